This design comes from an exercise in tuning for small area on the open sky130 flow, not from production work.
Only simulation tests tie the RTL to the original design; equivalence was not proved.
Runs are listed by start time; runs that overlapped did not see each other's results, and the first one shown may already differ from the original design.
Some runs may be left out. An edit can pass the tests and still lose a function that they never use.

===== design/flow/run.sh =====
#!/bin/bash
# synth_recipe.tcl (not shown) runs the flow's synth.tcl, then flattens the netlist and writes it again
# the make line also repeats each setting of config.mk as NAME=value (left out here)
make -C /OpenROAD-flow-scripts/flow DESIGN_CONFIG=/design/flow/config.mk WORK_HOME=/design/flow/orfs CLKGATE_MAP_FILE= SYNTH_SCRIPT=/design/flow/synth_recipe.tcl finish

===== design/flow/config.mk =====
export PLATFORM = sky130hd
export DESIGN_NAME = ascon_hmac_engine
export DESIGN_NICKNAME = ascon_hmac_engine
export VERILOG_FILES = /design/flow/design.v
export SDC_FILE = /design/flow/constraint.sdc
export NUM_CORES = 4
export LEC_CHECK = 0
export CAP_MARGIN = 20
export CORE_MARGIN = 2
export CORE_UTILIZATION = 40
export SLEW_MARGIN = 20

===== design/flow/constraint.sdc =====
create_clock -name core_clock -period 7.0 [get_ports {clk}]
set_input_delay 1.4000 -clock core_clock [delete_from_list [all_inputs] [get_ports {clk}]]
set_output_delay 1.4000 -clock core_clock [all_outputs]
set_load 0.01 [all_outputs]

===== design/flow/design.v =====
package ascon_hmac_pkg;
  localparam int WORD_W = 64;
  localparam int HASH_W = 256;
  localparam int HASH_WORDS = HASH_W / WORD_W;
  localparam logic [WORD_W-1:0] IPAD = {8{8'h36}};
  localparam logic [WORD_W-1:0] OPAD = {8{8'h5c}};
  typedef enum logic [2:0] {
    IDLE,
    IKEY,
    IMSG,
    IWAIT,
    OKEY,
    OHASH,
    OWAIT,
    DONE
  } state_t;
endpackage
import ascon_hmac_pkg::*;
module hmac_word_seq
#(
  parameter int KEY_WORDS = 2
) (
  input  logic                        clk,
  input  logic                        rst_n,
  input  logic                        clear,
  input  logic                        advance,
  input  logic                        hash_mode,
  input  logic [WORD_W-1:0]           pad,
  input  logic [WORD_W*KEY_WORDS-1:0] key,
  input  logic [HASH_W-1:0]           inner,
  output logic [WORD_W-1:0]           word,
  output logic                        first,
  output logic                        final_word
);
  logic [1:0]        idx;
  logic [WORD_W-1:0] key_w   [4];
  logic [WORD_W-1:0] inner_w [4];
  for (genvar k = 0; k < 4; k++) begin : g_words
    if (k < KEY_WORDS) begin : g_key_used
      assign key_w[k] = key[WORD_W*(KEY_WORDS-k)-1 -: WORD_W];
    end else begin : g_key_unused
      assign key_w[k] = '0;
    end
    assign inner_w[k] = inner[HASH_W-1-WORD_W*k -: WORD_W];
  end
  assign word       = hash_mode ? inner_w[idx] : (key_w[idx] ^ pad);
  assign first      = (idx == 2'd0);
  assign final_word = hash_mode ? (idx == 2'(HASH_WORDS-1)) : (idx == 2'(KEY_WORDS-1));
  always_ff @(posedge clk or negedge rst_n) begin
    if (!rst_n) begin
      idx <= 2'd0;
    end else if (clear) begin
      idx <= 2'd0;
    end else if (advance) begin
      idx <= final_word ? 2'd0 : idx + 2'd1;
    end
  end
endmodule
import ascon_hmac_pkg::*;
module ascon_hmac_engine
#(
  parameter int KEY_WORDS = 2,
  parameter int VERIFY_EN = 1,
  parameter int CNT_W     = 16
) (
  input  logic                        clk,
  input  logic                        rst_n,
  input  logic                        hmac_start,
  input  logic                        hmac_abort,
  input  logic [WORD_W*KEY_WORDS-1:0] key_in,
  input  logic [HASH_W-1:0]           tag_in,
  input  logic [WORD_W-1:0]           msg_in,
  input  logic                        msg_valid,
  input  logic                        msg_last,
  output logic                        msg_ready,
  output logic [WORD_W-1:0]           hc_msg,
  output logic                        hc_valid,
  output logic                        hc_start,
  output logic                        hc_last,
  input  logic                        hc_ready,
  input  logic [HASH_W-1:0]           hc_hash,
  input  logic                        hc_done,
  output logic                        hc_abort,
  output logic [HASH_W-1:0]           hmac_out,
  output logic                        hmac_done,
  output logic                        tag_ok,
  output logic                        busy,
  output logic [CNT_W-1:0]            msg_count
);
  ascon_hmac_pkg::state_t      state;
  logic [WORD_W*KEY_WORDS-1:0] key_r;
  logic [HASH_W-1:0]           tag_r;
  logic [HASH_W-1:0]           inner_r;
  logic              seq_phase;
  logic              seq_adv;
  logic              seq_clear;
  logic [WORD_W-1:0] seq_word;
  logic              seq_first;
  logic              seq_final;
  logic              hs;
  assign seq_phase = (state == IKEY) || (state == OKEY) || (state == OHASH);
  assign hs        = hc_valid && hc_ready;
  assign seq_adv   = seq_phase && hs;
  assign seq_clear = hmac_abort || (state == IDLE);
  hmac_word_seq #(
    .KEY_WORDS(KEY_WORDS)
  ) u_seq (
    .clk       (clk),
    .rst_n     (rst_n),
    .clear     (seq_clear),
    .advance   (seq_adv),
    .hash_mode (state == OHASH),
    .pad       ((state == OKEY) ? OPAD : IPAD),
    .key       (key_r),
    .inner     (inner_r),
    .word      (seq_word),
    .first     (seq_first),
    .final_word(seq_final)
  );
  always_comb begin
    hc_msg    = '0;
    hc_valid  = 1'b0;
    hc_start  = 1'b0;
    hc_last   = 1'b0;
    msg_ready = 1'b0;
    case (state)
      IKEY, OKEY: begin
        hc_msg   = seq_word;
        hc_valid = 1'b1;
        hc_start = seq_first;
      end
      OHASH: begin
        hc_msg   = seq_word;
        hc_valid = 1'b1;
        hc_last  = seq_final;
      end
      IMSG: begin
        hc_msg    = msg_in;
        hc_valid  = msg_valid;
        hc_last   = msg_last;
        msg_ready = hc_ready;
      end
      default: ;
    endcase
  end
  always_ff @(posedge clk or negedge rst_n) begin
    if (!rst_n) begin
      state     <= IDLE;
      key_r     <= '0;
      tag_r     <= '0;
      inner_r   <= '0;
      hmac_out  <= '0;
      tag_ok    <= 1'b0;
      hmac_done <= 1'b0;
      busy      <= 1'b0;
      msg_count <= '0;
      hc_abort  <= 1'b0;
    end else begin
      hmac_done <= 1'b0;
      hc_abort  <= 1'b0;
      if (hmac_abort) begin
        state    <= IDLE;
        busy     <= 1'b0;
        hc_abort <= (state != IDLE) && (state != DONE);
      end else begin
        case (state)
          IDLE: begin
            if (hmac_start) begin
              key_r     <= key_in;
              tag_r     <= tag_in;
              msg_count <= '0;
              busy      <= 1'b1;
              state     <= IKEY;
            end
          end
          IKEY: begin
            if (hs && seq_final) state <= IMSG;
          end
          IMSG: begin
            if (msg_valid && hc_ready) begin
              msg_count <= msg_count + CNT_W'(1);
              if (msg_last) state <= IWAIT;
            end
          end
          IWAIT: begin
            if (hc_done) begin
              inner_r <= hc_hash;
              state   <= OKEY;
            end
          end
          OKEY: begin
            if (hs && seq_final) state <= OHASH;
          end
          OHASH: begin
            if (hs && seq_final) state <= OWAIT;
          end
          OWAIT: begin
            if (hc_done) begin
              hmac_out  <= hc_hash;
              tag_ok    <= (VERIFY_EN != 0) && (hc_hash == tag_r);
              hmac_done <= 1'b1;
              state     <= DONE;
            end
          end
          DONE: begin
            busy  <= 1'b0;
            state <= IDLE;
          end
          default: begin
            busy  <= 1'b0;
            state <= IDLE;
          end
        endcase
      end
    end
  end
endmodule

==> results of run 1 <==
-- critical path, stage by stage (launching register included) --
cell and delay, ns:
dfrtp_1 0.45, inv_1 0.19, ha_4 0.52, buf_4 0.52, a222oi_1 0.25, o21ai_0 0.78
mux2_2 0.30, a22oi_1 0.07, o21ai_0 0.31, clkdlybuf4s50_1 0.60
-- per-stage QoR --
step / cells / util / setup slack (ns)
2_1_floorplan: 3012 / - / 3.581
3_3_place_gp: 5285 / 0.5198 / 1.660
3_5_place_dp: 5285 / 0.5198 / 1.663
4_1_cts: 5483 / 0.5558 / 0.8839
5_1_grt: 5503 / 0.5563 / 0.7769
6_report: 5510 / 0.5565 / 0.8454
-- registers in the layout, summed over array words and instances, names as in the netlist, 2 cells and up --
register / flops
key_r: 128
msg_count: 16
tag_r: 256
state: 3
u_seq.idx: 2
hmac_out: 256
inner_r: 256
-- path summary, 6_finish.rpt --
kind	to	start	cells past startpoint	slack, ns
setup / recovery	hc_msg[10]	u_seq.idx[1]$_DFFE_PN0P_	9	0.85
max in group asynchronous	tag_r[16]$_DFFE_PN0P_	rst_n	3	4.73
hold / removal	inner_r[200]$_DFFE_PN0P_	inner_r[200]$_DFFE_PN0P_	1	0.50
min in group asynchronous	key_r[70]$_DFFE_PN0P_	rst_n	1	0.78
setup reg to reg	hmac_out[9]$_DFFE_PN0P_	state[2]$_DFFE_PN0P_	5	3.45
hold reg to reg	inner_r[200]$_DFFE_PN0P_	inner_r[200]$_DFFE_PN0P_	1	0.50
-- cell families (layout without fill, tap and decap cells) --
kind of cell | Yosys count | in the layout
xor+xnor | 255 | 255
other cells | 0 | 27
compound gates | 350 | 350
buf+inv | 212 | 1315
fa+ha+maj | 6 | 6
flops | 921 | 921
mux | 938 | 938
simple gates | 330 | 330
-- cells in the final DEF (no fill, tap or decap), drive strengths merged, types with 33 or more instances in the layout --
cell type | netlist | final
o21ai | 83 | 83
clkbuf | 61 | 158
dfrtp | 921 | 921
mux2 | 904 | 904
nor2 | 53 | 53
xor2 | 189 | 189
mux2i | 34 | 34
a21oi | 41 | 41
nor4 | 53 | 53
buf | 132 | 44
a22oi | 81 | 81
xnor2 | 66 | 66
nand2 | 137 | 137
a222oi | 64 | 64
nand4 | 33 | 33
clkdlybuf4s50 | 0 | 1054
-- cell type report --
class | count | area [sq um]
antenna | 27 | 67.56
clock buffer | 158 | 3148
clock inverter | 40 | 516.7
fill | 8782 | 45190
inverter | 19 | 71.32
multi-input combinational | 1879 | 17060
sequential | 921 | 23060
tap | 1368 | 1712
timing repair buffer | 1098 | 11060
-- metal layers --
metal	global-route usage	vias to the layer above	routed length (um)
li1	-	13000	-
met1	0.4536	16320	76740
met2	0.5855	1480	92840
met3	0.08280	248	14030
met4	0.1031	22	5385
met5	0	-	135
==> run summary, run 1 <==
- DRT antenna net count: 0
- Final HPWL DP: 147,900 um
- Worst hold slack: about 0.5 ns
- Synth top area share: 0.5597
- Main combinational cell family by area after synthesis: multiplexers
- RSZ-0062 raised after global routing: false
- Max Cap Viol: 0
- Rel. slew slack: 0.1813
- Post-CTS sizing: 0
- Initial Util: 0.4041
- Top-count cell post-synth: dfrtp_1
- #FFs+latches synth: 921
- Total GRT Usage: 0.3509
- Post-synth net total: 3,730
- Initial drt markers: around 3,000
- XOR/XNOR Fraction of Synth Area: 0.05424
- Port Buf Inserts: ~1,100
- Setup TNS: 0 ns
- HP Class: reg -> reg
- Compound-Gate Fraction of Synth Area: 0.06123
- Final #Nets: 4,742
- TritonCTS buffer count: about 110
- Initial antenna violation count: between 60 and 70
- Crit path max fanout: 38
- Hold buffer count at cts: 0
- Top FF cell, synth: dfrtp_1
- Maximum clock frequency: about 160 MHz
- Clock transition at path regs: 0.06 ns
- Top cells by area, synth: dfrtp_1, mux2_2, xor2_1
- Layout cell share with drive strength beyond 1: 0.2785
- Clk latency of the worst-skew pair: 0.71 ns
- Critical Path AT: 4.75 ns
- Post-DP Area: 0.05297 sq mm
- Max-slew violations: 0
- Congestion Overflow GR: 0
- Final wirelength: 189,100 um
- DR WL/cell: 34.32 um
- Multiplexer share of the synthesized area: 0.2555
- Final Skew: 0.02863 ns
- Post-synth EDFFs: 0
- Row cnt: 117
- Min Tclk post-route: 6.155 ns
- DRC Markers: 0
- Worst slew pin tran: 1.217 ns
- Die Y-Extent: 324.8 um
- CP endpoint kind: output port
- Core area: 0.1019 sq mm
- Warnings, synthesis: 4
- Cell taking the most area after synthesis: dfrtp_1
- Final Setup Violations: 0
- Fin. Hold Viols: 0
- Number of global-route vias before repair: 31,330
- Fin crit share: 0.8792
- CTS tree: done
- Clock Path Buffers: 3
- Setup Fix Bufs, Post-CTS: 0
- CP startpoint kind: flip-flop
- Worst EP required: 5.60 ns
- H-tree depth: 3
- First-pass GRT wire length: 257,900 um
- Synth async-reset ratio: 1.000
- Die Width: ~320 um
- Synth top cells by count: dfrtp_1, mux2_2, xor2_1
- Distinct cells, synth: 49
- Post-Syn Area per Cell: 13.67 sq um
- Seq/Total Area, Yosys: 0.5597
- Post-Syn Area: just over 0.04 sq mm
- Ports: between 1,000 and 1,500
- Die area: between 0.1 and 0.15 sq mm
- Via/cell ratio: 5.638
- Simple-Gate Fraction of Synth Area: 0.03929
- Critical path type: reg -> out
- Syn Inst Count: 3,012
- # clock sinks: 921
- Status: timing/DRC/antenna clean
- Area growth syn-to-layout: 37.69%
- DR pass1 iterations: 15
- Vias: ~31,000
- Adder-cell share of the synthesized area: 0.001823
- Root buffer cell: clkbuf_16
- Pin count of the biggest net entering global routing: 150
- Cell area after layout: between 0.05 and 0.06 sq mm
- Gpl congestion: 0.9066
Power of run 1 is not shown: the default activity estimate is doubtful for this run.
==> inputs of run 2 (changes only) <==
==> design/flow/design.v (replaced) <==
package ascon_hmac_pkg;
  localparam int WORD_W = 64;
  localparam int HASH_W = 256;
  localparam int HASH_WORDS = HASH_W / WORD_W;
  localparam logic [WORD_W-1:0] IPAD = {8{8'h36}};
  localparam logic [WORD_W-1:0] OPAD = {8{8'h5c}};
endpackage
import ascon_hmac_pkg::*;
module hmac_word_seq (
  input  logic [WORD_W-1:0]   key0,
  input  logic [WORD_W-1:0]   key1,
  input  logic [HASH_W-1:0]   inner,
  input  logic [WORD_W-1:0]   msg,
  input  logic                okey,
  input  logic [6:0]          sel,    
  output logic [WORD_W-1:0]   word
);
  logic [WORD_W-1:0] pad;
  assign pad = okey ? OPAD : IPAD;
  assign word = ({WORD_W{sel[0]}} & (key0 ^ pad))
              | ({WORD_W{sel[1]}} & (key1 ^ pad))
              | ({WORD_W{sel[2]}} & inner[255:192])
              | ({WORD_W{sel[3]}} & inner[191:128])
              | ({WORD_W{sel[4]}} & inner[127:64])
              | ({WORD_W{sel[5]}} & inner[63:0])
              | ({WORD_W{sel[6]}} & msg);
endmodule
import ascon_hmac_pkg::*;
module ascon_hmac_engine
#(
  parameter int KEY_WORDS = 2,
  parameter int VERIFY_EN = 1,
  parameter int CNT_W     = 16
) (
  input  logic                        clk,
  input  logic                        rst_n,
  input  logic                        hmac_start,
  input  logic                        hmac_abort,
  input  logic [WORD_W*KEY_WORDS-1:0] key_in,
  input  logic [HASH_W-1:0]           tag_in,
  input  logic [WORD_W-1:0]           msg_in,
  input  logic                        msg_valid,
  input  logic                        msg_last,
  output logic                        msg_ready,
  output logic [WORD_W-1:0]           hc_msg,
  output logic                        hc_valid,
  output logic                        hc_start,
  output logic                        hc_last,
  input  logic                        hc_ready,
  input  logic [HASH_W-1:0]           hc_hash,
  input  logic                        hc_done,
  output logic                        hc_abort,
  output logic [HASH_W-1:0]           hmac_out,
  output logic                        hmac_done,
  output logic                        tag_ok,
  output logic                        busy,
  output logic [CNT_W-1:0]            msg_count
);
  localparam logic [3:0] S_IDLE  = 4'd0,
                         S_IK0   = 4'd1,
                         S_IK1   = 4'd2,
                         S_IMSG  = 4'd3,
                         S_IWAIT = 4'd4,
                         S_OK0   = 4'd5,
                         S_OK1   = 4'd6,
                         S_OH0   = 4'd7,
                         S_OH1   = 4'd8,
                         S_OH2   = 4'd9,
                         S_OH3   = 4'd10,
                         S_OWAIT = 4'd11,
                         S_DONE  = 4'd12;
  logic [3:0]       state, state_nx;
  logic [127:0]     key_r;
  logic [HASH_W-1:0] tag_r;
  logic [HASH_W-1:0] inner_r;
  logic s_idle, s_ik0, s_ik1, s_imsg, s_iwait, s_ok0, s_ok1;
  logic s_oh0, s_oh1, s_oh2, s_oh3, s_owait, s_done;
  assign s_idle  = (state == S_IDLE);
  assign s_ik0   = (state == S_IK0);
  assign s_ik1   = (state == S_IK1);
  assign s_imsg  = (state == S_IMSG);
  assign s_iwait = (state == S_IWAIT);
  assign s_ok0   = (state == S_OK0);
  assign s_ok1   = (state == S_OK1);
  assign s_oh0   = (state == S_OH0);
  assign s_oh1   = (state == S_OH1);
  assign s_oh2   = (state == S_OH2);
  assign s_oh3   = (state == S_OH3);
  assign s_owait = (state == S_OWAIT);
  assign s_done  = (state == S_DONE);
  logic fixed_word;   
  assign fixed_word = s_ik0 | s_ik1 | s_ok0 | s_ok1 | s_oh0 | s_oh1 | s_oh2 | s_oh3;
  hmac_word_seq u_seq (
    .key0 (key_r[127:64]),
    .key1 (key_r[63:0]),
    .inner(inner_r),
    .msg  (msg_in),
    .okey (s_ok0 | s_ok1),
    .sel  ({s_imsg, s_oh3, s_oh2, s_oh1, s_oh0, s_ik1 | s_ok1, s_ik0 | s_ok0}),
    .word (hc_msg)
  );
  assign hc_valid  = fixed_word | (s_imsg & msg_valid);
  assign hc_start  = s_ik0 | s_ok0;
  assign hc_last   = s_oh3 | (s_imsg & msg_last);
  assign msg_ready = s_imsg & hc_ready;
  always_comb begin
    state_nx = state;
    if (hmac_abort) begin
      state_nx = S_IDLE;
    end else begin
      case (state)
        S_IDLE:  if (hmac_start) state_nx = S_IK0;
        S_IMSG:  if (msg_valid && hc_ready && msg_last) state_nx = S_IWAIT;
        S_IWAIT: if (hc_done) state_nx = S_OK0;
        S_OWAIT: if (hc_done) state_nx = S_DONE;
        S_DONE:  state_nx = S_IDLE;
        default: if (hc_ready) state_nx = state + 4'd1;
      endcase
    end
  end
  always_ff @(posedge clk or negedge rst_n) begin
    if (!rst_n) begin
      state     <= S_IDLE;
      hmac_out  <= '0;
      tag_ok    <= 1'b0;
      hmac_done <= 1'b0;
      busy      <= 1'b0;
      msg_count <= '0;
      hc_abort  <= 1'b0;
    end else begin
      state     <= state_nx;
      busy      <= (state_nx != S_IDLE);
      hc_abort  <= hmac_abort & ~s_idle & ~s_done;
      hmac_done <= ~hmac_abort & s_owait & hc_done;
      if (~hmac_abort & s_owait & hc_done) begin
        hmac_out <= hc_hash;
        tag_ok   <= (hc_hash == tag_r);
      end
      if (~hmac_abort & s_idle & hmac_start)
        msg_count <= '0;
      else if (~hmac_abort & s_imsg & msg_valid & hc_ready)
        msg_count <= msg_count + CNT_W'(1);
    end
  end
  always_ff @(posedge clk) begin
    if (s_idle) begin
      key_r <= key_in;
      tag_r <= tag_in;
    end
    if (s_iwait) inner_r <= hc_hash;
  end
endmodule
==> design/flow/flow/run.sh (new file) <==
#!/bin/bash
# Standard layout, with a small buffer (buf_1) on every port instead of the
# resizer's default pick; the resizer may still upsize any that need it.
set -euo pipefail
export BUFFER_PORTS_ARGS="-buffer_cell sky130_fd_sc_hd__buf_1"
bash standard.sh > make_finish.log 2>&1
==> design/flow/standard.sh (new file) <==
#!/bin/bash
# synth_recipe.tcl (not shown) runs the flow's synth.tcl, then flattens the netlist and writes it again
# the make line also repeats each setting of config.mk as NAME=value (left out here)
make -C /OpenROAD-flow-scripts/flow DESIGN_CONFIG=/design/flow/config.mk WORK_HOME=/design/flow/orfs CLKGATE_MAP_FILE= SYNTH_SCRIPT=/design/flow/synth_recipe.tcl "${@:-finish}"
--- a/design/flow/config.mk
+++ b/design/flow/config.mk
@@ -7,5 +7,5 @@
 export LEC_CHECK = 0
 export CAP_MARGIN = 20
 export CORE_MARGIN = 2
-export CORE_UTILIZATION = 40
+export CORE_UTILIZATION = 65
 export SLEW_MARGIN = 20
removed: design/flow/run.sh
==> run 2 against run 1 <==
The run now fails in 3_2_place_iop; synthesized cell count fell by 31%; synthesized area shrank 13%.
==> run summary, run 2 <==
- Status: stopped before the end
- Syn Inst Count: 2,089
- Top cells by area, synth: edfxtp_1, dfrtp_1, mux2_2
- Row cnt: 85
- Post-Syn Area: 0.03569 sq mm
- Synth async-reset ratio: 0.3043
- Initial Util: 0.6606
- Synth top cells by count: edfxtp_1, dfrtp_1, mux2_2
- Err: [ERROR PPL-0024] Number of IO pins (1056) exceeds maximum number of available positions (856). Increase the die perimeter from 953.32um to 1436.16um.
- Synth top area share: 0.5385
- #FFs+latches synth: 920
- Post-Syn Area per Cell: approximately 17 sq um
- Post-synth net total: 2,806
- Warnings, synthesis: 1
- Distinct cells, synth: just over 50
- Cell taking the most area after synthesis: edfxtp_1
- Top-count cell post-synth: edfxtp_1
- Die Y-Extent: 238.3 um
- Die Width: 238.3 um
- Top FF cell, synth: edfxtp_1
- Post-synth EDFFs: 640
- Failed at: 3_2_place_iop
- Seq/Total Area, Yosys: 0.7348
[run 2: cell families after synthesis]
| logic type | count (synthesis) | share of synthesized area |
|---|---|---|
| AOI/OAI and AO/OA | 248 | 0.05371 |
| DFF | 920 | 0.7348 |
| and+or+nand+nor | 226 | 0.03562 |
| buffers and inverters | 110 | 0.01388 |
| xor gates and xnor gates | 324 | 0.07951 |
| muxes | 256 | 0.08077 |
| adders and majority gates | 5 | 0.001753 |
==> inputs of run 3 (changes only) <==
==> design/flow/flow/run.sh (replaced) <==
#!/bin/bash
# Standard layout, with a small buffer (buf_1) on every port instead of the
# resizer's default pick (the resizer may still upsize any that need it), and
# IO pins allowed one track apart so that a smaller die fits all 1056 pins.
set -euo pipefail
export BUFFER_PORTS_ARGS="-buffer_cell sky130_fd_sc_hd__buf_1"
export PLACE_PINS_ARGS="-min_distance 1 -min_distance_in_tracks"
bash standard.sh > make_finish.log 2>&1
--- a/design/flow/config.mk
+++ b/design/flow/config.mk
@@ -7,5 +7,6 @@
 export LEC_CHECK = 0
 export CAP_MARGIN = 20
 export CORE_MARGIN = 2
-export CORE_UTILIZATION = 65
+export CORE_UTILIZATION = 60
+export CTS_BUF_LIST = sky130_fd_sc_hd__clkbuf_4 sky130_fd_sc_hd__clkbuf_8
 export SLEW_MARGIN = 20
==> run 3 against run 2 <==
The run now finishes clean; synthesized area is the same; synthesized cell count did not move.
==> run summary, run 3 <==
- Status: timing/DRC/antenna clean
- Port Buf Inserts: 1,055
- Max-slew violations: 0
- Syn Inst Count: 2,089
- DR WL/cell: roughly 31 um
- DR pass1 iterations: 8
- Clk latency of the worst-skew pair: roughly 0.80 ns
- Cell taking the most area after synthesis: edfxtp_1
- Max incr delay on CP: 1.13 ns
- Row cnt: 89
- Die area: slightly above 0.06 sq mm
- Distinct cells, synth: 51
- Crit path max fanout: 34
- DRT antenna net count: 0
- CP endpoint kind: output port
- Root buffer cell: clkbuf_8
- Min Tclk post-route: 5.356 ns
- Top-count cell post-synth: edfxtp_1
- Initial drt markers: 3,035
- Fin. Hold Viols: 0
- Rel. slew slack: 0.1742
- Final #Nets: about 4,000
- Warnings, synthesis: 1
- CP startpoint kind: flip-flop
- Post-synth net total: 2,806
- Setup Fix Bufs, Post-CTS: 0
- Synth top cells by count: edfxtp_1, dfrtp_1, mux2_2
- Most frequent cells in the layout: buf_1, edfxtp_1, dfrtp_1
- DRC Markers: 0
- Clock Path Buffers: 3
- Critical path cell sequence: inv_1 -> ha_1 -> and2_4 -> buf_4 -> a222oi_1 -> nand3_1 -> buf_1
- Hold buffer count at cts: 0
- RSZ-0062 raised after global routing: false
- Synth top area share: 0.5385
- Largest registers: hmac_out x256, inner_r x256, tag_r x256
- Core area: 0.05891 sq mm
- Worst slew pin tran: 1.239 ns
- Die Width: 247.9 um
- Synth async-reset ratio: 0.3043
- Post-Syn Area: 0.03569 sq mm
- Initial antenna violation count: 76
- Post-Syn Area per Cell: 17.09 sq um
- Crit path max-delay cell type: a222oi_1
- Final HPWL DP: 96,130 um
- Top FF cell, synth: edfxtp_1
- Final wirelength: 131,100 um
- Worst EP required: 5.60 ns
- Critical Path AT: between 3 and 4 ns
- Critical path type: reg -> out
- Gpl congestion: ~1.0
- First-pass GRT wire length: 174,700 um
- Ports: 1,056
- Post-CTS sizing: 0
- #FFs+latches synth: 920
- Die Y-Extent: 247.9 um
- Maximum clock frequency: between 150 and 200 MHz
- Internal reg-to-reg setup slack: roughly 3.6 ns
- Congestion Overflow GR: 0
- HP Class: reg -> reg
- Fin crit share: 0.7651
- Commonest non-fill, non-tap cell in the layout: buf_1
- Final Skew: between 0.02 and 0.025 ns
- # clock sinks: 920
- Pin count of the biggest net entering global routing: 193
- Final Setup Violations: 0
- Via/cell ratio: 6.148
- Fill cells: 3,892
- Worst Hold Depth: 1
- Top cells by area, synth: edfxtp_1, dfrtp_1, mux2_2
- CTS tree: done
- Post-synth EDFFs: 640
- Layout cell share with drive strength beyond 1: 0.1655
- TritonCTS buffer count: between 100 and 150
- Initial Util: 0.6059
- R2r worst-path depth: 9
- Total GRT Usage: 0.4157
- Max Cap Viol: 0
- Number of global-route vias before repair: 24,650
- Seq/Total Area, Yosys: 0.7348
- Clock transition at path regs: 0.06 ns
- Vias: 25,810
- Fin util: 0.7431
- H-tree depth: 4
- Area growth syn-to-layout: 22.65%
[run 3: cell counts after synthesis]
Identical to the previous run, type by type.
[run 3: per-layer routing]
metal  up-vias  global-route usage  routed length, um
met2      2147              0.5852              56180
met5         -            0.005564                235
li1      10450                   -                  -
met3       484              0.1837              20230
met1     12700              0.5294              45460
met4        36              0.2571               9046
[run 3: critical path: cells and delay by family, from the launching register on]
| family | cells | cell delay [ns] |
|---|---|---|
| buf+inv | 3 | 0.67 |
| flops | 1 | 0.44 |
| compound gates | 1 | 1.13 |
| fa+ha+maj | 1 | 0.37 |
| simple gates | 2 | 0.51 |
[run 3: kinds of logic (layout without fill, tap and decap cells)]
group | count (synthesis) | after routing | synth area share
flip-flops | 920 | 920 | 0.7348
AND/OR/NAND/NOR | 226 | 226 | 0.03562
AO/OA/AOI/OAI | 248 | 248 | 0.05371
XOR/XNOR | 324 | 324 | 0.07951
other | 0 | 73 | 0
multiplexers | 256 | 256 | 0.08077
adder cells (fa/ha/maj) | 5 | 5 | 0.001753
buffers and inverters | 110 | 1374 | 0.01388
[run 3: area by class of cell]
type | instances | area, sq um | share of cell area
Sequential cell | 920 | 26230 | 0.5991
Multi-Input combinational cell | 1059 | 9030 | 0.2063
Inverter | 19 | 78.83 | 0.001801
Antenna cell | 73 | 182.7 | 0.004173
Clock buffer | 229 | 2745 | 0.06271
Clock inverter | 46 | 304.0 | 0.006945
Tap cell | 773 | 967.2 | 0.02209
Timing Repair Buffer | 1080 | 4244 | 0.09695
[run 3: worst paths after layout]
| path | end | startpoint |
|---|---|---|
| setup / recovery | hc_msg[27] | state[0]$_DFF_PN0_ |
| hold / removal | hmac_out[111]$_DFFE_PN0P_ | hmac_out[111]$_DFFE_PN0P_ |
| setup reg to reg | msg_count[12]$_DFFE_PN0P_ | state[0]$_DFF_PN0_ |
| hold reg to reg | hmac_out[111]$_DFFE_PN0P_ | hmac_out[111]$_DFFE_PN0P_ |
| max in group asynchronous | hmac_out[104]$_DFFE_PN0P_ | rst_n |
| min in group asynchronous | msg_count[7]$_DFFE_PN0P_ | rst_n |
[run 3: through the flow]
step	instance area (sq um)	worst slack (ns)	hold slack (ns)	TNS, ns	instances
after global routing	43700	1.541	0.5147	0	4169
final	43780	1.644	0.5032	0	4199
after detailed placement	40510	2.521	0.4929	0	3850
after floorplan	35710	-5.386	0.5497	-1506.48	2089
after CTS	43560	1.661	0.5052	0	4125
after global placement	40500	2.450	0.4867	0	3849
Power of run 3 is not shown: the default activity estimate is doubtful for this run.
==> inputs of run 4 (changes only) <==
--- a/design/flow/design.v
+++ b/design/flow/design.v
@@ -17,12 +17,14 @@
 );
   logic [WORD_W-1:0] pad;
   assign pad = okey ? OPAD : IPAD;
-  assign word = ({WORD_W{sel[0]}} & (key0 ^ pad))
-              | ({WORD_W{sel[1]}} & (key1 ^ pad))
-              | ({WORD_W{sel[2]}} & inner[255:192])
-              | ({WORD_W{sel[3]}} & inner[191:128])
-              | ({WORD_W{sel[4]}} & inner[127:64])
-              | ({WORD_W{sel[5]}} & inner[63:0])
+  logic [WORD_W-1:0] kw, iw;
+  assign kw = sel[1] ? key1 : key0;
+  assign iw = ({WORD_W{sel[2]}} & inner[255:192])
+            | ({WORD_W{sel[3]}} & inner[191:128])
+            | ({WORD_W{sel[4]}} & inner[127:64])
+            | ({WORD_W{sel[5]}} & inner[63:0]);
+  assign word = ({WORD_W{sel[0] | sel[1]}} & (kw ^ pad))
+              | iw
               | ({WORD_W{sel[6]}} & msg);
 endmodule
 import ascon_hmac_pkg::*;
==> design/flow/flow/run.sh (replaced) <==
#!/bin/bash
# Standard layout (standard.sh, standard synthesis) with three changes:
#  - a small buffer (buf_1) on every port instead of the resizer's default pick
#    (the resizer may still upsize any that need it);
#  - IO pins allowed one track apart, so that a smaller die fits all 1056 pins;
#  - a clock tree of clkbuf_8 with larger sink clusters and no dummy loads.
set -euo pipefail
export BUFFER_PORTS_ARGS="-buffer_cell sky130_fd_sc_hd__buf_1"
export PLACE_PINS_ARGS="-min_distance 1 -min_distance_in_tracks"
export CTS_ARGS="-sink_clustering_enable -repair_clock_nets -dont_use_dummy_load -buf_list sky130_fd_sc_hd__clkbuf_8 -sink_clustering_size 16 -sink_clustering_max_diameter 100"
bash standard.sh > make_finish.log 2>&1
--- a/design/flow/config.mk
+++ b/design/flow/config.mk
@@ -8,5 +8,4 @@
 export CAP_MARGIN = 20
 export CORE_MARGIN = 2
 export CORE_UTILIZATION = 60
-export CTS_BUF_LIST = sky130_fd_sc_hd__clkbuf_4 sky130_fd_sc_hd__clkbuf_8
 export SLEW_MARGIN = 20
==> run 4 against run 3 <==
Clock-buffer cell count shrank 162; critical endpoint is now hc_msg[30]; synthesized cell count grew 1.5%; maximum frequency is 4.6% lower; critical path depth unchanged; worst setup slack got worse by 0.26 ns.
==> run summary, run 4 <==
- Post-synth EDFFs: 640
- Max incr delay on CP: approximately 0.85 ns
- Pre-CTS setup slack: between 2 and 2.5 ns
- Maximum clock frequency: 178.2 MHz
- Critical R2R Launch: state[0]$_DFF_PN0_
- Max-slew violations: 0
- Crit path max fanout: 34
- Critical path cell sequence: nand2b_2 -> and2_2 -> buf_4 -> a221o_1 -> nand2_1 -> nand3_1 -> buf_1
- Fin. Hold Viols: 0
- Initial Util: 0.6057
- Worst slew pin tran: between 1 and 1.5 ns
- Number of global-route vias before repair: about 24,000
- Max Cap Viol: 0
- Clock Path Buffers: 3
- CTS tree: done
- Synth async-reset ratio: 0.3043
- Distinct cells, synth: 49
- Post-synth net total: roughly 2,800
- Final Non-Filler Cells: 4,016
- Worst EP required: approximately 5.6 ns
- Post-Syn Area per Cell: 16.80 sq um
- Hold buffer count at cts: 0
- CP endpoint kind: output port
- Status: timing/DRC/antenna clean
- Critical path type: reg -> out
- DR WL/cell: between 30 and 40 um
- Area growth syn-to-layout: 16.60%
- Pin count of the biggest net entering global routing: between 150 and 200
- #FFs+latches synth: 920
- Most frequent cells in the layout: buf_1, edfxtp_1, dfrtp_1
- Final #Nets: 3,884
- Die area: ~0.061 sq mm
- Gpl congestion: roughly 1.1
- Setup Fix Bufs, Post-CTS: 0
- Post-Syn Area: around 0.036 sq mm
- Core area: about 0.06 sq mm
- Die Y-Extent: 247.6 um
- Congestion Overflow GR: 0
- First-pass GRT wire length: 173,800 um
- Total GRT Usage: 0.4146
- Internal reg-to-reg setup slack: 3.44 ns
- DRC Markers: 0
- Row cnt: 89
- Seq/Total Area, Yosys: 0.7364
- Crit path max-delay cell type: nand2b_2
- Final Setup Violations: 0
- H-tree depth: 3
- Cell taking the most area after synthesis: edfxtp_1
- Initial antenna violation count: approximately 80
- Largest registers: hmac_out x256, inner_r x256, tag_r x256
- Fill cells: 4,191
- Rel. slew slack: 0.2221
- Warnings, synthesis: 1
- Top FF cell, synth: edfxtp_1
- Dpl cells: 3,870
- CP startpoint: state[3]$_DFF_PN0_
- Final HPWL DP: 96,920 um
- Synth top area share: 0.5396
- Setup TNS: 0 ns
- Layout cell share with drive strength beyond 1: 0.1134
- Final WS setup: between 1 and 1.5 ns
- HP Class: reg -> reg
- Fin crit share: 0.8016
- # clock sinks: just over 900
- Critical Path AT: 4.21 ns
- Commonest non-fill, non-tap cell in the layout: buf_1
- Syn Inst Count: around 2,100
- TritonCTS buffer count: 67
- Die Width: 247.6 um
- Vias: 25,370
- Synth top cells by count: edfxtp_1, dfrtp_1, mux2_2
- R2r worst-path depth: 6
- CP startpoint kind: flip-flop
- Min Tclk post-route: 5.611 ns
- Clk latency of the worst-skew pair: 0.71 ns
- Top-count cell post-synth: edfxtp_1
- Final Skew: 0.03538 ns
- RSZ-0062 raised after global routing: false
- Final wirelength: 130,200 um
- DRT antenna net count: 0
- Root buffer cell: clkbuf_8
- FF-to-FF End: tag_r[17]$_DFFE_PP_
- Ports: 1,056
- Clock transition at path regs: 0.10 ns
- Post-CTS sizing: 0
- Top cells by area, synth: edfxtp_1, dfrtp_1, mux2_2
- DR pass1 iterations: 8
- Via/cell ratio: 6.317
- Port Buf Inserts: ~1,100
- Cell area after layout: roughly 0.042 sq mm
- Worst Hold Depth: 1
- Post-DP Area: 0.04038 sq mm
- Crit path capture: hc_msg[30]
- Initial drt markers: roughly 3,200
run 4: through the flow:
stage | utilization | hold slack (ns)
floorplan | - | 0.5497
global placement | 0.6868 | 0.4866
detailed placement | 0.6868 | 0.4937
CTS | 0.7025 | 0.5089
global route | 0.7048 | 0.5247
finish | 0.7062 | 0.5082
run 4: cell families (layout without fill, tap and decap cells):
kind of cell | count (synthesis) | after routing | share of synthesized area
flip-flops | 920 | 920 | 0.7364
AND/OR/NAND/NOR | 291 | 291 | 0.04279
AO/OA/AOI/OAI | 273 | 273 | 0.05976
XOR/XNOR | 262 | 262 | 0.06443
multiplexers | 257 | 257 | 0.08123
buffers and inverters | 112 | 1157 | 0.01363
adder cells (fa/ha/maj) | 5 | 5 | 0.001757
other | 0 | 78 | 0
run 4: how the worst min path moves through the flow:
stage	to	start
final	hmac_out[44]$_DFFE_PN0P_	hmac_out[44]$_DFFE_PN0P_
after global routing	hmac_out[142]$_DFFE_PN0P_	hmac_out[142]$_DFFE_PN0P_
after CTS	hmac_out[200]$_DFFE_PN0P_	hmac_out[200]$_DFFE_PN0P_
after detailed placement	hmac_out[88]$_DFFE_PN0P_	hmac_out[88]$_DFFE_PN0P_
after global placement	hmac_out[44]$_DFFE_PN0P_	hmac_out[44]$_DFFE_PN0P_
after floorplan	tag_ok$_DFFE_PN0P_	tag_ok$_DFFE_PN0P_
run 4: cell type report:
| cell class | count | area, sq um | share of cell area |
|---|---|---|---|
| sequential | 920 | 26230 | 0.6316 |
| antenna | 78 | 195.2 | 0.004700 |
| tap | 773 | 967.2 | 0.02329 |
| clock buffer | 67 | 922.1 | 0.02221 |
| inverter | 14 | 52.55 | 0.001266 |
| multi-input combinational | 1088 | 8957 | 0.2157 |
| timing repair buffer | 1076 | 4204 | 0.1012 |
run 4: critical path: cells and delay by family (launching register included):
kind / cells / cell delay (ns)
DFF: 1 / 0.75
AOI/OAI and AO/OA: 1 / 0.21
buffers and inverters: 2 / 0.85
and+or+nand+nor: 4 / 1.70
run 4: per-layer routing:
layer	global-route usage	wire length [um]
met1	0.5130	44280
met2	0.5946	56590
met3	0.1892	19600
met4	0.2603	9417
met5	0.002385	287
Power of run 4 is not shown: the default activity estimate is doubtful for this run.
==> inputs of run 5 (changes only) <==
--- a/design/flow/design.v
+++ b/design/flow/design.v
@@ -11,20 +11,25 @@
   input  logic [WORD_W-1:0]   key1,
   input  logic [HASH_W-1:0]   inner,
   input  logic [WORD_W-1:0]   msg,
-  input  logic                okey,
+  input  logic                ikey,   
+  input  logic                okey,   
   input  logic [6:0]          sel,    
   output logic [WORD_W-1:0]   word
 );
-  logic [WORD_W-1:0] pad;
-  assign pad = okey ? OPAD : IPAD;
-  logic [WORD_W-1:0] kw, iw;
-  assign kw = sel[1] ? key1 : key0;
-  assign iw = ({WORD_W{sel[2]}} & inner[255:192])
-            | ({WORD_W{sel[3]}} & inner[191:128])
-            | ({WORD_W{sel[4]}} & inner[127:64])
-            | ({WORD_W{sel[5]}} & inner[63:0]);
-  assign word = ({WORD_W{sel[0] | sel[1]}} & (kw ^ pad))
-              | iw
+  logic [WORD_W-1:0] kw, kt;
+  assign kw = ({WORD_W{sel[0]}} & key0) | ({WORD_W{sel[1]}} & key1);
+  for (genvar b = 0; b < WORD_W; b++) begin : g_pad
+    if (IPAD[b] == OPAD[b]) begin : g_same
+      assign kt[b] = IPAD[b] ? ((sel[0] & ~key0[b]) | (sel[1] & ~key1[b])) : kw[b];
+    end else begin : g_diff
+      assign kt[b] = kw[b] ^ (IPAD[b] ? ikey : okey);
+    end
+  end
+  assign word = kt
+              | ({WORD_W{sel[2]}} & inner[255:192])
+              | ({WORD_W{sel[3]}} & inner[191:128])
+              | ({WORD_W{sel[4]}} & inner[127:64])
+              | ({WORD_W{sel[5]}} & inner[63:0])
               | ({WORD_W{sel[6]}} & msg);
 endmodule
 import ascon_hmac_pkg::*;
@@ -97,6 +102,7 @@
     .key1 (key_r[63:0]),
     .inner(inner_r),
     .msg  (msg_in),
+    .ikey (s_ik0 | s_ik1),
     .okey (s_ok0 | s_ok1),
     .sel  ({s_imsg, s_oh3, s_oh2, s_oh1, s_oh0, s_ik1 | s_ok1, s_ik0 | s_ok0}),
     .word (hc_msg)
@@ -105,6 +111,8 @@
   assign hc_start  = s_ik0 | s_ok0;
   assign hc_last   = s_oh3 | (s_imsg & msg_last);
   assign msg_ready = s_imsg & hc_ready;
+  assign hmac_done = s_done;
+  assign busy      = ~s_idle;
   always_comb begin
     state_nx = state;
     if (hmac_abort) begin
@@ -125,15 +133,11 @@
       state     <= S_IDLE;
       hmac_out  <= '0;
       tag_ok    <= 1'b0;
-      hmac_done <= 1'b0;
-      busy      <= 1'b0;
       msg_count <= '0;
       hc_abort  <= 1'b0;
     end else begin
       state     <= state_nx;
-      busy      <= (state_nx != S_IDLE);
       hc_abort  <= hmac_abort & ~s_idle & ~s_done;
-      hmac_done <= ~hmac_abort & s_owait & hc_done;
       if (~hmac_abort & s_owait & hc_done) begin
         hmac_out <= hc_hash;
         tag_ok   <= (hc_hash == tag_r);
--- a/design/flow/config.mk
+++ b/design/flow/config.mk
@@ -7,5 +7,5 @@
 export LEC_CHECK = 0
 export CAP_MARGIN = 20
 export CORE_MARGIN = 2
-export CORE_UTILIZATION = 60
+export CORE_UTILIZATION = 50
 export SLEW_MARGIN = 20
==> run 5 against run 4 <==
Hold slack got worse by 0.0053 ns; core utilization is 11 points lower; via count decreased by 3.2%; still clean on timing, DRC and antenna; clock skew increased by 0.022 ns; flip-flop and latch count fell by 2; clock-buffer cell count unchanged; critical path depth is 1 higher.
==> run summary, run 5 <==
- Largest registers: hmac_out x256, inner_r x256, tag_r x256
- Synth top area share: 0.5444
- First-pass GRT wire length: 184,600 um
- Port Buf Inserts: roughly 1,100
- Top FF cell, synth: edfxtp_1
- Final Skew: 0.05718 ns
- DR WL/cell: 33.16 um
- HP Class: reg -> reg
- Initial antenna violation count: 96
- Pin count of the biggest net entering global routing: 164
- Final Setup Violations: 0
- Main combinational cell family by area after synthesis: multiplexers
- Initial drt markers: 3,280
- Met2 usage: 0.5277
- Max incr delay on CP: 0.79 ns
- XOR/XNOR Fraction of Synth Area: 0.07468
- Hold buffer count at cts: 0
- Rel. slew slack: 0.2466
- Vias: 24,550
- Root buffer cell: clkbuf_8
- Via/cell ratio: 5.965
- Die area: 0.07275 sq mm
- Fill cells: 5,817
- Syn Inst Count: slightly above 2,000
- Post-CTS sizing: 0
- Commonest non-fill, non-tap cell in the layout: buf_1
- Compound-Gate Fraction of Synth Area: 0.05100
- Max Cap Viol: 0
- # clock sinks: 918
- Footprint of the multi-input gates: 0.008782 sq mm
- Core area: about 0.07 sq mm
- Met3 Usage GRT: 0.1559
- Distinct cells, synth: 50
- CTS tree: done
- Setup TNS: 0 ns
- Fin util: 0.5937
- Top cells by area, synth: edfxtp_1, dfrtp_1, mux2_2
- Congestion Overflow GR: 0
- CP endpoint kind: output port
- Status: timing/DRC/antenna clean
- Top-count cell post-synth: edfxtp_1
- Initial Util: 0.5050
- Gpl congestion: 1.006
- Critical path cell sequence: mux2i_1 -> or2_1 -> inv_2 -> buf_4 -> a22oi_1 -> xor2_1 -> nand3_1 -> buf_1
- Post-Syn Area: ~0.035 sq mm
- Min Tclk post-route: roughly 5.5 ns
- Worst EP required: between 5 and 6 ns
- Clock Path Buffers: 3
- Setup Fix Bufs, Post-CTS: 0
- Number of global-route vias before repair: 24,060
- Post-synth net total: approximately 2,800
- Reg area: 0.02618 sq mm
- Routing usage on met1: 0.4704
- Area growth syn-to-layout: 17.57%
- Synth async-reset ratio: 0.3028
- Final wirelength: 136,500 um
- Post-synth EDFFs: 640
- Maximum clock frequency: 183.1 MHz
- Clk latency of the worst-skew pair: approximately 0.70 ns
- #FFs+latches synth: 918
- Crit path max fanout: 27
- Total GRT Usage: 0.3663
- Final HPWL DP: 102,500 um
- H-tree depth: 3
- Fin crit share: 0.7803
- Clock transition at path regs: about 0.11 ns
- Crit path max-delay cell type: or2_1
- Die Y-Extent: 269.7 um
- TritonCTS buffer count: 67
- Adder-cell share of the synthesized area: 0.002127
- Die Width: around 270 um
- DRT antenna net count: 0
- Critical Path AT: between 4 and 5 ns
- Row cnt: 97
- Final #Nets: 3,821
- Post-Syn Area per Cell: 17.33 sq um
- Synth top cells by count: edfxtp_1, dfrtp_1, mux2_2
- RSZ-0062 raised after global routing: false
- Cell taking the most area after synthesis: edfxtp_1
- Warnings, synthesis: 1
- Most frequent cells in the layout: buf_1, edfxtp_1, dfrtp_1
- CP startpoint kind: flip-flop
- DR pass1 iterations: 7
- Max-slew violations: 0
- Worst slew pin tran: 1.130 ns
- Most used routing layer in global routing: met2
- Critical path type: reg -> out
- Simple-Gate Fraction of Synth Area: 0.03690
- Layout cell share with drive strength beyond 1: 0.1096
- Ports: roughly 1,100
- DRC Markers: 0
- Seq/Total Area, Yosys: 0.7414
- Multiplexer share of the synthesized area: 0.08251
- Fin. Hold Viols: 0
run 5: kinds of logic (layout without fill, tap and decap cells):
group	count (synthesis)	count (layout)
AOI/OAI and AO/OA	226	226
xor gates and xnor gates	301	301
adders and majority gates	6	6
buffers and inverters	93	1157
DFF	918	918
muxes	259	259
other	0	74
and+or+nand+nor	234	234
run 5: cell type report:
class / count / area share
diodes: 74 / 0.004462
clock buffers: 67 / 0.02222
inverters: 11 / 0.001176
multi-input cells: 1026 / 0.2116
flip-flops and latches: 918 / 0.6307
well taps: 940 / 0.02834
repair buffers: 1079 / 0.1015
run 5: final timing paths:
kind                       cells past startpoint                         to                      from  slack, ns
min reg2reg                                    1   hmac_out[34]$_DFFE_PN0P_  hmac_out[34]$_DFFE_PN0P_       0.50
min                                            1   hmac_out[34]$_DFFE_PN0P_  hmac_out[34]$_DFFE_PN0P_       0.50
min in group asynchronous                      1  hmac_out[202]$_DFFE_PN0P_                     rst_n       0.66
max                                            8                 hc_msg[11]      state[2]$_DFFE_PN0P_       1.54
max reg2reg                                    5       key_r[103]$_DFFE_PP_      state[0]$_DFFE_PN0P_       3.54
max in group asynchronous                      2  hmac_out[158]$_DFFE_PN0P_                     rst_n       5.08
run 5: worst max-delay path, delay by kind of cell, from the launching register on:
kind	cells	cell delay, ns
AND/OR/NAND/NOR	2	0.89
AO/OA/AOI/OAI	1	0.25
flip-flops	1	0.68
buffers and inverters	3	1.16
XOR/XNOR	1	0.18
multiplexers	1	0.25
run 5: stage by stage:
| step | hold WS, ns | setup WS [ns] | instances | area, sq um |
|---|---|---|---|---|
| floorplan | 0.5324 | 0.5420 | 2037 | 35300 |
| global placement | 0.4743 | 2.365 | 3973 | 40370 |
| detailed placement | 0.4826 | 2.272 | 3974 | 40400 |
| CTS | 0.5068 | 1.550 | 4041 | 41320 |
| global route | 0.5184 | 1.365 | 4089 | 41440 |
| finish | 0.5028 | 1.538 | 4115 | 41500 |
run 5: routing by layer:
metal	up-vias	wire length, um
met2	1801	58520
met4	68	8097
met5	-	464
li1	10010	-
met3	435	18160
met1	12230	51230
Power of run 5 is not shown: the default activity estimate is doubtful for this run.
==> inputs of run 6 (changes only) <==
--- a/design/flow/design.v
+++ b/design/flow/design.v
@@ -6,31 +6,16 @@
   localparam logic [WORD_W-1:0] OPAD = {8{8'h5c}};
 endpackage
 import ascon_hmac_pkg::*;
-module hmac_word_seq (
-  input  logic [WORD_W-1:0]   key0,
-  input  logic [WORD_W-1:0]   key1,
-  input  logic [HASH_W-1:0]   inner,
-  input  logic [WORD_W-1:0]   msg,
-  input  logic                ikey,   
-  input  logic                okey,   
-  input  logic [6:0]          sel,    
-  output logic [WORD_W-1:0]   word
+module hmac_hold_mux #(
+  parameter int W = 64
+) (
+  input  logic [W-1:0] d,
+  input  logic [W-1:0] q,
+  input  logic         ld,
+  input  logic         hold,
+  output logic [W-1:0] y
 );
-  logic [WORD_W-1:0] kw, kt;
-  assign kw = ({WORD_W{sel[0]}} & key0) | ({WORD_W{sel[1]}} & key1);
-  for (genvar b = 0; b < WORD_W; b++) begin : g_pad
-    if (IPAD[b] == OPAD[b]) begin : g_same
-      assign kt[b] = IPAD[b] ? ((sel[0] & ~key0[b]) | (sel[1] & ~key1[b])) : kw[b];
-    end else begin : g_diff
-      assign kt[b] = kw[b] ^ (IPAD[b] ? ikey : okey);
-    end
-  end
-  assign word = kt
-              | ({WORD_W{sel[2]}} & inner[255:192])
-              | ({WORD_W{sel[3]}} & inner[191:128])
-              | ({WORD_W{sel[4]}} & inner[127:64])
-              | ({WORD_W{sel[5]}} & inner[63:0])
-              | ({WORD_W{sel[6]}} & msg);
+  assign y = (d & {W{ld}}) | (q & {W{hold}});
 endmodule
 import ascon_hmac_pkg::*;
 module ascon_hmac_engine
@@ -97,16 +82,28 @@
   assign s_done  = (state == S_DONE);
   logic fixed_word;   
   assign fixed_word = s_ik0 | s_ik1 | s_ok0 | s_ok1 | s_oh0 | s_oh1 | s_oh2 | s_oh3;
-  hmac_word_seq u_seq (
-    .key0 (key_r[127:64]),
-    .key1 (key_r[63:0]),
-    .inner(inner_r),
-    .msg  (msg_in),
-    .ikey (s_ik0 | s_ik1),
-    .okey (s_ok0 | s_ok1),
-    .sel  ({s_imsg, s_oh3, s_oh2, s_oh1, s_oh0, s_ik1 | s_ok1, s_ik0 | s_ok0}),
-    .word (hc_msg)
-  );
+  logic sel_k0, sel_k1, ikey, okey;
+  assign sel_k0 = s_ik0 | s_ok0;
+  assign sel_k1 = s_ik1 | s_ok1;
+  assign ikey   = s_ik0 | s_ik1;
+  assign okey   = s_ok0 | s_ok1;
+  logic [WORD_W-1:0] key0, key1, kw, kt;
+  assign key0 = key_r[127:64];
+  assign key1 = key_r[63:0];
+  assign kw   = ({WORD_W{sel_k0}} & key0) | ({WORD_W{sel_k1}} & key1);
+  for (genvar b = 0; b < WORD_W; b++) begin : g_pad
+    if (IPAD[b] == OPAD[b]) begin : g_same
+      assign kt[b] = IPAD[b] ? ((sel_k0 & ~key0[b]) | (sel_k1 & ~key1[b])) : kw[b];
+    end else begin : g_diff
+      assign kt[b] = kw[b] ^ (IPAD[b] ? ikey : okey);
+    end
+  end
+  assign hc_msg = kt
+                | ({WORD_W{s_oh0}}  & inner_r[255:192])
+                | ({WORD_W{s_oh1}}  & inner_r[191:128])
+                | ({WORD_W{s_oh2}}  & inner_r[127:64])
+                | ({WORD_W{s_oh3}}  & inner_r[63:0])
+                | ({WORD_W{s_imsg}} & msg_in);
   assign hc_valid  = fixed_word | (s_imsg & msg_valid);
   assign hc_start  = s_ik0 | s_ok0;
   assign hc_last   = s_oh3 | (s_imsg & msg_last);
@@ -128,6 +125,18 @@
       endcase
     end
   end
+  logic              out_ld;
+  logic [HASH_W-1:0] out_d, tag_d, inner_d;
+  logic [127:0]      key_d;
+  assign out_ld = ~hmac_abort & s_owait & hc_done;
+  hmac_hold_mux #(.W(HASH_W)) u_out_mux (
+    .d(hc_hash), .q(hmac_out), .ld(out_ld), .hold(~out_ld), .y(out_d));
+  hmac_hold_mux #(.W(128)) u_key_mux (
+    .d(key_in), .q(key_r), .ld(s_idle), .hold(~s_idle), .y(key_d));
+  hmac_hold_mux #(.W(HASH_W)) u_tag_mux (
+    .d(tag_in), .q(tag_r), .ld(s_idle), .hold(~s_idle), .y(tag_d));
+  hmac_hold_mux #(.W(HASH_W)) u_inner_mux (
+    .d(hc_hash), .q(inner_r), .ld(s_iwait), .hold(~s_iwait), .y(inner_d));
   always_ff @(posedge clk or negedge rst_n) begin
     if (!rst_n) begin
       state     <= S_IDLE;
@@ -138,10 +147,8 @@
     end else begin
       state     <= state_nx;
       hc_abort  <= hmac_abort & ~s_idle & ~s_done;
-      if (~hmac_abort & s_owait & hc_done) begin
-        hmac_out <= hc_hash;
-        tag_ok   <= (hc_hash == tag_r);
-      end
+      hmac_out <= out_d;
+      if (out_ld) tag_ok <= (hc_hash == tag_r);
       if (~hmac_abort & s_idle & hmac_start)
         msg_count <= '0;
       else if (~hmac_abort & s_imsg & msg_valid & hc_ready)
@@ -149,10 +156,8 @@
     end
   end
   always_ff @(posedge clk) begin
-    if (s_idle) begin
-      key_r <= key_in;
-      tag_r <= tag_in;
-    end
-    if (s_iwait) inner_r <= hc_hash;
+    key_r   <= key_d;
+    tag_r   <= tag_d;
+    inner_r <= inner_d;
   end
 endmodule
--- a/design/flow/config.mk
+++ b/design/flow/config.mk
@@ -9,3 +9,5 @@
 export CORE_MARGIN = 2
 export CORE_UTILIZATION = 50
 export SLEW_MARGIN = 20
+export SYNTH_HIERARCHICAL = 1
+export SYNTH_MINIMUM_KEEP_SIZE = 0
==> run 6 against run 5 <==
Cell area fell by 3.5%; routed wire length increased by 23%; die area about the same; via count up 29%; hold slack got worse by 0.022 ns; critical endpoint is now hc_msg[33].
==> run summary, run 6 <==
- Post-Syn Area per Cell: 12.41 sq um
- Fill cells: 6,253
- Layout cell share with drive strength beyond 1: 0.02915
- DRC Markers: 0
- Worst Hold Depth: 1
- Largest registers: hmac_out x256, inner_r x256, tag_r x256
- Max incr delay on CP: 0.90 ns
- Hold buffer count at cts: 0
- Distinct cells, synth: 46
- Initial Util: 0.5042
- Ports: 1,056
- Seq/Total Area, Yosys: 0.5599
- DR WL/cell: 35.13 um
- #FFs+latches synth: just over 900
- Critical R2R Launch: state[0]$_DFFE_PN0P_
- Worst hold slack: about 0.48 ns
- Core area: 0.07003 sq mm
- Reg area: 0.01977 sq mm
- DRT antenna net count: 0
- # clock sinks: ~920
- Worst EP required: 5.60 ns
- Warnings, synthesis: 7
- Post-synth EDFFs: 0
- FF-to-FF End: tag_r[206]$_DFF_P_
- Critical Path AT: 3.75 ns
- CP startpoint: state[3]$_DFFE_PN0P_
- Final WS setup: 1.851 ns
- Top-count cell post-synth: a22o_1
- Fin. Hold Viols: 0
- Final wirelength: 167,800 um
- Rel. slew slack: 0.1714
- Final HPWL DP: 123,400 um
- Min Tclk post-route: 5.149 ns
- Total GRT Usage: 0.4426
- Pre-CTS setup slack: 2.790 ns
- Final #Nets: 4,458
- Commonest non-fill, non-tap cell in the layout: buf_1
- Post-synth net total: ~3,600
- Die Width: 269.7 um
- Critical path cell sequence: nand2b_1 -> buf_4 -> inv_2 -> a22oi_1 -> xor2_1 -> nand3_1 -> buf_1
- Worst path bufs/invs: 3
- Top FF cell, synth: dfxtp_1
- Setup TNS: 0 ns
- Synth top area share: 0.3629
- R2r worst-path depth: 7
- Port Buf Inserts: 1,055
- DR pass1 iterations: 9
- CP endpoint kind: output port
- Post-CTS sizing: 0
- Crit path max-delay family: buffers and inverters
- Initial antenna violation count: 115
- Clk latency of the worst-skew pair: 0.70 ns
- Top cells by area, synth: dfxtp_1, a22o_1, dfrtp_1
- CP startpoint kind: flip-flop
- Congestion Overflow GR: 0
- Most frequent cells in the layout: buf_1, a22o_1, dfxtp_1
- Max-slew violations: 0
- Synth async-reset ratio: 0.3028
- Critical path type: reg -> out
- Internal reg-to-reg setup slack: 3.24 ns
- Fin crit share: 0.7356
- Clock Path Buffers: 3
- First-pass GRT wire length: approximately 230,000 um
- Maximum clock frequency: 194.2 MHz
- TritonCTS buffer count: 67
- H-tree depth: 3
- Syn Inst Count: 2,845
- HP Class: reg -> reg
- Die Y-Extent: 269.7 um
- Root buffer cell: clkbuf_8
- Cell taking the most area after synthesis: dfxtp_1
- Final Non-Filler Cells: approximately 4,800
- Clock transition at path regs: 0.10 ns
- Initial drt markers: between 4,000 and 5,000
- Hold Crit Start: key_r[111]$_DFF_P_
- Row cnt: 97
- Synth top cells by count: a22o_1, dfxtp_1, dfrtp_1
- Area growth syn-to-layout: 13.47%
- Dpl cells: around 4,600
- CTS tree: done
- Final Setup Violations: 0
- Via/cell ratio: 6.623
- Crit path max-delay cell type: inv_2
- Setup Fix Bufs, Post-CTS: 0
- Final Skew: 0.04290 ns
- Crit path max fanout: 49
- Hold Path End: key_r[111]$_DFF_P_
- Post-Syn Area: 0.03531 sq mm
- Number of global-route vias before repair: 29,870
- Gpl congestion: 1.050
- Footprint of the multi-input gates: 0.01363 sq mm
- Max Cap Viol: 0
- Status: timing/DRC/antenna clean
- Pin count of the biggest net entering global routing: 191
- Die area: 0.07275 sq mm
- Vias: 31,640
- RSZ-0062 raised after global routing: false
- Worst slew pin tran: 1.243 ns
[run 6: cell count changes after synthesis, moves of 19 or more]
| cell | delta |
|---|---|
| a22o_1 | +881 |
| a22oi_1 | +23 |
| buf_4 | +87 |
| buf_6 | +74 |
| dfxtp_1 | +640 |
| edfxtp_1 | -640 |
| mux2_1 | -26 |
| mux2_2 | -230 |
| nand3_1 | +24 |
| nand4_1 | -19 |
| nor2_1 | -27 |
| o22ai_1 | +21 |
| xnor2_1 | -35 |
| xor2_1 | +28 |
[run 6: area by class of cell]
type | instances | area share
diodes | 98 | 0.006122
clock buffers | 67 | 0.02302
inverters | 17 | 0.002280
multi-input cells | 1658 | 0.3402
flip-flops and latches | 918 | 0.4935
well taps | 940 | 0.02936
repair buffers | 1079 | 0.1056
[run 6: cell families (layout without fill, tap and decap cells)]
| family | Yosys count | count (layout) | share of synthesized area |
|---|---|---|---|
| other | 0 | 98 | 0 |
| XOR/XNOR | 294 | 294 | 0.07293 |
| AND/OR/NAND/NOR | 223 | 223 | 0.03572 |
| buffers and inverters | 269 | 1163 | 0.05550 |
| AO/OA/AOI/OAI | 1135 | 1135 | 0.2738 |
| multiplexers | 1 | 1 | 0.0002835 |
| flip-flops | 918 | 918 | 0.5599 |
| adder cells (fa/ha/maj) | 5 | 5 | 0.001772 |
[run 6: per-stage QoR]
step	util	area (sq um)
finish	0.5721	40060
global route	0.5709	39980
CTS	0.5680	39780
detailed placement	0.5549	38860
global placement	0.5548	38850
floorplan	-	35310
[run 6: worst max-delay path by stage]
stage,to,cells past startpoint
2_1_floorplan,hc_msg[23],7
6_report,hc_msg[33],7
3_5_place_dp,hc_msg[63],5
3_3_place_gp,hc_msg[63],5
5_1_grt,hc_msg[63],5
4_1_cts,hc_msg[63],5
[run 6: routing by layer]
metal  vias up  part of all wire  GRT usage
met5         -            0.0031    0.01579
met4        56             0.082     0.3209
met3       564              0.13     0.1673
met2      2527              0.41     0.6217
met1     15630              0.37     0.5544
li1      12860                 -          -
Power of run 6 is not shown: the default activity estimate is doubtful for this run.
==> inputs of run 7 (changes only) <==
--- a/design/flow/flow/run.sh
+++ b/design/flow/flow/run.sh
@@ -7,5 +7,5 @@
 set -euo pipefail
 export BUFFER_PORTS_ARGS="-buffer_cell sky130_fd_sc_hd__buf_1"
 export PLACE_PINS_ARGS="-min_distance 1 -min_distance_in_tracks"
-export CTS_ARGS="-sink_clustering_enable -repair_clock_nets -dont_use_dummy_load -buf_list sky130_fd_sc_hd__clkbuf_8 -sink_clustering_size 16 -sink_clustering_max_diameter 100"
+export CTS_ARGS="-sink_clustering_enable -repair_clock_nets -dont_use_dummy_load -buf_list sky130_fd_sc_hd__clkbuf_8 -sink_clustering_size 17 -sink_clustering_max_diameter 100"
 bash standard.sh > make_finish.log 2>&1
==> run 7 against run 6 <==
Largest cell class unchanged; global-route usage is 0.22 points lower; hold slack better by 0.0029 ns; critical path depth stayed put; highest routed layer unchanged; flip-flop and latch count stayed put; sequential share of layout area is 0.11 points higher; register-to-register slack worse by 0.05 ns; via count is 0.38% lower; worst setup slack worse by 0.069 ns; cell area is 0.23% lower.
==> run summary, run 7 <==
- Status: timing/DRC/antenna clean
- Final WS setup: around 1.8 ns
- Cell taking the most area after synthesis: dfxtp_1
- Simple-Gate Fraction of Synth Area: 0.03572
- Die Y-Extent: 269.7 um
- Synth top area share: 0.3629
- Die area: 0.07275 sq mm
- Final Skew: about 0.031 ns
- Max-slew violations: 0
- Rel. slew slack: 0.1509
- Final Setup Violations: 0
- Port Buf Inserts: 1,055
- Crit path max fanout: between 40 and 50
- Seq/Total Area, Yosys: 0.5599
- Fin. Hold Viols: 0
- Initial antenna violation count: 116
- Pre-CTS setup slack: 2.790 ns
- Fin crit share: 0.7455
- Clock transition at path regs: 0.11 ns
- Area growth syn-to-layout: 13.21%
- Max Cap Viol: 0
- Row cnt: 97
- Largest registers: hmac_out x256, inner_r x256, tag_r x256
- Top FF cell, synth: dfxtp_1
- CP startpoint kind: flip-flop
- HP Class: reg -> reg
- DRC Markers: 0
- Min Tclk post-route: between 5 and 6 ns
- DRT antenna net count: 0
- Post-synth net total: 3,562
- Compound-Gate Fraction of Synth Area: 0.2738
- Critical path cell sequence: nand2b_1 -> buf_4 -> inv_2 -> a22oi_1 -> xnor2_1 -> nand3_1 -> buf_1
- Congestion Overflow GR: 0
- Final #Nets: 4,450
- Main combinational cell family by area after synthesis: compound AO/OA/AOI/OAI gates
- Total GRT Usage: 0.4403
- Core area: 0.07003 sq mm
- Post-CTS sizing: 0
- Pin count of the biggest net entering global routing: 191
- RSZ-0062 raised after global routing: false
- Critical path type: reg -> out
- Worst slew pin tran: 1.274 ns
- DR WL/cell: 34.91 um
- Synth top cells by count: a22o_1, dfxtp_1, dfrtp_1
- Post-DP Area: roughly 0.039 sq mm
- Footprint of the multi-input gates: 0.01363 sq mm
- Setup TNS: 0 ns
- Initial Util: 0.5042
- CTS tree: done
- Hold buffer count at cts: 0
- Crit path max-delay cell type: inv_2
- Adder-cell share of the synthesized area: 0.001772
- TritonCTS buffer count: 59
- Setup Fix Bufs, Post-CTS: 0
- Warnings, synthesis: 7
- Crit path max-delay family: buffers and inverters
- Multiplexer share of the synthesized area: 0.0002835
- Root buffer cell: clkbuf_8
- Vias: approximately 32,000
- Most frequent cells in the layout: buf_1, a22o_1, dfxtp_1
- Number of global-route vias before repair: between 20,000 and 30,000
- Initial drt markers: 4,779
- Worst path bufs/invs: 3
- H-tree depth: 2
- Synth async-reset ratio: 0.3028
- Top cells by area, synth: dfxtp_1, a22o_1, dfrtp_1
- Clk latency of the worst-skew pair: ~0.76 ns
- Reg area: between 0.015 and 0.02 sq mm
- XOR/XNOR Fraction of Synth Area: 0.07293
- DR pass1 iterations: 7
- Gpl congestion: 1.050
- Max incr delay on CP: around 0.93 ns
- Worst EP required: 5.60 ns
- Clock Path Buffers: 3
- Post-Syn Area: 0.03531 sq mm
- Critical Path AT: 3.82 ns
- Cell area after layout: 0.03997 sq mm
- #FFs+latches synth: 918
- Final HPWL DP: ~120,000 um
- CP endpoint kind: output port
- Worst hold slack: about 0.48 ns
- Die Width: 269.7 um
- Final wirelength: 166,800 um
- First-pass GRT wire length: 228,500 um
- Maximum clock frequency: 191.6 MHz
- Post-Syn Area per Cell: 12.41 sq um
- Fill cells: 6,237
- Ports: 1,056
- Commonest non-fill, non-tap cell in the layout: buf_1
- Top-count cell post-synth: a22o_1
- Distinct cells, synth: 46
- Post-synth EDFFs: 0
- Via/cell ratio: 6.599
- Syn Inst Count: 2,845
- Layout cell share with drive strength beyond 1: 0.02707
- # clock sinks: 918
run 7: cell count changes in the layout (fill, tap and decap cells not counted), sizes merged:
| cell | previous run | this run |
|---|---|---|
| clkbuf | 68 | 60 |
| diode | 98 | 105 |
run 7: final cells by class:
type | count | share of cell area
diodes | 105 | 0.006574
clock buffers | 59 | 0.02032
inverters | 17 | 0.002285
multi-input cells | 1658 | 0.3409
flip-flops and latches | 918 | 0.4946
well taps | 940 | 0.02943
repair buffers | 1079 | 0.1058
run 7: cell families after synthesis:
logic type,after synthesis
buf+inv,269
fa+ha+maj,5
mux,1
compound gates,1135
flops,918
simple gates,223
xor+xnor,294
run 7: final timing paths:
path | startpoint | end | slack, ns | depth (start not counted)
setup / recovery | state[3]$_DFFE_PN0P_ | hc_msg[30] | 1.78 | 7
hold / removal | key_r[111]$_DFF_P_ | key_r[111]$_DFF_P_ | 0.48 | 1
setup reg to reg | state[0]$_DFFE_PN0P_ | tag_r[70]$_DFF_P_ | 3.19 | 7
hold reg to reg | key_r[111]$_DFF_P_ | key_r[111]$_DFF_P_ | 0.48 | 1
max in group asynchronous | rst_n | hmac_out[71]$_DFF_PN0_ | 5.25 | 2
min in group asynchronous | rst_n | hmac_out[250]$_DFF_PN0_ | 0.53 | 1
run 7: metrics by stage:
stage	cells	utilization
finish	4776	0.5707
floorplan	2845	-
detailed placement	4611	0.5549
global route	4737	0.5694
global placement	4611	0.5548
CTS	4670	0.5665
run 7: per-layer routing:
layer	share of wire	vias to the layer above	GRT usage	wire length, um
met3	0.13	543	0.1680	21490
li1	-	12840	-	-
met2	0.42	2508	0.6240	69440
met4	0.081	50	0.3061	13550
met1	0.37	15570	0.5522	61930
met5	0.0020	-	0.003947	335
Power of run 7 is not shown: the default activity estimate is doubtful for this run.
==> inputs of run 8 (changes only) <==
--- a/design/flow/design.v
+++ b/design/flow/design.v
@@ -16,6 +16,17 @@
   output logic [W-1:0] y
 );
   assign y = (d & {W{ld}}) | (q & {W{hold}});
+endmodule
+module hmac_hold_muxn #(
+  parameter int W = 64
+) (
+  input  logic [W-1:0] d,
+  input  logic [W-1:0] q,
+  input  logic         ld,
+  input  logic         hold,
+  output logic [W-1:0] y
+);
+  assign y = ~((d & {W{ld}}) | (q & {W{hold}}));
 endmodule
 import ascon_hmac_pkg::*;
 module ascon_hmac_engine
@@ -129,7 +140,10 @@
   logic [HASH_W-1:0] out_d, tag_d, inner_d;
   logic [127:0]      key_d;
   assign out_ld = ~hmac_abort & s_owait & hc_done;
-  hmac_hold_mux #(.W(HASH_W)) u_out_mux (
+  logic [HASH_W-1:0] hmac_out_n;
+  logic              out_blank;
+  assign hmac_out = ~(hmac_out_n | {HASH_W{out_blank}});
+  hmac_hold_muxn #(.W(HASH_W)) u_out_mux (
     .d(hc_hash), .q(hmac_out), .ld(out_ld), .hold(~out_ld), .y(out_d));
   hmac_hold_mux #(.W(128)) u_key_mux (
     .d(key_in), .q(key_r), .ld(s_idle), .hold(~s_idle), .y(key_d));
@@ -140,14 +154,14 @@
   always_ff @(posedge clk or negedge rst_n) begin
     if (!rst_n) begin
       state     <= S_IDLE;
-      hmac_out  <= '0;
+      out_blank <= 1'b1;
       tag_ok    <= 1'b0;
       msg_count <= '0;
       hc_abort  <= 1'b0;
     end else begin
       state     <= state_nx;
       hc_abort  <= hmac_abort & ~s_idle & ~s_done;
-      hmac_out <= out_d;
+      if (out_ld) out_blank <= 1'b0;
       if (out_ld) tag_ok <= (hc_hash == tag_r);
       if (~hmac_abort & s_idle & hmac_start)
         msg_count <= '0;
@@ -159,5 +173,6 @@
     key_r   <= key_d;
     tag_r   <= tag_d;
     inner_r <= inner_d;
+    hmac_out_n <= out_d;
   end
 endmodule
--- a/design/flow/flow/run.sh
+++ b/design/flow/flow/run.sh
@@ -7,5 +7,5 @@
 set -euo pipefail
 export BUFFER_PORTS_ARGS="-buffer_cell sky130_fd_sc_hd__buf_1"
 export PLACE_PINS_ARGS="-min_distance 1 -min_distance_in_tracks"
-export CTS_ARGS="-sink_clustering_enable -repair_clock_nets -dont_use_dummy_load -buf_list sky130_fd_sc_hd__clkbuf_8 -sink_clustering_size 17 -sink_clustering_max_diameter 100"
+export CTS_ARGS="-sink_clustering_enable -repair_clock_nets -dont_use_dummy_load -buf_list sky130_fd_sc_hd__clkbuf_8 -sink_clustering_size 16 -sink_clustering_max_diameter 100"
 bash standard.sh > make_finish.log 2>&1
==> run 8 against run 7 <==
Flip-flop and latch count is 1 higher; via count grew 3.7%; hold slack worse by 0.0031 ns; synthesized cell count is 10% higher; global-route usage fell by 0.53 points; critical path depth fell by 1; sequential share of layout area is 2.5 points lower; register-to-register slack gained 0.12 ns; clock skew rose by 0.033 ns; die area fell by 0.90%; final cell count grew 5.1%; non-clock buffer count increased by 2.
==> run summary, run 8 <==
- Min Tclk post-route: 5.123 ns
- Port Buf Inserts: 1,055
- Maximum clock frequency: 195.2 MHz
- Via/cell ratio: 6.514
- Critical Path AT: 3.72 ns
- Final #Nets: 4,716
- Clock transition at path regs: about 0.10 ns
- HP Class: reg -> reg
- Number of global-route vias before repair: slightly below 30,000
- DRT antenna net count: 0
- Commonest non-fill, non-tap cell in the layout: buf_1
- Setup Fix Bufs, Post-CTS: 0
- Critical R2R Launch: state[2]$_DFFE_PN0P_
- CP startpoint kind: flip-flop
- Root buffer cell: clkbuf_8
- Area growth syn-to-layout: 12.82%
- Clk latency of the worst-skew pair: 0.70 ns
- Warnings, synthesis: 7
- CP startpoint: state[3]$_DFFE_PN0P_
- Distinct cells, synth: 51
- First-pass GRT wire length: ~220,000 um
- Row cnt: 96
- Fill cells: approximately 6,300
- Synth top cells by count: dfxtp_1, a22o_1, a22oi_1
- Crit path capture: hc_msg[45]
- Initial Util: 0.5074
- Final HPWL DP: 122,700 um
- Initial antenna violation count: between 90 and 100
- Vias: 32,700
- RSZ-0062 raised after global routing: false
- Hold buffer count at cts: 0
- Top-count cell post-synth: dfxtp_1
- Fin crit share: 0.7319
- Final Setup Violations: 0
- Final wirelength: 165,500 um
- Seq/Total Area, Yosys: 0.5292
- Status: timing/DRC/antenna clean
- Footprint of the multi-input gates: 0.01433 sq mm
- Most frequent cells in the layout: buf_1, dfxtp_1, a22o_1
- Top FF cell, synth: dfxtp_1
- Synth async-reset ratio: 0.02503
- TritonCTS buffer count: 67
- Final Skew: ~0.064 ns
- Die area: 0.07210 sq mm
- Syn Inst Count: 3,129
- Initial drt markers: 5,073
- Max-slew violations: 0
- Reg area: 0.01852 sq mm
- Critical path type: reg -> out
- Layout cell share with drive strength beyond 1: 0.03027
- Crit path max fanout: 36
- Rel. slew slack: 0.1812
- R2r worst-path depth: 5
- FF-to-FF End: tag_r[252]$_DFF_P_
- Synth top area share: 0.5127
- Top cells by area, synth: dfxtp_1, a22o_1, a22oi_1
- Post-synth EDFFs: 0
- Largest registers: hmac_out_n x256, inner_r x256, tag_r x256
- Max Cap Viol: 0
- Gpl congestion: about 1.1
- DRC Markers: 0
- Post-Syn Area: about 0.035 sq mm
- #FFs+latches synth: between 900 and 1,000
- Worst EP required: 5.60 ns
- Fin. Hold Viols: 0
- Ports: 1,056
- Post-Syn Area per Cell: ~11 sq um
- Die Y-Extent: approximately 270 um
- CP endpoint kind: output port
- DR pass1 iterations: 8
- Die Width: 268.5 um
- DR WL/cell: 32.97 um
- Internal reg-to-reg setup slack: 3.31 ns
- Core area: 0.06895 sq mm
- Clock Path Buffers: 3
- Worst hold slack: 0.4808 ns
- H-tree depth: 3
- Worst slew pin tran: 1.217 ns
- # clock sinks: 919
- CTS tree: done
- Post-CTS sizing: 0
- Total GRT Usage: 0.4351
- Pin count of the biggest net entering global routing: approximately 220
- Cell taking the most area after synthesis: dfxtp_1
- Congestion Overflow GR: 0
- Post-synth net total: 3,846
- Setup TNS: 0 ns
==> run 8: how the worst min path moves through the flow <==
stage	from	endpoint	slack, ns	cells after the start
after floorplan	inner_r[101]$_DFF_P_	inner_r[101]$_DFF_P_	0.44	1
after global placement	inner_r[95]$_DFF_P_	inner_r[95]$_DFF_P_	0.45	1
after detailed placement	inner_r[135]$_DFF_P_	inner_r[135]$_DFF_P_	0.45	1
after CTS	key_r[91]$_DFF_P_	key_r[91]$_DFF_P_	0.48	1
after global routing	key_r[122]$_DFF_P_	key_r[122]$_DFF_P_	0.49	1
final	inner_r[7]$_DFF_P_	inner_r[7]$_DFF_P_	0.48	1
==> run 8: layout make-up <==
| cell class | count | area share |
|---|---|---|
| antenna | 91 | 0.005770 |
| tap | 931 | 0.02951 |
| multi-input combinational | 1916 | 0.3631 |
| clock buffer | 67 | 0.02336 |
| inverter | 14 | 0.001902 |
| sequential | 919 | 0.4692 |
| timing repair buffer | 1081 | 0.1072 |
==> run 8: per-layer routing <==
layer / track usage / part of all wire
met2: 0.5885 / 0.40
met5: 0 / 0.0015
met4: 0.2422 / 0.064
met3: 0.1633 / 0.14
met1: 0.5924 / 0.40
==> run 8: logic make-up after synthesis <==
family	Yosys count	share of synthesized area
AO/OA/AOI/OAI	1136	0.2684
flip-flops	919	0.5292
AND/OR/NAND/NOR	478	0.06320
XOR/XNOR	296	0.07411
buffers and inverters	294	0.06302
adder cells (fa/ha/maj)	5	0.001788
multiplexers	1	0.0002861
==> run 8: critical path, stage by stage, from the launching register on <==
cell and delay (ns):
dfrtp_1 0.70, inv_2 0.21, and3_4 0.44, buf_4 0.39, a222oi_1 0.85, nand3_1 0.18
buf_1 0.19
==> run 8: through the flow <==
step / setup WS [ns] / std cells / cell area (sq um) / utilization
floorplan: 3.759 / 3129 / 34980 / -
global placement: 2.835 / 4860 / 38310 / 0.5557
detailed placement: 2.786 / 4860 / 38310 / 0.5557
CTS: 2.039 / 4927 / 39230 / 0.5691
global route: 1.901 / 4988 / 39390 / 0.5713
finish: 1.877 / 5019 / 39470 / 0.5725
Power of run 8 is not shown: the default activity estimate is doubtful for this run.
==> inputs of run 9 (changes only) <==
--- a/design/flow/flow/run.sh
+++ b/design/flow/flow/run.sh
@@ -7,5 +7,5 @@
 set -euo pipefail
 export BUFFER_PORTS_ARGS="-buffer_cell sky130_fd_sc_hd__buf_1"
 export PLACE_PINS_ARGS="-min_distance 1 -min_distance_in_tracks"
-export CTS_ARGS="-sink_clustering_enable -repair_clock_nets -dont_use_dummy_load -buf_list sky130_fd_sc_hd__clkbuf_8 -sink_clustering_size 16 -sink_clustering_max_diameter 100"
+export CTS_ARGS="-sink_clustering_enable -repair_clock_nets -dont_use_dummy_load -buf_list sky130_fd_sc_hd__clkbuf_8 -sink_clustering_size 15 -sink_clustering_max_diameter 100"
 bash standard.sh > make_finish.log 2>&1
==> run 9 against run 8 <==
Sequential share of layout area down 0.11 points; clock skew decreased by 0.0056 ns; hold slack lost 0.00085 ns; global-route usage hardly changed; synthesized cell count did not move; first-iteration DRC count increased by 2.4%; final cell count increased by 0.18%; maximum frequency fell by 0.35%; critical path depth is the same; via count grew 0.66%; register-to-register slack is essentially flat; flip-flop and latch count stayed put; critical endpoint unchanged; largest cell class unchanged.
==> run summary, run 9 <==
- Status: timing/DRC/antenna clean
- Max-slew violations: 0
- Hold Crit Start: inner_r[7]$_DFF_P_
- First-pass GRT wire length: between 200,000 and 250,000 um
- Setup TNS: 0 ns
- Final wirelength: 165,800 um
- Core area: 0.06895 sq mm
- Syn Inst Count: around 3,100
- Internal reg-to-reg setup slack: 3.32 ns
- Worst EP required: between 5 and 6 ns
- FF-to-FF End: tag_r[244]$_DFF_P_
- DR pass1 iterations: 8
- XOR/XNOR Fraction of Synth Area: 0.07411
- Worst Hold Depth: 1
- Met3 Usage GRT: 0.1592
- Compound-Gate Fraction of Synth Area: 0.2684
- Clock transition at path regs: around 0.10 ns
- Via/cell ratio: about 6.5
- Post-synth net total: 3,846
- Final Skew: 0.05821 ns
- Clock Path Buffers: 3
- Seq/Total Area, Yosys: 0.5292
- Final Setup Violations: 0
- TritonCTS buffer count: a little over 70
- Port Buf Inserts: 1,055
- Adder-cell share of the synthesized area: 0.001788
- Root buffer cell: clkbuf_8
- Area growth syn-to-layout: 13.09%
- Post-CTS sizing: 0
- Final HPWL DP: 122,700 um
- Cell taking the most area after synthesis: dfxtp_1
- Post-synth EDFFs: 0
- Top cells by area, synth: dfxtp_1, a22o_1, a22oi_1
- Initial Util: 0.5074
- Most frequent cells in the layout: buf_1, dfxtp_1, a22o_1
- RSZ-0062 raised after global routing: false
- Initial antenna violation count: 95
- Synth top cells by count: dfxtp_1, a22o_1, a22oi_1
- Reg area: 0.01852 sq mm
- CP startpoint kind: flip-flop
- Synth async-reset ratio: 0.02503
- Routing usage on met1: 0.5928
- Min Tclk post-route: just over 5 ns
- Warnings, synthesis: 7
- Maximum clock frequency: 194.5 MHz
- R2r worst-path depth: 5
- Fin. Hold Viols: 0
- Vias: around 33,000
- Worst slew pin tran: 1.156 ns
- Congestion Overflow GR: 0
- CTS tree: done
- Clk latency of the worst-skew pair: 0.70 ns
- HP Class: reg -> reg
- Distinct cells, synth: 51
- Crit path max fanout: 36
- DR WL/cell: 32.97 um
- Commonest non-fill, non-tap cell in the layout: buf_1
- Setup Fix Bufs, Post-CTS: 0
- Final #Nets: about 4,700
- Pin count of the biggest net entering global routing: ~220
- Row cnt: 96
- Hold buffer count at cts: 0
- Rel. slew slack: 0.2295
- Critical Path AT: 3.74 ns
- CP endpoint kind: output port
- Die Y-Extent: 268.5 um
- Largest registers: hmac_out_n x256, inner_r x256, tag_r x256
- Post-Syn Area per Cell: 11.18 sq um
- Synth top area share: 0.5127
- Met2 usage: 0.5911
- Footprint of the multi-input gates: 0.01433 sq mm
- H-tree depth: 3
- Ports: 1,056
- Multiplexer share of the synthesized area: 0.0002861
- Main combinational cell family by area after synthesis: compound AO/OA/AOI/OAI gates
- Top-count cell post-synth: dfxtp_1
- Post-Syn Area: between 0.03 and 0.04 sq mm
- Gpl congestion: approximately 1.1
- Initial drt markers: 5,196
- Top FF cell, synth: dfxtp_1
- Die area: a little over 0.07 sq mm
- #FFs+latches synth: 919
- Critical path type: reg -> out
- DRT antenna net count: 0
- Hold Path End: inner_r[7]$_DFF_P_
- Most used routing layer in global routing: met1
- # clock sinks: between 900 and 1,000
- Die Width: 268.5 um
- Max Cap Viol: 0
- Total GRT Usage: 0.4352
- Simple-Gate Fraction of Synth Area: 0.06320
- DRC Markers: 0
- Number of global-route vias before repair: a little under 30,000
- Layout cell share with drive strength beyond 1: 0.03148
- Fill cells: 6,280
- Fin crit share: 0.7344
- Critical R2R Launch: state[2]$_DFFE_PN0P_
run 9: critical path: stages (launching register included):
cell,delay (ns)
dfrtp_1,0.70
inv_2,0.21
and3_4,0.44
buf_4,0.39
a222oi_1,0.88
nand3_1,0.18
buf_1,0.20
run 9: final cells by class:
cell class	instances	share of cell area
Sequential cell	919	0.4681
Multi-Input combinational cell	1916	0.3622
Inverter	14	0.001898
Timing Repair Buffer	1082	0.1076
Antenna cell	95	0.006009
Clock buffer	71	0.02470
Tap cell	931	0.02944
run 9: stage by stage:
stage	util	area, sq um	std cells	hold slack (ns)	setup WS, ns
floorplan	-	34980	3129	0.4381	3.759
global placement	0.5557	38310	4860	0.4528	2.835
detailed placement	0.5557	38310	4860	0.4528	2.786
CTS	0.5699	39290	4931	0.4813	2.045
global route	0.5725	39470	4992	0.4878	1.866
finish	0.5738	39560	5028	0.4800	1.859
run 9: worst max path at each step:
stage,start,end,slack [ns],cells after the start
5_1_grt,state[3]$_DFFE_PN0P_,hc_msg[45],1.87,6
3_3_place_gp,msg_in[57],hc_msg[57],2.83,4
4_1_cts,state[0]$_DFFE_PN0P_,hc_msg[61],2.04,8
6_report,state[3]$_DFFE_PN0P_,hc_msg[45],1.86,6
3_5_place_dp,state[0]$_DFFE_PN0P_,hc_msg[61],2.79,8
2_1_floorplan,msg_in[13],hc_msg[13],3.76,2
run 9: metal layers:
metal,share of wire,vias to the layer above
li1,-,13680
met3,0.14,494
met5,0.0027,-
met2,0.40,2578
met4,0.065,44
met1,0.40,16120
run 9: cells by family (layout without fill, tap and decap cells):
kind of cell / Yosys count / in the layout
AO/OA/AOI/OAI: 1136 / 1136
other: 0 / 95
multiplexers: 1 / 1
adder cells (fa/ha/maj): 5 / 5
flip-flops: 919 / 919
buffers and inverters: 294 / 1167
AND/OR/NAND/NOR: 478 / 478
XOR/XNOR: 296 / 296
Power of run 9 is not shown: the default activity estimate is doubtful for this run.

re-timing with driven ports:
How much do the figures lean on ideal ports? The routed layouts below were timed once more, with nothing changed but the port constraints.
Step 1 sets driving cells, clkbuf_16 on the clock port and buf_2 on the other inputs (assumed; they add their load-dependent delay and slew).
Step 2 times the ports against the registers' clock, not the clock port: input delays grow and output delays shrink by t, the midpoint of the rising clock arrivals with the driver on.
Three values: no drivers, after step 1, after step 2; two values: the first two.
| run | t, ns | setup slack, ns | slew at the worst register clock pin (ns) |
|---|---|---|---|
| run 1 | 0.768 | 0.845 / 0.771 / 1.539 | 0.06 / 0.06 |
| run 3 | 0.862 | 1.644 / 1.579 / 2.441 | 0.07 / 0.07 |
| run 4 | 0.748 | 1.389 / 1.324 / 2.071 | 0.11 / 0.11 |
| run 5 | 0.728 | 1.538 / 1.472 / 2.201 | 0.11 / 0.11 |
| run 6 | 0.731 | 1.851 / 1.780 / 2.511 | 0.11 / 0.11 |
| run 7 | 0.810 | 1.782 / 1.713 / 2.523 | 0.12 / 0.12 |
| run 8 | 0.735 | 1.877 / 1.809 / 2.544 | 0.12 / 0.12 |
| run 9 | 0.728 | 1.859 / 1.791 / 2.518 | 0.11 / 0.11 |
After both steps every run listed still meets setup and hold.
